From an optimization exercise on the open Yosys and OpenROAD flow, aimed at small area, a short achievable clock period and few clock cycles per item; shortcuts taken in it are not production practice.
Function was checked by simulation only, so behaviour that the tests miss may differ from the original.
Runs are listed by start time; runs that overlapped did not see each other's results, and the first one shown may already differ from the original design.
Not every run is shown, and edits may drop behaviour that the tests do not exercise.

==> design/flow/run.sh <==
#!/bin/bash
# synth_recipe.tcl (not shown) runs the flow's synth.tcl, then flattens the netlist and writes it again
# the make line also repeats each setting of config.mk as NAME=value (left out here)
make -C /OpenROAD-flow-scripts/flow DESIGN_CONFIG=/design/flow/config.mk WORK_HOME=/design/flow/orfs CLKGATE_MAP_FILE= SYNTH_SCRIPT=/design/flow/synth_recipe.tcl finish
==> design/flow/config.mk <==
export PLATFORM = sky130hd
export DESIGN_NAME = signed_point_polygon_distance
export DESIGN_NICKNAME = signed_point_polygon_distance
export VERILOG_FILES = /design/flow/design.v
export SDC_FILE = /design/flow/constraint.sdc
export NUM_CORES = 4
export LEC_CHECK = 0
export CAP_MARGIN = 20
export CORE_MARGIN = 2
export CORE_UTILIZATION = 40
export SLEW_MARGIN = 20
==> design/flow/constraint.sdc <==
create_clock -name core_clock -period 11.0 [get_ports {clk_i}]
set_input_delay 2.2000 -clock core_clock [delete_from_list [all_inputs] [get_ports {clk_i}]]
set_output_delay 2.2000 -clock core_clock [all_outputs]
set_load 0.01 [all_outputs]
==> design/flow/design.v <==
`default_nettype none
package sppd_pkg;
  localparam int COORD_BITS = 12;
  localparam int FRAC_BITS  = 4;
  localparam int DIFF_W  = COORD_BITS + 1;
  localparam int PAIR_W  = 2 * COORD_BITS + 3;
  localparam int MAG_W   = 2 * COORD_BITS + 1;
  localparam int DEN_W   = MAG_W;
  localparam int NUM_W   = 2 * MAG_W;
  localparam int LACC_W  = NUM_W + DEN_W;
  localparam int QW      = NUM_W + 2 * FRAC_BITS;
  localparam int SQ_W    = (QW + 1) / 2;
  localparam int CNT_W   = $clog2(QW);
  localparam int DIST_W   = 18;
  localparam int DIST_MAX = (1 << (DIST_W - 1)) - 1;
  localparam logic CFG_QUERY_X = 1'b0;
  localparam logic CFG_QUERY_Y = 1'b1;
  typedef struct packed {
    logic [COORD_BITS-1:0] vertex_x;
    logic [COORD_BITS-1:0] vertex_y;
    logic                  final_vertex;
  } in_req_t;
  typedef struct packed {
    logic signed [DIST_W-1:0] signed_distance;
    logic [COORD_BITS-1:0]    nearest_x;
    logic [COORD_BITS-1:0]    nearest_y;
  } out_req_t;
  typedef enum logic [4:0] {
    CMD_NONE, CMD_TAKE, CMD_CLOSE, CMD_DIFF,
    CMD_DOT1, CMD_DOT2, CMD_D1SQ, CMD_D2SQ, CMD_CROSS, CMD_LEN,
    CMD_SQR, CMD_PICK, CMD_C1, CMD_C2, CMD_C3, CMD_C4, CMD_C5, CMD_UPD,
    CMD_DIV_INIT, CMD_DIV_STEP, CMD_SQ_INIT, CMD_SQ_STEP, CMD_EMIT
  } cmd_e;
  typedef enum logic [4:0] {
    ST_IDLE, ST_CLOSE, ST_DIFF,
    ST_DOT1, ST_DOT2, ST_D1SQ, ST_D2SQ, ST_CROSS, ST_LEN,
    ST_SQR, ST_PICK, ST_C1, ST_C2, ST_C3, ST_C4, ST_C5, ST_UPD,
    ST_DIV_INIT, ST_DIV, ST_SQ_INIT, ST_SQ, ST_EMIT
  } state_e;
  typedef struct packed {
    logic at_start;
  } dp_status_t;
endpackage
`default_nettype wire
`default_nettype none
module sppd_ctrl (
  input  wire logic       clk_i,
  input  wire logic       rst_ni,
  input  wire logic       in_valid_i,
  input  wire logic       in_final_i,
  output logic            in_stall_o,
  output logic            out_valid_o,
  input  wire logic       out_stall_i,
  input  sppd_pkg::dp_status_t status_i,
  output sppd_pkg::cmd_e  cmd_o
);
  sppd_pkg::state_e             state_q, state_d;
  logic               closing_q, closing_d;
  logic               fin_q, fin_d;
  logic               out_valid_q, out_valid_d;
  logic [sppd_pkg::CNT_W-1:0]   cnt_q, cnt_d;
  always_ff @(posedge clk_i or negedge rst_ni) begin
    if (!rst_ni) begin
      state_q     <= sppd_pkg::ST_IDLE;
      closing_q   <= 1'b0;
      fin_q       <= 1'b0;
      out_valid_q <= 1'b0;
      cnt_q       <= '0;
    end else begin
      state_q     <= state_d;
      closing_q   <= closing_d;
      fin_q       <= fin_d;
      out_valid_q <= out_valid_d;
      cnt_q       <= cnt_d;
    end
  end
  always_comb begin
    state_d     = state_q;
    closing_d   = closing_q;
    fin_d       = fin_q;
    cnt_d       = cnt_q;
    cmd_o       = sppd_pkg::CMD_NONE;
    out_valid_d = out_valid_q & out_stall_i;
    unique case (state_q)
      sppd_pkg::ST_IDLE: begin
        if (in_valid_i) begin
          cmd_o     = sppd_pkg::CMD_TAKE;
          fin_d     = in_final_i;
          closing_d = 1'b0;
          if (status_i.at_start) begin
            if (in_final_i) state_d = sppd_pkg::ST_CLOSE;
          end else begin
            state_d = sppd_pkg::ST_DIFF;
          end
        end
      end
      sppd_pkg::ST_CLOSE: begin
        cmd_o     = sppd_pkg::CMD_CLOSE;
        closing_d = 1'b1;
        state_d   = sppd_pkg::ST_DIFF;
      end
      sppd_pkg::ST_DIFF:  begin cmd_o = sppd_pkg::CMD_DIFF;  state_d = sppd_pkg::ST_DOT1;  end
      sppd_pkg::ST_DOT1:  begin cmd_o = sppd_pkg::CMD_DOT1;  state_d = sppd_pkg::ST_DOT2;  end
      sppd_pkg::ST_DOT2:  begin cmd_o = sppd_pkg::CMD_DOT2;  state_d = sppd_pkg::ST_D1SQ;  end
      sppd_pkg::ST_D1SQ:  begin cmd_o = sppd_pkg::CMD_D1SQ;  state_d = sppd_pkg::ST_D2SQ;  end
      sppd_pkg::ST_D2SQ:  begin cmd_o = sppd_pkg::CMD_D2SQ;  state_d = sppd_pkg::ST_CROSS; end
      sppd_pkg::ST_CROSS: begin cmd_o = sppd_pkg::CMD_CROSS; state_d = sppd_pkg::ST_LEN;   end
      sppd_pkg::ST_LEN:   begin cmd_o = sppd_pkg::CMD_LEN;   state_d = sppd_pkg::ST_SQR;   end
      sppd_pkg::ST_SQR:   begin cmd_o = sppd_pkg::CMD_SQR;   state_d = sppd_pkg::ST_PICK;  end
      sppd_pkg::ST_PICK:  begin cmd_o = sppd_pkg::CMD_PICK;  state_d = sppd_pkg::ST_C1;    end
      sppd_pkg::ST_C1:    begin cmd_o = sppd_pkg::CMD_C1;    state_d = sppd_pkg::ST_C2;    end
      sppd_pkg::ST_C2:    begin cmd_o = sppd_pkg::CMD_C2;    state_d = sppd_pkg::ST_C3;    end
      sppd_pkg::ST_C3:    begin cmd_o = sppd_pkg::CMD_C3;    state_d = sppd_pkg::ST_C4;    end
      sppd_pkg::ST_C4:    begin cmd_o = sppd_pkg::CMD_C4;    state_d = sppd_pkg::ST_C5;    end
      sppd_pkg::ST_C5:    begin cmd_o = sppd_pkg::CMD_C5;    state_d = sppd_pkg::ST_UPD;   end
      sppd_pkg::ST_UPD: begin
        cmd_o = sppd_pkg::CMD_UPD;
        if (closing_q)  state_d = sppd_pkg::ST_DIV_INIT;
        else if (fin_q) state_d = sppd_pkg::ST_CLOSE;
        else            state_d = sppd_pkg::ST_IDLE;
      end
      sppd_pkg::ST_DIV_INIT: begin
        cmd_o   = sppd_pkg::CMD_DIV_INIT;
        cnt_d   = sppd_pkg::CNT_W'(sppd_pkg::QW - 1);
        state_d = sppd_pkg::ST_DIV;
      end
      sppd_pkg::ST_DIV: begin
        cmd_o = sppd_pkg::CMD_DIV_STEP;
        if (cnt_q == '0) state_d = sppd_pkg::ST_SQ_INIT;
        else             cnt_d   = cnt_q - 1'b1;
      end
      sppd_pkg::ST_SQ_INIT: begin
        cmd_o   = sppd_pkg::CMD_SQ_INIT;
        cnt_d   = sppd_pkg::CNT_W'(sppd_pkg::SQ_W - 1);
        state_d = sppd_pkg::ST_SQ;
      end
      sppd_pkg::ST_SQ: begin
        cmd_o = sppd_pkg::CMD_SQ_STEP;
        if (cnt_q == '0) state_d = sppd_pkg::ST_EMIT;
        else             cnt_d   = cnt_q - 1'b1;
      end
      sppd_pkg::ST_EMIT: begin
        if (!out_valid_q || !out_stall_i) begin
          cmd_o       = sppd_pkg::CMD_EMIT;
          out_valid_d = 1'b1;
          state_d     = sppd_pkg::ST_IDLE;
        end
      end
      default: state_d = sppd_pkg::ST_IDLE;
    endcase
  end
  assign in_stall_o  = (state_q != sppd_pkg::ST_IDLE);
  assign out_valid_o = out_valid_q;
endmodule
`default_nettype wire
`default_nettype none
module sppd_dp (
  input  wire logic                  clk_i,
  input  wire logic                  rst_ni,
  input  wire logic                  cfg_we_i,
  input  wire logic                  cfg_idx_i,
  input  wire logic [sppd_pkg::COORD_BITS-1:0] cfg_data_i,
  input  sppd_pkg::in_req_t          in_data_i,
  input  sppd_pkg::cmd_e             cmd_i,
  output sppd_pkg::dp_status_t       status_o,
  output sppd_pkg::out_req_t         out_data_o
);
  logic [sppd_pkg::COORD_BITS-1:0] qx_q, qy_q;
  logic                  at_start_q;
  logic [sppd_pkg::COORD_BITS-1:0] first_x_q, first_y_q, prev_x_q, prev_y_q;
  logic [sppd_pkg::COORD_BITS-1:0] cur_x_q, cur_y_q;
  logic [sppd_pkg::COORD_BITS-1:0] ax_q, ay_q, bx_q, by_q;
  logic                  ties_q;
  logic signed [sppd_pkg::DIFF_W-1:0] dx_q, dy_q, dx1_q, dy1_q, dx2_q, dy2_q;
  logic signed [sppd_pkg::PAIR_W-1:0] dot1_q, dot2_q, d1sq_q, d2sq_q, cross_q, len_q;
  logic [sppd_pkg::NUM_W-1:0]         prod_q, num_q;
  logic [sppd_pkg::DEN_W-1:0]         den_q;
  logic [sppd_pkg::LACC_W-1:0]        lacc_q, racc_q;
  logic                  best_valid_q;
  logic [sppd_pkg::NUM_W-1:0]      best_num_q;
  logic [sppd_pkg::DEN_W-1:0]      best_den_q;
  logic [sppd_pkg::COORD_BITS-1:0] best_x_q, best_y_q;
  logic                  parity_q;
  logic [sppd_pkg::DEN_W-1:0]      rem_q;
  logic [sppd_pkg::QW-1:0]         quo_q;
  logic [2*sppd_pkg::SQ_W-1:0]     rad_q;
  logic [sppd_pkg::SQ_W+1:0]       srem_q;
  logic [sppd_pkg::SQ_W-1:0]       root_q;
  sppd_pkg::out_req_t              out_q;
  logic signed [sppd_pkg::DIFF_W-1:0]   pa1, pb1, pa2, pb2;
  logic signed [2*sppd_pkg::DIFF_W-1:0] pr1, pr2;
  logic signed [sppd_pkg::PAIR_W-1:0]   pair_sum;
  always_comb begin
    pa1 = dx1_q; pb1 = dx_q; pa2 = dy1_q; pb2 = dy_q;
    case (cmd_i)
      sppd_pkg::CMD_DOT2:  begin pa1 = dx2_q; pb1 = dx_q;  pa2 = dy2_q;  pb2 = dy_q;  end
      sppd_pkg::CMD_D1SQ:  begin pa1 = dx1_q; pb1 = dx1_q; pa2 = dy1_q;  pb2 = dy1_q; end
      sppd_pkg::CMD_D2SQ:  begin pa1 = dx2_q; pb1 = dx2_q; pa2 = dy2_q;  pb2 = dy2_q; end
      sppd_pkg::CMD_CROSS: begin pa1 = dy1_q; pb1 = dx_q;  pa2 = -dx1_q; pb2 = dy_q;  end
      sppd_pkg::CMD_LEN:   begin pa1 = dx_q;  pb1 = dx_q;  pa2 = dy_q;   pb2 = dy_q;  end
      default: ;
    endcase
  end
  assign pr1      = pa1 * pb1;
  assign pr2      = pa2 * pb2;
  assign pair_sum = sppd_pkg::PAIR_W'(pr1) + sppd_pkg::PAIR_W'(pr2);
  logic [sppd_pkg::PAIR_W-1:0] cross_abs;
  logic [sppd_pkg::MAG_W-1:0]  ma, mb;
  logic [sppd_pkg::NUM_W-1:0]  mprod;
  assign cross_abs = cross_q[sppd_pkg::PAIR_W-1] ? sppd_pkg::PAIR_W'(-cross_q) : sppd_pkg::PAIR_W'(cross_q);
  always_comb begin
    ma = cross_abs[sppd_pkg::MAG_W-1:0];
    mb = cross_abs[sppd_pkg::MAG_W-1:0];
    case (cmd_i)
      sppd_pkg::CMD_C1: begin ma = num_q[sppd_pkg::MAG_W-1:0];          mb = best_den_q; end
      sppd_pkg::CMD_C2: begin ma = num_q[sppd_pkg::NUM_W-1:sppd_pkg::MAG_W];      mb = best_den_q; end
      sppd_pkg::CMD_C3: begin ma = best_num_q[sppd_pkg::MAG_W-1:0];     mb = den_q;      end
      sppd_pkg::CMD_C4: begin ma = best_num_q[sppd_pkg::NUM_W-1:sppd_pkg::MAG_W]; mb = den_q;      end
      default: ;
    endcase
  end
  assign mprod = ma * mb;
  logic skip, cr_pos, nearer;
  assign skip = ((ay_q <= qy_q) && (by_q <= qy_q)) ||
                ((ay_q >  qy_q) && (by_q >  qy_q)) ||
                ((ax_q <  qx_q) && (bx_q <  qx_q));
  assign cr_pos = (cross_q != '0) && (cross_q[sppd_pkg::PAIR_W-1] == dy_q[sppd_pkg::DIFF_W-1]);
  assign nearer = !best_valid_q || (lacc_q < racc_q) ||
                  (ties_q && (lacc_q == racc_q));
  logic [sppd_pkg::DEN_W:0]    div_sh;
  logic [sppd_pkg::SQ_W+3:0]   sq_t;
  logic [sppd_pkg::SQ_W+3:0]   sq_trial;
  assign div_sh   = {rem_q, quo_q[sppd_pkg::QW-1]};
  assign sq_t     = {srem_q, rad_q[2*sppd_pkg::SQ_W-1 -: 2]};
  assign sq_trial = (sppd_pkg::SQ_W+4)'({root_q, 2'b01});
  logic [sppd_pkg::DIST_W-2:0] mag;
  assign mag = (root_q > sppd_pkg::SQ_W'(sppd_pkg::DIST_MAX)) ? (sppd_pkg::DIST_W-1)'(sppd_pkg::DIST_MAX) : root_q[sppd_pkg::DIST_W-2:0];
  always_ff @(posedge clk_i or negedge rst_ni) begin
    if (!rst_ni) begin
      qx_q         <= '0;
      qy_q         <= '0;
      at_start_q   <= 1'b1;
      best_valid_q <= 1'b0;
      parity_q     <= 1'b0;
    end else begin
      if (cfg_we_i) begin
        unique case (cfg_idx_i)
          sppd_pkg::CFG_QUERY_X: qx_q <= cfg_data_i;
          sppd_pkg::CFG_QUERY_Y: qy_q <= cfg_data_i;
          default: ;
        endcase
      end
      case (cmd_i)
        sppd_pkg::CMD_TAKE: at_start_q <= 1'b0;
        sppd_pkg::CMD_UPD: begin
          if (nearer) best_valid_q <= 1'b1;
          if (!skip && cr_pos) parity_q <= ~parity_q;
        end
        sppd_pkg::CMD_EMIT: begin
          at_start_q   <= 1'b1;
          best_valid_q <= 1'b0;
          parity_q     <= 1'b0;
        end
        default: ;
      endcase
    end
  end
  always_ff @(posedge clk_i) begin
    case (cmd_i)
      sppd_pkg::CMD_TAKE: begin
        cur_x_q  <= in_data_i.vertex_x;
        cur_y_q  <= in_data_i.vertex_y;
        ax_q     <= prev_x_q;
        ay_q     <= prev_y_q;
        bx_q     <= in_data_i.vertex_x;
        by_q     <= in_data_i.vertex_y;
        prev_x_q <= in_data_i.vertex_x;
        prev_y_q <= in_data_i.vertex_y;
        ties_q   <= 1'b0;
        if (at_start_q) begin
          first_x_q <= in_data_i.vertex_x;
          first_y_q <= in_data_i.vertex_y;
        end
      end
      sppd_pkg::CMD_CLOSE: begin
        ax_q   <= cur_x_q;
        ay_q   <= cur_y_q;
        bx_q   <= first_x_q;
        by_q   <= first_y_q;
        ties_q <= 1'b1;
      end
      sppd_pkg::CMD_DIFF: begin
        dx_q  <= $signed({1'b0, bx_q}) - $signed({1'b0, ax_q});
        dy_q  <= $signed({1'b0, by_q}) - $signed({1'b0, ay_q});
        dx1_q <= $signed({1'b0, qx_q}) - $signed({1'b0, ax_q});
        dy1_q <= $signed({1'b0, qy_q}) - $signed({1'b0, ay_q});
        dx2_q <= $signed({1'b0, qx_q}) - $signed({1'b0, bx_q});
        dy2_q <= $signed({1'b0, qy_q}) - $signed({1'b0, by_q});
      end
      sppd_pkg::CMD_DOT1:  dot1_q  <= pair_sum;
      sppd_pkg::CMD_DOT2:  dot2_q  <= pair_sum;
      sppd_pkg::CMD_D1SQ:  d1sq_q  <= pair_sum;
      sppd_pkg::CMD_D2SQ:  d2sq_q  <= pair_sum;
      sppd_pkg::CMD_CROSS: cross_q <= pair_sum;
      sppd_pkg::CMD_LEN:   len_q   <= pair_sum;
      sppd_pkg::CMD_SQR:   prod_q  <= mprod;
      sppd_pkg::CMD_PICK: begin
        if (dot1_q <= 0) begin
          num_q <= sppd_pkg::NUM_W'(d1sq_q[sppd_pkg::DEN_W-1:0]);
          den_q <= sppd_pkg::DEN_W'(1);
        end else if (dot2_q >= 0) begin
          num_q <= sppd_pkg::NUM_W'(d2sq_q[sppd_pkg::DEN_W-1:0]);
          den_q <= sppd_pkg::DEN_W'(1);
        end else begin
          num_q <= prod_q;
          den_q <= len_q[sppd_pkg::DEN_W-1:0];
        end
      end
      sppd_pkg::CMD_C1: prod_q <= mprod;
      sppd_pkg::CMD_C2: begin
        lacc_q <= sppd_pkg::LACC_W'(prod_q);
        prod_q <= mprod;
      end
      sppd_pkg::CMD_C3: begin
        lacc_q <= lacc_q + (sppd_pkg::LACC_W'(prod_q) << sppd_pkg::MAG_W);
        prod_q <= mprod;
      end
      sppd_pkg::CMD_C4: begin
        racc_q <= sppd_pkg::LACC_W'(prod_q);
        prod_q <= mprod;
      end
      sppd_pkg::CMD_C5: racc_q <= racc_q + (sppd_pkg::LACC_W'(prod_q) << sppd_pkg::MAG_W);
      sppd_pkg::CMD_UPD: begin
        if (nearer) begin
          best_num_q <= num_q;
          best_den_q <= den_q;
          best_x_q   <= bx_q;
          best_y_q   <= by_q;
        end
      end
      sppd_pkg::CMD_DIV_INIT: begin
        rem_q <= '0;
        quo_q <= sppd_pkg::QW'(best_num_q) << (2 * sppd_pkg::FRAC_BITS);
      end
      sppd_pkg::CMD_DIV_STEP: begin
        if (div_sh >= {1'b0, best_den_q}) begin
          rem_q <= sppd_pkg::DEN_W'(div_sh - {1'b0, best_den_q});
          quo_q <= {quo_q[sppd_pkg::QW-2:0], 1'b1};
        end else begin
          rem_q <= div_sh[sppd_pkg::DEN_W-1:0];
          quo_q <= {quo_q[sppd_pkg::QW-2:0], 1'b0};
        end
      end
      sppd_pkg::CMD_SQ_INIT: begin
        rad_q  <= (2*sppd_pkg::SQ_W)'(quo_q);
        srem_q <= '0;
        root_q <= '0;
      end
      sppd_pkg::CMD_SQ_STEP: begin
        rad_q <= {rad_q[2*sppd_pkg::SQ_W-3:0], 2'b00};
        if (sq_t >= sq_trial) begin
          srem_q <= (sppd_pkg::SQ_W+2)'(sq_t - sq_trial);
          root_q <= {root_q[sppd_pkg::SQ_W-2:0], 1'b1};
        end else begin
          srem_q <= sq_t[sppd_pkg::SQ_W+1:0];
          root_q <= {root_q[sppd_pkg::SQ_W-2:0], 1'b0};
        end
      end
      sppd_pkg::CMD_EMIT: begin
        out_q.signed_distance <= parity_q ? $signed({1'b0, mag})
                                          : -$signed({1'b0, mag});
        out_q.nearest_x       <= best_x_q;
        out_q.nearest_y       <= best_y_q;
      end
      default: ;
    endcase
  end
  assign status_o.at_start = at_start_q;
  assign out_data_o        = out_q;
endmodule
`default_nettype wire
`default_nettype none
module signed_point_polygon_distance (
  input  wire logic                  clk_i,
  input  wire logic                  rst_ni,
  input  wire logic                  cfg_we_i,
  input  wire logic                  cfg_idx_i,
  input  wire logic [sppd_pkg::COORD_BITS-1:0] cfg_data_i,
  input  wire logic                  in_valid_i,
  output logic                       in_stall_o,
  input  sppd_pkg::in_req_t          in_data_i,
  output logic                       out_valid_o,
  input  wire logic                  out_stall_i,
  output sppd_pkg::out_req_t         out_data_o
);
  sppd_pkg::cmd_e       cmd;
  sppd_pkg::dp_status_t status;
  sppd_ctrl u_ctrl (
    .clk_i       (clk_i),
    .rst_ni      (rst_ni),
    .in_valid_i  (in_valid_i),
    .in_final_i  (in_data_i.final_vertex),
    .in_stall_o  (in_stall_o),
    .out_valid_o (out_valid_o),
    .out_stall_i (out_stall_i),
    .status_i    (status),
    .cmd_o       (cmd)
  );
  sppd_dp u_dp (
    .clk_i      (clk_i),
    .rst_ni     (rst_ni),
    .cfg_we_i   (cfg_we_i),
    .cfg_idx_i  (cfg_idx_i),
    .cfg_data_i (cfg_data_i),
    .in_data_i  (in_data_i),
    .cmd_i      (cmd),
    .status_o   (status),
    .out_data_o (out_data_o)
  );
endmodule
`default_nettype wire
==> impl_metrics.ini, run 1 <==
[detailed_routing]
wl_mm = 262
vias = 63300
drtIter0Drc = 5263
drc = 0
first_pass_iters = 8
antenna_left = 0
wl_per_cell_um = 22.1
via_per_inst = 5.35

[synthesis]
synth-xor-area-share_pct = 2.73
synthArstFlopShare_pct = 4.26
synth.distinct_cells = 94
muxShareOfSynthArea_pct = 0.983
synth-seq-cells = 963
synthAdderAreaFrac_pct = 30.6
yosysWarnings = 2
syn_inst = 8577
seq_area_frac_synth_pct = 33.8
synth_fp_nets = 10100
synthSimpleGateAreaFrac_pct = 14.7
syn_area_per_cell_um2 = 9.90
synth_edf_count = 922
synth_comb_area_leader = adder cells
synth-compound-area-share_pct = 9.58
netlist_area_um2 = 84900
ys.flop_type = edfxtp_1

[run]
maxCapViolations = 0

[setup_path]
reg2reg_from = u_dp.cross_q[0]
cpLargestDelayFamily = adder cells
cp_slowest_cell = fa_1
cp-startpoint = out_stall_i
path_buf_inv = 11
critPathMaxStageDelay_ns = 0.54
worstSetupStartpointType = input pin
cp_data_required_time_ns = 11.47
endpoint_kind = register
arrival_ns = 11.23
critical_path_class = in2reg
cp_max_fo = 18
reg2reg_slack_ns = 0.98

[timing]
fmax_mhz = 92.9
slew_viol_final = 0
rsz0062_at_grt = no
setup_viol = 0
slew_headroom_pct = 21.7
post-route-min-period_ns = 10.76
hold_violations = 0
skew_ns = 0.0830
fin_crit_sh_pct = 97.8
worstMarginPinSlew_ns = 1.14

[die]
die_h_um = 465
fp.dieW_um = 465
initial_core_util_pct = 40.2
pin_count = 87
placementRows = 169
core_area_um2 = 211000
dieArea_um2 = 216000

[global_route]
track_usage_pct = 24.2
globalRouteMet2Util_pct = 39.6
grt_max_degree = 93
grt_overflow = 0
first_global_vias = 64900
grt_pass1_wl_mm = 399
antenna_found_initial = 12
grtUsageMet3_pct = 3.49
busiest_layer = met2
grt.met1_usage_pct = 32.7

[clock_network]
clk_pin_slew_ns = 0.06
cts_tree = done
root_buffer = clkbuf_16
cts.sink_count = 963
h-tree-depth = 3
cts_hold_buf = 0
clkLatencyLatePin_ns = 0.76
cts.path.max_buffers = 3
ctsResizeCount = 0
cts-buffers-inserted = 101
post_cts_buffers = 0

[placed_design]
dp_hpwl_mm = 208
gp_congestion = 1.01
io_buffers = 86

[outcome]
status = complete, no violations

[final_layout]
layout-drive-gt1-share_pct = 8.57
nets = 10500
area_growth_pct = 12.9
postLayoutCoreUtil_pct = 45.3

[hold_path]
hp-class = reg2reg
min_from = u_dp.prev_x_q[10]
[sequential cells by signal, indices dropped and copies added, names as in the netlist, 25 cells and up]
signal / flops
u_dp.best_den_q: 25
u_dp.best_num_q: 50
u_dp.cross_q: 27
u_dp.d1sq_q: 25
u_dp.d2sq_q: 25
u_dp.den_q: 25
u_dp.dot1_q: 27
u_dp.lacc_q: 75
u_dp.len_q: 25
u_dp.num_q: 50
u_dp.out_q: 42
u_dp.prod_q: 50
u_dp.quo_q: 58
u_dp.racc_q: 75
u_dp.rad_q: 58
u_dp.rem_q: 25
u_dp.root_q: 29
u_dp.srem_q: 31
[layer usage]
layer,wire length (um),vias up
li1,-,28900
met1,111000,31800
met2,121000,2214
met3,17500,406
met4,11400,4
met5,27,-
[Yosys cell counts (10+ instances only)]
library cell / instances / area share, %
nand2_1: 1414 / 6.3
inv_1: 1373 / 6.1
edfxtp_1: 922 / 33
fa_1: 920 / 22
ha_1: 602 / 8.9
nor2_1: 517 / 2.3
a21oi_1: 344 / 2.0
clkbuf_1: 295 / 1.3
o21ai_0: 291 / 1.7
and2_1: 201 / 1.5
a21o_1: 167 / 1.5
xnor2_1: 163 / 1.7
nand3_1: 109 / 0.64
nor2b_1: 107 / 0.79
xor2_1: 102 / 1.1
nor3_1: 95 / 0.56
nand2b_1: 92 / 0.68
nand4_1: 63 / 0.46
mux2i_1: 53 / 0.62
a211oi_1: 47 / 0.42
o21a_1: 41 / 0.36
and3_1: 40 / 0.29
dfrtp_1: 40 / 1.2
a221o_1: 38 / 0.45
a21boi_0: 34 / 0.30
or3_1: 34 / 0.25
a221oi_1: 33 / 0.34
o21bai_1: 30 / 0.27
a31oi_1: 28 / 0.21
a22o_1: 27 / 0.28
mux2_2: 27 / 0.36
buf_1: 26 / 0.11
nor4_1: 26 / 0.19
or2_2: 20 / 0.15
o31ai_1: 19 / 0.17
o211ai_1: 18 / 0.16
and4_1: 16 / 0.17
a22oi_1: 14 / 0.12
a211o_1: 11 / 0.11
a222oi_1: 11 / 0.13
o31a_1: 11 / 0.11
nor3b_1: 10 / 0.088
[final timing paths]
path,to,cells after the start
max in group asynchronous,u_ctrl.state_q[0],2
setup reg to reg,u_dp.prod_q[44],34
min in group asynchronous,u_dp.qx_q[5],2
hold reg to reg,u_dp.ax_q[10],0
setup / recovery,u_dp.prod_q[44],37
hold / removal,u_dp.ax_q[10],0
[cells in the final DEF, fill, tap and decap left out, types with 27 or more instances in the layout]
cell and n:
nand2_1 1409, inv_1 1371, edfxtp_1 922, fa_1 920, ha_1 602, nor2_1 507
buf_4 461, a21oi_1 338, o21ai_0 290, and2_1 201, a21o_1 167, xnor2_1 162
nand3_1 108, nor2b_1 107, xor2_1 102, clkbuf_16 102, nand2b_1 92, nor3_1 92
clkdlybuf4s50_1 85, nand4_1 63, mux2i_1 53, a211oi_1 46, o21a_1 40, a221o_1 38
dfrtp_1 38, and3_1 36, a21boi_0 34, or3_1 33, a221oi_1 32, o21bai_1 30
buf_12 28, a31oi_1 27, a22o_1 27, mux2_2 27
[worst register-to-register path: cells and delay by family (launching register included)]
family                     cells  cell delay [ns]
xor gates and xnor gates       2             0.29
adders and majority gates      9             4.13
AOI/OAI and AO/OA             10             2.55
and+or+nand+nor                5             1.65
buffers and inverters          8             0.54
DFF                            1             0.54
[final cells by class]
class | instances | area (um^2)
timing repair buffer | 576 | 4890
fill | 20000 | 116000
tap | 2821 | 3530
antenna | 7 | 17.5
inverter | 1374 | 5160
sequential | 963 | 28700
clock buffer | 125 | 2710
clock inverter | 66 | 892
multi-input combinational | 5905 | 49900
[through the flow]
step                instance area [um^2]  setup TNS (ns)  hold slack [ns]  std cells  worst slack, ns
floorplan                          84900               0            0.400       8577            0.379
global placement                   92200           -7.40            0.401      11600           -0.588
detailed placement                 92200           -8.03            0.405      11600           -0.626
CTS                                95800               0            0.419      11800            0.138
global route                       95800               0            0.421      11800          0.00463
finish                             95900               0            0.419      11800            0.240
[logic make-up after synthesis]
family / after synthesis
simple gates: 2786
xor+xnor: 265
flops: 963
fa+ha+maj: 1522
buf+inv: 1709
mux: 80
compound gates: 1252
Testbench counts, summed over its fixed seeds: cycles 259,680, vertices 8,938.
Power of run 1 is not shown: default switching activity piles up to over one toggle a cycle in this logic, so the estimate is an artifact.
==> run 2, diff against run 1 <==
==> design/flow/design.v (replaced) <==
`default_nettype none
package sppd_pkg;
  localparam int COORD_BITS = 12;
  localparam int DIST_W     = 18;
  localparam logic CFG_QUERY_X = 1'b0;
  localparam logic CFG_QUERY_Y = 1'b1;
  typedef struct packed {
    logic [COORD_BITS-1:0] vertex_x;
    logic [COORD_BITS-1:0] vertex_y;
    logic                  final_vertex;
  } in_req_t;
  typedef struct packed {
    logic signed [DIST_W-1:0] signed_distance;
    logic [COORD_BITS-1:0]    nearest_x;
    logic [COORD_BITS-1:0]    nearest_y;
  } out_req_t;
endpackage
`default_nettype wire
`default_nettype none
module sppd_ctrl #(
  parameter int NU = 1,            
  parameter int DS = 3,            
  parameter int SQ = 3             
) (
  input  wire logic        clk_i,
  input  wire logic        rst_ni,
  input  wire logic [11:0] qx_i,
  input  wire logic [11:0] qy_i,
  input  wire logic        ho_v_i,
  output logic             ho_rdy_o,
  input  wire logic        ho_int_i,
  input  wire logic        ho_zero_i,
  input  wire logic [49:0] ho_nn_i,
  input  wire logic [5:0]  ho_en_i,
  input  wire logic [24:0] ho_ln_i,
  input  wire logic [4:0]  ho_el_i,
  input  wire logic [25:0] ho_e2_i,
  input  wire logic        ho_par_i,
  output logic             out_valid_o,
  input  wire logic        out_stall_i,
  output logic [41:0]      out_data_o
);
  logic        pv_q, p_int_q, p_zero_q, p_par_q;
  logic [49:0] p_nn_q;
  logic [5:0]  p_en_q;
  logic [24:0] p_ln_q;
  logic [4:0]  p_el_q;
  logic [25:0] p_e2_q;
  logic        rr_in_q, rr_out_q, o_v_q;
  logic        rr_in, rr_out;
  logic [1:0]  busy, fin, ld, em;
  logic [16:0] rt [2];
  logic [1:0]  par;
  logic [25:0] e2 [2];
  wire out_free = ~o_v_q | ~out_stall_i;
  assign rr_in  = (NU == 2) & rr_in_q;
  assign rr_out = (NU == 2) & rr_out_q;
  wire emit     = (rr_out ? fin[1] : fin[0]) & out_free;
  assign em     = {emit & rr_out, emit & ~rr_out};
  wire tgt_busy = rr_in ? busy[1] : busy[0];
  wire tgt_idle = ~tgt_busy | (em[rr_in]);
  wire load     = tgt_idle & (pv_q | ho_v_i);
  assign ld     = {load & rr_in, load & ~rr_in};
  wire take_ho  = ho_v_i & ho_rdy_o;
  assign ho_rdy_o = ~pv_q | ~tgt_busy | ((rr_in ? fin[1] : fin[0]) & ~o_v_q &
                                         (rr_out == rr_in));
  always_ff @(posedge clk_i or negedge rst_ni) begin
    if (!rst_ni) begin
      pv_q     <= 1'b0;
      rr_in_q  <= 1'b0;
      rr_out_q <= 1'b0;
    end else begin
      pv_q <= pv_q ? ~load | take_ho : take_ho & ~load;
      if (load) rr_in_q  <= ~rr_in_q;
      if (emit) rr_out_q <= ~rr_out_q;
    end
  end
  always_ff @(posedge clk_i) begin
    if (take_ho & (pv_q | ~load)) begin
      p_int_q <= ho_int_i; p_zero_q <= ho_zero_i; p_par_q <= ho_par_i;
      p_nn_q  <= ho_nn_i;  p_en_q   <= ho_en_i;
      p_ln_q  <= ho_ln_i;  p_el_q   <= ho_el_i;
      p_e2_q  <= ho_e2_i;
    end
  end
  wire        j_int  = pv_q ? p_int_q  : ho_int_i;
  wire        j_zero = pv_q ? p_zero_q : ho_zero_i;
  wire        j_par  = pv_q ? p_par_q  : ho_par_i;
  wire [49:0] j_nn   = pv_q ? p_nn_q   : ho_nn_i;
  wire [5:0]  j_en   = pv_q ? p_en_q   : ho_en_i;
  wire [24:0] j_ln   = pv_q ? p_ln_q   : ho_ln_i;
  wire [4:0]  j_el   = pv_q ? p_el_q   : ho_el_i;
  wire [25:0] j_e2   = pv_q ? p_e2_q   : ho_e2_i;
  if (NU == 1) begin : g_tie
    assign busy[1] = 1'b0;
    assign fin[1]  = 1'b0;
    assign rt[1]   = '0;
    assign par[1]  = 1'b0;
    assign e2[1]   = '0;
  end
  for (genvar g = 0; g < NU; g++) begin : g_u
    sppd_root #(.DS(DS), .SQ(SQ)) u_root (
      .clk_i   (clk_i),
      .rst_ni  (rst_ni),
      .ld_i    (ld[g]),
      .int_i   (j_int),
      .zero_i  (j_zero),
      .par_i   (j_par),
      .nn_i    (j_nn),
      .en_i    (j_en),
      .ln_i    (j_ln),
      .el_i    (j_el),
      .e2_i    (j_e2),
      .emit_i  (em[g]),
      .busy_o  (busy[g]),
      .fin_o   (fin[g]),
      .rt_o    (rt[g]),
      .par_o   (par[g]),
      .e2_o    (e2[g])
    );
  end
  logic [16:0] o_mag_q;
  logic        o_par_q;
  logic [25:0] o_e2_q;
  always_ff @(posedge clk_i or negedge rst_ni) begin
    if (!rst_ni)           o_v_q <= 1'b0;
    else if (emit)         o_v_q <= 1'b1;
    else if (~out_stall_i) o_v_q <= 1'b0;
  end
  always_ff @(posedge clk_i) begin
    if (emit) begin
      o_mag_q <= rr_out ? rt[1]  : rt[0];
      o_par_q <= rr_out ? par[1] : par[0];
      o_e2_q  <= rr_out ? e2[1]  : e2[0];
    end
  end
  wire [17:0] mag = {1'b0, o_mag_q};
  assign out_valid_o = o_v_q;
  assign out_data_o  = {o_par_q ? mag : 18'(-mag),
                        qx_i - o_e2_q[24:13], qy_i - o_e2_q[11:0]};
endmodule
module sppd_root #(
  parameter int DS = 2,
  parameter int SQ = 2
) (
  input  wire logic        clk_i,
  input  wire logic        rst_ni,
  input  wire logic        ld_i,
  input  wire logic        int_i,
  input  wire logic        zero_i,
  input  wire logic        par_i,
  input  wire logic [49:0] nn_i,
  input  wire logic [5:0]  en_i,
  input  wire logic [24:0] ln_i,
  input  wire logic [4:0]  el_i,
  input  wire logic [25:0] e2_i,
  input  wire logic        emit_i,
  output logic             busy_o,
  output logic             fin_o,
  output logic [16:0]      rt_o,
  output logic             par_o,
  output logic [25:0]      e2_o
);
  wire [4:0]  ji_pairs = 5'((7'(en_i) + 7'd10) >> 1);
  wire [33:0] ji_y     = en_i[0] ? nn_i[49:16] : {1'b0, nn_i[49:17]};
  wire signed [7:0] jf_sd = $signed({2'b0, en_i}) - $signed({3'b0, el_i}) + 8'sd9;
  wire        jf_none  = (jf_sd <= 0);
  wire [5:0]  jf_bits  = jf_sd[5:0];
  wire [4:0]  jf_pairs = 5'((7'(jf_bits) + 7'd1) >> 1);
  wire [4:0]  j_scnt   = (zero_i || (!int_i && jf_none)) ? 5'd0 :
                         int_i ? ji_pairs : jf_pairs;
  logic        u_busy_q, u_frac_q, u_par_q;
  logic [25:0] u_e2_q;
  logic [4:0]  u_scnt_q;           
  logic [2:0]  u_qn_q;             
  logic [2:0]  s_np, d_np;         
  logic [24:0] u_rem_q, u_ln_q;
  logic [25:0] u_dsh_q;            
  logic [5:0]  u_dcnt_q;           
  logic [4:0]  u_qb_q;             
  logic [33:0] u_ysh_q;            
  logic [18:0] u_r_q;              
  logic [16:0] u_rt_q;             
  logic [24:0]   d_rem [DS+1];
  logic [25:0]   d_sh  [DS+1];
  logic [DS-1:0] d_q;
  always_comb begin
    d_rem[0] = u_rem_q;
    d_sh[0]  = u_dsh_q;
    for (int s = 0; s < DS; s++) begin
      logic [25:0] r2;
      logic [26:0] t;
      r2 = {d_rem[s], d_sh[s][25]};
      t  = {1'b0, r2} - {2'b0, u_ln_q};
      d_q[DS-1-s] = 1'b0;
      if (3'(s) < d_np) begin
        d_q[DS-1-s] = ~t[26];
        d_rem[s+1]  = t[26] ? r2[24:0] : t[24:0];
        d_sh[s+1]   = {d_sh[s][24:0], 1'b0};
      end else begin
        d_rem[s+1]  = d_rem[s];
        d_sh[s+1]   = d_sh[s];
      end
    end
  end
  wire [8:0]   qbx = {u_qb_q, 4'b0};
  logic [18:0] s_r  [SQ+1];
  logic [16:0] s_rt [SQ+1];
  always_comb begin
    s_r[0]  = u_r_q;
    s_rt[0] = u_rt_q;
    for (int s = 0; s < SQ; s++) begin
      logic [1:0]  pr;
      logic [20:0] r4;
      logic [21:0] t;
      if (u_frac_q) pr = qbx[8-2*s -: 2];
      else          pr = u_ysh_q[33-2*s -: 2];
      r4 = {s_r[s], pr};
      t  = {1'b0, r4} - {3'b0, s_rt[s], 2'b01};
      if (3'(s) < s_np) begin
        s_r[s+1]  = t[21] ? r4[18:0] : t[18:0];
        s_rt[s+1] = {s_rt[s][15:0], ~t[21]};
      end else begin
        s_r[s+1]  = s_r[s];
        s_rt[s+1] = s_rt[s];
      end
    end
  end
  wire [2:0] qb_keep = u_qn_q - {s_np[1:0], 1'b0};
  wire [4:0] qb_rest = u_qb_q << {s_np[1:0], 1'b0};
  wire [8:0] qb_ins  = {d_q, (9-DS)'(0)} >> qb_keep;
  wire [8:0] qb_all  = {qb_rest, 4'b0} | qb_ins;
  function automatic logic [2:0] f_snp(input logic frac, input logic [2:0] qn,
                                       input logic [4:0] scnt);
    logic [2:0] av;
    av = frac ? 3'(qn >> 1) : 3'(SQ);
    if (av > 3'(SQ)) av = 3'(SQ);
    f_snp = (5'(av) > scnt) ? 3'(scnt) : av;
  endfunction
  function automatic logic [2:0] f_dnp(input logic frac, input logic [5:0] dcnt);
    f_dnp = !frac ? 3'd0 : (dcnt >= 6'(DS)) ? 3'(DS) : 3'(dcnt);
  endfunction
  wire [2:0] nx_qn   = qb_keep + d_np;
  wire [4:0] nx_scnt = u_scnt_q - 5'(s_np);
  wire [5:0] nx_dcnt = u_dcnt_q - 6'(d_np);
  assign fin_o  = u_busy_q & (u_scnt_q == 5'(s_np));
  assign busy_o = u_busy_q;
  assign rt_o   = s_rt[SQ];
  assign par_o  = u_par_q;
  assign e2_o   = u_e2_q;
  always_ff @(posedge clk_i or negedge rst_ni) begin
    if (!rst_ni) begin
      u_busy_q <= 1'b0;
      u_scnt_q <= '0;
      s_np     <= '0;
      d_np     <= '0;
    end else begin
      if (ld_i) begin
        u_busy_q <= 1'b1;
        u_scnt_q <= j_scnt;
        s_np     <= f_snp(~int_i, {2'b0, jf_bits[0]}, j_scnt);
        d_np     <= f_dnp(~int_i, jf_bits);
      end else begin
        if (emit_i) u_busy_q <= 1'b0;
        if (u_busy_q) begin
          u_scnt_q <= nx_scnt;
          s_np     <= f_snp(u_frac_q, nx_qn, nx_scnt);
          d_np     <= f_dnp(u_frac_q, nx_dcnt);
        end
      end
    end
  end
  always_ff @(posedge clk_i) begin
    if (ld_i) begin
      u_frac_q <= ~int_i;
      u_par_q  <= par_i;
      u_e2_q   <= e2_i;
      u_rem_q  <= {1'b0, nn_i[49:26]};
      u_dsh_q  <= nn_i[25:0];
      u_ln_q   <= ln_i;
      u_dcnt_q <= jf_bits;
      u_qb_q   <= '0;
      u_qn_q   <= {2'b0, jf_bits[0]};
      u_ysh_q  <= ji_y;
      u_r_q    <= '0;
      u_rt_q   <= '0;
    end else if (u_busy_q) begin
      u_rem_q  <= d_rem[DS];
      u_dsh_q  <= d_sh[DS];
      u_dcnt_q <= nx_dcnt;
      u_qb_q   <= qb_all[8:4];
      u_qn_q   <= nx_qn;
      u_ysh_q  <= u_ysh_q << {s_np, 1'b0};
      u_r_q    <= s_r[SQ];
      u_rt_q   <= s_rt[SQ];
    end
  end
endmodule
`default_nettype wire
`default_nettype none
module sppd_dp #(
  parameter int M = 16                
) (
  input  wire logic        clk_i,
  input  wire logic        rst_ni,
  input  wire logic        cfg_we_i,
  input  wire logic        cfg_idx_i,
  input  wire logic [11:0] cfg_data_i,
  input  wire logic        in_valid_i,
  output logic             in_stall_o,
  input  wire logic [24:0] in_data_i,
  output logic [11:0]      qx_o,
  output logic [11:0]      qy_o,
  output logic             ho_v_o,
  input  wire logic        ho_rdy_i,
  output logic             ho_int_o,
  output logic             ho_zero_o,
  output logic [49:0]      ho_nn_o,
  output logic [5:0]       ho_en_o,
  output logic [24:0]      ho_ln_o,
  output logic [4:0]       ho_el_o,
  output logic [25:0]      ho_e2_o,
  output logic             ho_par_o
);
  localparam int EB = (1 << (M + 2)) + 4;    
  function automatic logic [4:0] msb25(input logic [24:0] x);
    integer i;
    msb25 = 5'd0;
    for (i = 0; i < 25; i = i + 1) if (x[i]) msb25 = i[4:0];
  endfunction
  logic [11:0] qx_q, qy_q;
  always_ff @(posedge clk_i or negedge rst_ni) begin
    if (!rst_ni) begin
      qx_q <= '0;
      qy_q <= '0;
    end else if (cfg_we_i) begin
      if (cfg_idx_i == sppd_pkg::CFG_QUERY_Y) qy_q <= cfg_data_i;
      else                                    qx_q <= cfg_data_i;
    end
  end
  assign qx_o = qx_q;
  assign qy_o = qy_q;
  logic hold;        
  logic               start_q;       
  logic               s0_v_q, sk_v_q;
  logic               s0_fin_q, s0_first_q, sk_fin_q, sk_first_q;
  logic signed [12:0] s0_ex_q, s0_ey_q, sk_ex_q, sk_ey_q;
  wire                in_fire = in_valid_i & ~sk_v_q;
  wire [11:0]         in_vx   = in_data_i[24:13];
  wire [11:0]         in_vy   = in_data_i[12:1];
  wire                in_fin  = in_data_i[0];
  wire signed [12:0]  in_ex   = $signed({1'b0, qx_q}) - $signed({1'b0, in_vx});
  wire signed [12:0]  in_ey   = $signed({1'b0, qy_q}) - $signed({1'b0, in_vy});
  assign in_stall_o = sk_v_q;
  always_ff @(posedge clk_i or negedge rst_ni) begin
    if (!rst_ni) begin
      start_q <= 1'b1;
      s0_v_q  <= 1'b0;
      sk_v_q  <= 1'b0;
    end else begin
      if (in_fire) start_q <= in_fin;
      if (!hold) begin
        s0_v_q <= sk_v_q | in_fire;
        sk_v_q <= 1'b0;
      end else if (in_fire) begin
        if (s0_v_q) sk_v_q <= 1'b1;
        else        s0_v_q <= 1'b1;
      end
    end
  end
  always_ff @(posedge clk_i) begin
    if (!hold) begin
      if (sk_v_q) begin
        s0_ex_q <= sk_ex_q; s0_ey_q <= sk_ey_q;
        s0_fin_q <= sk_fin_q; s0_first_q <= sk_first_q;
      end else if (in_fire) begin
        s0_ex_q <= in_ex; s0_ey_q <= in_ey;
        s0_fin_q <= in_fin; s0_first_q <= start_q;
      end
    end else if (in_fire) begin
      if (s0_v_q) begin
        sk_ex_q <= in_ex; sk_ey_q <= in_ey;
        sk_fin_q <= in_fin; sk_first_q <= start_q;
      end else begin
        s0_ex_q <= in_ex; s0_ey_q <= in_ey;
        s0_fin_q <= in_fin; s0_first_q <= start_q;
      end
    end
  end
  logic               cl_pend_q, cl_first_q, nseg0_q;
  logic signed [12:0] pe_x_q, pe_y_q, fe_x_q, fe_y_q;
  logic [23:0]        psx_q, psy_q;
  logic [24:0]        fs_q;
  logic [23:0]        sqx, sqy;
  sppd_sqs #(.N(12)) u_sqx (.x_i(s0_ex_q), .p_o(sqx));
  sppd_sqs #(.N(12)) u_sqy (.x_i(s0_ey_q), .p_o(sqy));
  wire [24:0]         s0_s  = 25'(sqx) + 25'(sqy);
  wire                seg_norm = s0_v_q & ~s0_first_q;
  wire                seg_v    = seg_norm | cl_pend_q;
  wire signed [12:0]  e1x = pe_x_q;
  wire signed [12:0]  e1y = pe_y_q;
  wire signed [12:0]  e2x = cl_pend_q ? fe_x_q : s0_ex_q;
  wire signed [12:0]  e2y = cl_pend_q ? fe_y_q : s0_ey_q;
  wire [24:0]         e2s = cl_pend_q ? fs_q : s0_s;
  wire [24:0]         e1s = 25'(psx_q) + 25'(psy_q);
  wire signed [12:0]  dxx = e1x - e2x;
  wire signed [12:0]  dyy = e1y - e2y;
  logic [23:0]        sqdx, sqdy;
  sppd_sqs #(.N(12)) u_sqdx (.x_i(dxx), .p_o(sqdx));
  sppd_sqs #(.N(12)) u_sqdy (.x_i(dyy), .p_o(sqdy));
  wire [24:0]         len = 25'(sqdx) + 25'(sqdy);
  wire [12:0]         u1x = e1x ^ 13'h1000;
  wire [12:0]         u1y = e1y ^ 13'h1000;
  wire [12:0]         u2x = e2x ^ 13'h1000;
  wire [12:0]         u2y = e2y ^ 13'h1000;
  wire [27:0]         c28 = 28'(u1x) * 28'(u2y) - 28'(u1y) * 28'(u2x)
                          - ((28'(u1x) + 28'(u2y) - 28'(u1y) - 28'(u2x)) << 12);
  wire signed [26:0]  c12 = c28[26:0];
  wire                cneg = c12[26];
  wire                ax0  = (e1x == e2x);
  wire                ay0  = (e1y == e2y);
  wire [23:0]         nax  = ax0 ? psx_q : psy_q;
  wire                e1yge = ~e1y[12];
  wire                e2yge = ~e2y[12];
  wire                e1xgt = ~e1x[12] & (e1x != 0);
  wire                e2xgt = ~e2x[12] & (e2x != 0);
  wire                skip  = (e1yge == e2yge) | (e1xgt & e2xgt);
  logic               s1_v_q, s1_close_q, s1_first_q;
  logic [24:0]        s1_e1s_q, s1_e2s_q, s1_len_q;
  logic [25:0]        s1_c_q;
  logic               s1_cneg_q, s1_axis_q, s1_skip_q, s1_e1yge_q;
  logic [23:0]        s1_nax_q;
  logic [25:0]        s1_e2_q;
  always_ff @(posedge clk_i or negedge rst_ni) begin
    if (!rst_ni) begin
      cl_pend_q <= 1'b0;
      cl_first_q <= 1'b0;
      nseg0_q   <= 1'b0;
      s1_v_q    <= 1'b0;
    end else if (!hold) begin
      cl_pend_q  <= s0_v_q & s0_fin_q;
      cl_first_q <= s0_first_q;
      if (s0_v_q & s0_first_q) nseg0_q <= 1'b1;
      else if (seg_norm)       nseg0_q <= 1'b0;
      s1_v_q <= seg_v;
    end
  end
  always_ff @(posedge clk_i) begin
    if (!hold) begin
      if (s0_v_q) begin
        pe_x_q <= s0_ex_q; pe_y_q <= s0_ey_q;
        psx_q  <= sqx;     psy_q  <= sqy;
      end
      if (s0_v_q & s0_first_q) begin
        fe_x_q <= s0_ex_q; fe_y_q <= s0_ey_q;
        fs_q   <= s0_s;
      end
      s1_close_q <= cl_pend_q;
      s1_first_q <= cl_pend_q ? cl_first_q : nseg0_q;
      s1_e1s_q   <= e1s;
      s1_e2s_q   <= e2s;
      s1_len_q   <= len;
      s1_c_q     <= c12[25:0];
      s1_cneg_q  <= cneg;
      s1_axis_q  <= ax0 | ay0;
      s1_nax_q   <= nax;
      s1_skip_q  <= skip;
      s1_e1yge_q <= e1yge;
      s1_e2_q    <= {e2x, e2y};
    end
  end
  wire        s1_cz_q = (s1_c_q == 0);
  wire [25:0] t1   = 26'(s1_e1s_q) + 26'(s1_len_q);
  wire [25:0] t2   = 26'(s1_e2s_q) + 26'(s1_len_q);
  wire        endA = (26'(s1_e2s_q) >= t1);
  wire        endB = (26'(s1_e1s_q) >= t2);
  wire        perp = ~endA & ~endB;
  wire        isint = ~perp | s1_axis_q | s1_cz_q;
  wire [24:0] ni   = endA ? s1_e1s_q : endB ? s1_e2s_q :
                     s1_cz_q ? 25'd0 : 25'(s1_nax_q);
  wire        nz   = (ni == 0);
  wire [4:0]  eni  = msb25(ni);
  wire [24:0] nin  = ni << (5'd24 - eni);
  wire [24:0] cabs = s1_cneg_q ? 25'(-s1_c_q) : s1_c_q[24:0];
  wire [4:0]  kc   = msb25(cabs);
  wire [24:0] cn   = cabs << (5'd24 - kc);
  wire [4:0]  el   = msb25(s1_len_q);
  wire [24:0] lnn  = s1_len_q << (5'd24 - el);
  wire        flip = ~s1_skip_q & ~s1_cz_q & (~s1_cneg_q == s1_e1yge_q);
  logic          a_v_q, a_close_q, a_first_q, a_int_q, a_zero_q, a_flip_q;
  logic          a_sni_q, a_sl_q;
  logic [24:0]   a_v25_q, a_ln_q;
  logic [4:0]    a_e5_q, a_el_q;
  logic [25:0]   a_e2_q;
  always_ff @(posedge clk_i or negedge rst_ni) begin
    if (!rst_ni)    a_v_q <= 1'b0;
    else if (!hold) a_v_q <= s1_v_q;
  end
  always_ff @(posedge clk_i) begin
    if (!hold) begin
      a_close_q <= s1_close_q;
      a_first_q <= s1_first_q;
      a_int_q   <= isint;
      a_zero_q  <= isint & nz;
      a_flip_q  <= flip;
      a_e2_q    <= s1_e2_q;
      a_sni_q   <= |nin[24-M:0];
      if (isint) begin
        a_v25_q <= nz ? 25'd0 : nin;
        a_e5_q  <= nz ? 5'd0 : eni;
        a_ln_q  <= 25'h1000000;
        a_el_q  <= 5'd0;
        a_sl_q  <= 1'b0;
      end else begin
        a_v25_q <= cn;
        a_e5_q  <= kc;
        a_ln_q  <= lnn;
        a_el_q  <= el;
        a_sl_q  <= |lnn[24-M:0];
      end
    end
  end
  wire [M+1:0] ct  = a_v25_q[24 -: (M+2)];
  logic [2*M+3:0] ct2;
  sppd_sq #(.N(M+2)) u_sqct (.a_i(ct), .p_o(ct2));
  wire        ctb  = ct2[2*M+3];
  wire [M-1:0] nmf = ctb ? ct2[2*M+3 -: M] : ct2[2*M+2 -: M];
  logic          s2_v_q, s2_close_q, s2_first_q, s2_int_q, s2_zero_q, s2_flip_q;
  logic [M-1:0]  s2_nm_q;
  logic [5:0]    s2_en_q;
  logic          s2_sn_q, s2_sl_q;
  logic [24:0]   s2_v25_q, s2_ln_q;
  logic [4:0]    s2_el_q;
  logic [25:0]   s2_e2_q;
  logic signed [7:0] s2_d_q;
  wire  signed [7:0] s2_d_c = a_int_q ? $signed({3'b0, a_e5_q})
                                      : $signed({2'b0, a_e5_q, ctb}) - $signed({3'b0, a_el_q});
  always_ff @(posedge clk_i or negedge rst_ni) begin
    if (!rst_ni)    s2_v_q <= 1'b0;
    else if (!hold) s2_v_q <= a_v_q;
  end
  always_ff @(posedge clk_i) begin
    if (!hold) begin
      s2_close_q <= a_close_q;
      s2_first_q <= a_first_q;
      s2_int_q   <= a_int_q;
      s2_zero_q  <= a_zero_q;
      s2_flip_q  <= a_flip_q;
      s2_e2_q    <= a_e2_q;
      s2_d_q     <= s2_d_c;
      s2_v25_q   <= a_v25_q;
      s2_ln_q    <= a_ln_q;
      s2_el_q    <= a_el_q;
      s2_sl_q    <= a_sl_q;
      if (a_int_q) begin
        s2_nm_q  <= a_v25_q[24 -: M];
        s2_en_q  <= {1'b0, a_e5_q};
        s2_sn_q  <= a_sni_q;
      end else begin
        s2_nm_q  <= nmf;
        s2_en_q  <= {a_e5_q, ctb};
        s2_sn_q  <= 1'b1;
      end
    end
  end
  logic          b_int_q, b_zero_q, b_sn_q, b_sl_q, par_q;
  logic [49:0]   b_nn_q;
  logic [5:0]    b_en_q;
  logic [24:0]   b_ln_q;
  logic [4:0]    b_el_q;
  logic [25:0]   b_e2_q;
  logic [24:0]   b_cn_q;
  logic signed [7:0] b_d_q, sb_d_q;
  logic [M-1:0]  b_nmc_q, sb_nmc_q;    
  logic [49:0]   csq;
  sppd_sq #(.N(25)) u_sqc (.a_i(s2_v25_q), .p_o(csq));
  wire [49:0]    nn_f  = csq[49] ? csq : {csq[48:0], 1'b0};
  wire [5:0]     en_f  = {s2_en_q[5:1], csq[49]};
  wire [49:0]    n_nn  = s2_int_q ? {s2_v25_q, 25'd0} : nn_f;
  wire [5:0]     n_en  = s2_int_q ? s2_en_q : en_f;
  wire           n_sn  = s2_int_q ? s2_sn_q : (|nn_f[49-M:0]);
  wire [M-1:0]   b_nm  = b_nmc_q;
  wire [M-1:0]   b_lm  = b_ln_q[24 -: M];
  wire [M-1:0]   n_lm  = s2_ln_q[24 -: M];
  logic          d_hi, d_lo;
  logic [1:0]    sxa, sya;
  wire [M+1:0]   nm_sh = (M+2)'(s2_nm_q) << sxa;
  wire [M+1:0]   bm_sh = (M+2)'(b_nm) << sya;
  wire [2*M+3:0] yw    = (2*M+4)'(bm_sh) * (2*M+4)'(n_lm);
  wire [2*M+3:0] xw    = (2*M+4)'(nm_sh) * (2*M+4)'(b_lm);
  wire [2*M+3:0] dw    = yw - xw;
  localparam int KB = M + 3;                
  wire           x_in  = s2_sn_q | b_sl_q;
  wire           y_in  = b_sn_q | s2_sl_q;
  logic [2*M+2:0] orv, andv;                 
  for (genvar k = 0; k <= 2*M+2; k++) begin : g_sfx
    assign orv[k]  = |dw[2*M+2:k];
    assign andv[k] = &dw[2*M+2:k];
  end
  wire           d_ge  = x_in ? orv[KB + 32'(sxa)] : orv[sxa];
  wire           d_le  = ~(y_in ? andv[KB + 32'(sya)] : andv[sya]);
  wire           lt_dec = d_hi | (~d_lo & ~dw[2*M+3] & d_ge);
  wire           gt_dec = d_lo | (~d_hi &  dw[2*M+3] & d_le);
  wire [30:0]    key_n = {~s2_zero_q, s2_en_q[4:0], s2_v25_q};
  wire [30:0]    key_b = {~b_zero_q, b_en_q[4:0], b_nn_q[49:25]};
  wire           lt_i  = key_n < key_b;
  wire           eq_i  = key_n == key_b;
  wire           eqx   = ~s2_int_q & ~b_int_q & (s2_v25_q == b_cn_q) &
                         (s2_en_q[5:1] == b_en_q[5:1]) &
                         (s2_ln_q == b_ln_q) & (s2_el_q == b_el_q);
  logic lt, eq, amb;
  always_comb begin
    lt = 1'b0; eq = 1'b0; amb = 1'b0;
    if (s2_int_q & b_int_q) begin
      lt = lt_i; eq = eq_i;
    end else if (s2_zero_q) begin
      lt = 1'b1;
    end else if (b_zero_q) begin
      lt = 1'b0;
    end else if (eqx) begin
      eq = 1'b1;
    end else begin
      lt  = lt_dec;
      amb = ~lt_dec & ~gt_dec;
    end
  end
  logic          fbh_q;
  logic          fb_lowz_q;
  logic [4:0]    fb_cnt_q;
  logic signed [55:0] fb_acc_q;
  logic          sb_int_q, sb_zero_q, sb_sn_q, sb_sl_q, sb_close_q;
  logic [49:0]   sb_nn_q;
  logic [5:0]    sb_en_q;
  logic [24:0]   sb_ln_q, sb_cn_q;
  logic [4:0]    sb_el_q;
  logic [25:0]   sb_e2_q;
  logic ho_pend_q;
  wire  ho_block = ho_pend_q & ~ho_rdy_i;
  assign hold    = fbh_q | (s2_v_q & ho_block);
  wire  adv      = s2_v_q & ~hold;
  wire  defer    = adv & ~s2_first_q & amb;
  wire  take     = ~defer & (s2_first_q | lt | (s2_close_q & eq));
  wire  retire   = fbh_q & (fb_cnt_q == 5'd25);
  wire  fb_lt    = fb_acc_q[55];
  wire  fb_eq    = (fb_acc_q == 0) & fb_lowz_q;
  wire  take_sb  = retire & (fb_lt | (sb_close_q & fb_eq));
  always_ff @(posedge clk_i or negedge rst_ni) begin
    if (!rst_ni) begin
      ho_pend_q <= 1'b0;
      fbh_q     <= 1'b0;
    end else begin
      ho_pend_q <= (adv & s2_close_q & ~defer) | (retire & sb_close_q) | ho_block;
      if (defer)       fbh_q <= 1'b1;
      else if (retire) fbh_q <= 1'b0;
    end
  end
  always_ff @(posedge clk_i) begin
    if (take_sb) begin
      b_int_q  <= sb_int_q;
      b_zero_q <= sb_zero_q;
      b_nn_q   <= sb_nn_q;
      b_en_q   <= sb_en_q;
      b_sn_q   <= sb_sn_q;
      b_nmc_q  <= sb_nmc_q;
      b_ln_q   <= sb_ln_q;
      b_el_q   <= sb_el_q;
      b_sl_q   <= sb_sl_q;
      b_e2_q   <= sb_e2_q;
      b_cn_q   <= sb_cn_q;
      b_d_q    <= sb_d_q;
    end else if (adv & take) begin
      b_int_q  <= s2_int_q;
      b_zero_q <= s2_zero_q;
      b_nn_q   <= n_nn;
      b_en_q   <= n_en;
      b_sn_q   <= s2_sn_q;
      b_nmc_q  <= s2_nm_q;
      b_ln_q   <= s2_ln_q;
      b_el_q   <= s2_el_q;
      b_sl_q   <= s2_sl_q;
      b_e2_q   <= s2_e2_q;
      b_cn_q   <= s2_v25_q;
      b_d_q    <= s2_d_q;
    end
    if (adv) par_q <= (s2_first_q ? 1'b0 : par_q) ^ s2_flip_q;
    if (defer) begin
      sb_int_q   <= s2_int_q;
      sb_zero_q  <= s2_zero_q;
      sb_nn_q    <= n_nn;
      sb_en_q    <= n_en;
      sb_sn_q    <= s2_sn_q;
      sb_nmc_q   <= s2_nm_q;
      sb_ln_q    <= s2_ln_q;
      sb_el_q    <= s2_el_q;
      sb_sl_q    <= s2_sl_q;
      sb_e2_q    <= s2_e2_q;
      sb_cn_q    <= s2_v25_q;
      sb_d_q     <= s2_d_q;
      sb_close_q <= s2_close_q;
    end
  end
  wire signed [7:0] s2_d_nx = hold ? s2_d_q : s2_d_c;
  logic [5:0] dsel_sb, dsel_n, dsel_b;
  wire signed [7:0] dg_sb = sb_d_q - s2_d_nx;
  wire signed [7:0] dg_n  = s2_d_q - s2_d_nx;
  wire signed [7:0] dg_b  = b_d_q - s2_d_nx;
  sppd_dsel u_dsel_sb (.d_i(dg_sb), .sel_o(dsel_sb));
  sppd_dsel u_dsel_n  (.d_i(dg_n),  .sel_o(dsel_n));
  sppd_dsel u_dsel_b  (.d_i(dg_b),  .sel_o(dsel_b));
  always_ff @(posedge clk_i)
    {d_hi, d_lo, sxa, sya} <= take_sb ? dsel_sb : (adv & take) ? dsel_n : dsel_b;
  wire [6:0]     fex   = 7'(sb_en_q) + 7'(b_el_q);
  wire [6:0]     fey   = 7'(b_en_q) + 7'(sb_el_q);
  wire signed [7:0] ddx = $signed({1'b0, fey}) - $signed({1'b0, fex});
  wire [51:0]    fx_op = (ddx < 0) ? (52'(sb_nn_q) << 2'(-ddx)) : 52'(sb_nn_q);
  wire [51:0]    fy_op = (ddx > 0) ? (52'(b_nn_q) << 2'(ddx)) : 52'(b_nn_q);
  wire           fx_b  = b_ln_q[fb_cnt_q];
  wire           fy_b  = sb_ln_q[fb_cnt_q];
  wire signed [55:0] fb_sum = fb_acc_q + (fx_b ? $signed({4'b0, fx_op}) : 56'sd0)
                                       - (fy_b ? $signed({4'b0, fy_op}) : 56'sd0);
  always_ff @(posedge clk_i) begin
    if (!fbh_q) begin
      fb_acc_q  <= '0;
      fb_lowz_q <= 1'b1;
      fb_cnt_q  <= '0;
    end else if (!retire) begin
      fb_acc_q  <= fb_sum >>> 1;
      fb_lowz_q <= fb_lowz_q & ~fb_sum[0];
      fb_cnt_q  <= fb_cnt_q + 5'd1;
    end
  end
  assign ho_v_o    = ho_pend_q;
  assign ho_int_o  = b_int_q;
  assign ho_zero_o = b_zero_q;
  assign ho_nn_o   = b_nn_q;
  assign ho_en_o   = b_en_q;
  assign ho_ln_o   = b_ln_q;
  assign ho_el_o   = b_el_q;
  assign ho_e2_o   = b_e2_q;
  assign ho_par_o  = par_q;
endmodule
module sppd_sqs #(
  parameter int N = 12
) (
  input  wire logic [N:0]     x_i,
  output logic      [2*N-1:0] p_o
);
  logic         sg;
  logic [N-1:0] y;
  always_comb begin
    sg  = x_i[N];
    y   = x_i[N-1:0] ^ {N{sg}};
    p_o = (2*N)'(sg);
    for (int i = 0; i < N; i++) begin
      p_o = p_o + ((2*N)'(y[i]) << (2*i));
      p_o = p_o + ((2*N)'(y[i] & sg) << (i + 1));
      for (int j = i + 1; j < N; j++)
        p_o = p_o + ((2*N)'(y[i] & y[j]) << (i + j + 1));
    end
  end
endmodule
module sppd_dsel (
  input  wire logic [7:0] d_i,
  output logic      [5:0] sel_o
);
  wire       neg = d_i[7];
  wire [7:0] nd  = 8'd0 - d_i;
  wire       hi  = ~neg & (d_i >= 8'd3);
  wire       lo  = neg & (nd >= 8'd3);
  assign sel_o = {hi, lo, neg ? nd[1:0] : 2'd0, neg ? 2'd0 : d_i[1:0]};
endmodule
module sppd_sq #(
  parameter int N = 12
) (
  input  wire logic [N-1:0]   a_i,
  output logic      [2*N-1:0] p_o
);
  always_comb begin
    p_o = '0;
    for (int i = 0; i < N; i++) begin
      p_o = p_o + ((2*N)'(a_i[i]) << (2*i));
      for (int j = i + 1; j < N; j++)
        p_o = p_o + ((2*N)'(a_i[i] & a_i[j]) << (i + j + 1));
    end
  end
endmodule
`default_nettype wire
`default_nettype none
module signed_point_polygon_distance (
  input  wire logic                  clk_i,
  input  wire logic                  rst_ni,
  input  wire logic                  cfg_we_i,
  input  wire logic                  cfg_idx_i,
  input  wire logic [sppd_pkg::COORD_BITS-1:0] cfg_data_i,
  input  wire logic                  in_valid_i,
  output logic                       in_stall_o,
  input  sppd_pkg::in_req_t          in_data_i,
  output logic                       out_valid_o,
  input  wire logic                  out_stall_i,
  output sppd_pkg::out_req_t         out_data_o
);
  logic [11:0] qx, qy;
  logic        ho_v, ho_rdy, ho_int, ho_zero, ho_par;
  logic [49:0] ho_nn;
  logic [5:0]  ho_en;
  logic [24:0] ho_ln;
  logic [4:0]  ho_el;
  logic [25:0] ho_e2;
  sppd_dp u_dp (
    .clk_i      (clk_i),
    .rst_ni     (rst_ni),
    .cfg_we_i   (cfg_we_i),
    .cfg_idx_i  (cfg_idx_i),
    .cfg_data_i (cfg_data_i),
    .in_valid_i (in_valid_i),
    .in_stall_o (in_stall_o),
    .in_data_i  (in_data_i),
    .qx_o       (qx),
    .qy_o       (qy),
    .ho_v_o     (ho_v),
    .ho_rdy_i   (ho_rdy),
    .ho_int_o   (ho_int),
    .ho_zero_o  (ho_zero),
    .ho_nn_o    (ho_nn),
    .ho_en_o    (ho_en),
    .ho_ln_o    (ho_ln),
    .ho_el_o    (ho_el),
    .ho_e2_o    (ho_e2),
    .ho_par_o   (ho_par)
  );
  sppd_ctrl u_ctrl (
    .clk_i       (clk_i),
    .rst_ni      (rst_ni),
    .qx_i        (qx),
    .qy_i        (qy),
    .ho_v_i      (ho_v),
    .ho_rdy_o    (ho_rdy),
    .ho_int_i    (ho_int),
    .ho_zero_i   (ho_zero),
    .ho_nn_i     (ho_nn),
    .ho_en_i     (ho_en),
    .ho_ln_i     (ho_ln),
    .ho_el_i     (ho_el),
    .ho_e2_i     (ho_e2),
    .ho_par_i    (ho_par),
    .out_valid_o (out_valid_o),
    .out_stall_i (out_stall_i),
    .out_data_o  (out_data_o)
  );
endmodule
`default_nettype wire
--- a/design/flow/config.mk
+++ b/design/flow/config.mk
@@ -5,7 +5,9 @@
 export SDC_FILE = /design/flow/constraint.sdc
 export NUM_CORES = 4
 export LEC_CHECK = 0
+export ABC_CLOCK_PERIOD_IN_PS = 5000
 export CAP_MARGIN = 20
 export CORE_MARGIN = 2
 export CORE_UTILIZATION = 40
+export SETUP_SLACK_MARGIN = 4
 export SLEW_MARGIN = 20
==> run 2 against run 1 <==
  * Synthesized area rose by 75%
  * Core utilization rose by 0.070 points
  * Sequential cell count rose by 362
  * Count of clock-buffer cells in the layout rose by 70
  * Wire length rose by 66%
  * Critical path type is now reg2reg
  * Sequential share of layout area fell by 7.0 points
==> impl_metrics.ini, run 2 <==
[outcome]
status = complete, no violations

[synthesis]
synth_fp_nets = 18800
yosys-top-cells-area = edfxtp_1 23%, fa_1 18%, ha_1 13%
netlist_area_um2 = 148000
synth_edf_count = 1157
ys.flop_type = edfxtp_1
syn_area_per_cell_um2 = 9.32
synth.top_cell.area_share_pct = 23.4
synthArstFlopShare_pct = 3.70
yosys-top-cells-count = 2169 x inv_1, 2089 x nand2_1, 1493 x ha_1
yosysWarnings = 14
yosys.area.top_type = edfxtp_1
synth.distinct_cells = 120
synth_most_common_cell = inv_1
seq_area_frac_synth_pct = 25.9
synth-seq-cells = 1325
syn_inst = 15900

[timing]
fin_crit_sh_pct = 96.7
rsz0062_at_grt = yes
slew_headroom_pct = 21.9
slew_viol_final = 0
skew_ns = 0.0867
hold_violations = 0
setup_viol = 0
worstMarginPinSlew_ns = 1.17
fmax_mhz = 94.1
post-route-min-period_ns = 10.63
setup_ws_ns = 0.368

[clock_network]
cts_tree = done
clk_pin_slew_ns = 0.06
cts.path.max_buffers = 4
cts.sink_count = 1325
clkLatencyLatePin_ns = 0.88
h-tree-depth = 4
root_buffer = clkbuf_16
cts-buffers-inserted = 161

[setup_path]
cp_max_fo = 8
critical_path_class = reg2reg
arrival_ns = 11.19
cp_slowest_cell = mux4_2
cpLargestDelayFamily = adder cells
critPathMaxStageDelay_ns = 0.61
endpoint_kind = register
path_buf_inv = 11
worstSetupStartpointType = register
path_common_cell = fa_1
cp_data_required_time_ns = 11.56

[final_layout]
layout-drive-gt1-share_pct = 11.5
final_cell_mix = 2136 x inv_1, 2077 x nand2_1, 1459 x ha_1
multi_input_area_um2 = 101000
n_fill_cell = 35400
nets = 19100
ff_latch_area_um2 = 38400
area_growth_pct = 12.9
stdcell_area_um2 = 167000
largest_reg_flops = 55
layout_commonest_cell = inv_1
regMostFlops = u_dp.fb_acc_q

[detailed_routing]
drtIter0Drc = 9579
via_per_inst = 5.37
vias = 114000
first_pass_iters = 7
wl_mm = 433
antenna_left = 0
wl_per_cell_um = 20.3
drc = 0

[placed_design]
dpl_worst_slack_ns = -0.478
dp_hpwl_mm = 334
io_buffers = 86
place_area_um2 = 157000
gp_congestion = 0.919

[global_route]
first_global_vias = 112000
antenna_found_initial = 16
grt_overflow = 0
grt_pass1_wl_mm = 668
track_usage_pct = 22.7
grt_max_degree = 137

[run]
maxCapViolations = 0

[die]
die_h_um = 613
fp.dieW_um = 613
pin_count = 87
core_area_um2 = 369000
dieArea_um2 = 376000
placementRows = 223
initial_core_util_pct = 40.2

[hold_path]
hp-class = reg2reg
run 2: cell count changes after synthesis, sizes merged, moves of 158 or more:
cell	before	now
ha	602	1493
inv	1374	2175
nand2	1415	2090
a21oi	344	824
fa	920	1326
nor2	519	925
mux2i	53	443
o21ai	297	679
xnor2	163	476
and2	207	512
clkbuf	295	550
edfxtp	922	1157
mux2	27	196
xor2	102	260
run 2: path summary, 6_finish.rpt:
kind	to	cells after the start	startpoint	slack (ns)
min	u_dp.s2_v25_q[1]	0	u_dp.a_v25_q[1]	0.37
max reg2reg	u_dp.sb_e2_q[2]	42	u_dp.sxa[0]	0.37
max in group asynchronous	u_dp.qx_q[5]	2	rst_ni	8.62
min in group asynchronous	u_ctrl.o_v_q	1	rst_ni	1.25
max	u_dp.sb_e2_q[2]	42	u_dp.sxa[0]	0.37
min reg2reg	u_dp.s2_v25_q[1]	0	u_dp.a_v25_q[1]	0.37
run 2: worst register-to-register path: cells and delay by family, from the launching register on:
family | cells | cell delay [ns]
AO/OA/AOI/OAI | 7 | 1.45
XOR/XNOR | 2 | 0.32
adder cells (fa/ha/maj) | 9 | 4.07
buffers and inverters | 11 | 1.45
flip-flops | 1 | 0.41
multiplexers | 1 | 0.62
AND/OR/NAND/NOR | 12 | 2.07
run 2: metal layers:
| metal | vias up | routed length [um] | share of wire [%] | GRT usage [%] |
|---|---|---|---|---|
| met5 | - | 143 | 0.033 | 0 |
| met4 | 16 | 15700 | 3.6 | 7.13 |
| met3 | 615 | 22700 | 5.2 | 2.34 |
| met2 | 3122 | 203000 | 47 | 37.5 |
| met1 | 56700 | 191000 | 44 | 31.4 |
| li1 | 54100 | - | - | - |
run 2: metrics by stage:
| stage | utilization, % | setup TNS, ns | instances | hold slack, ns |
|---|---|---|---|---|
| after floorplan | - | -612.16 | 15900 | 0.400 |
| after global placement | 42.6 | -10.03 | 20800 | 0.401 |
| after detailed placement | 42.6 | -9.20 | 20800 | 0.405 |
| after CTS | 44.8 | 0 | 21200 | 0.357 |
| after global routing | 45.4 | -1.77 | 21300 | 0.374 |
| final | 45.4 | 0 | 21300 | 0.370 |
run 2: timing repair:
item | in CTS | in global routing
endpoints found under the setup margin | 666 | 691
resized for setup | 307 | 296
setup buffers | 119 | 111
hold buffers | 0 | 0
cloned | 26 | 7
pin swaps | 195 | 156
run 2: area by class of cell:
class                           count  area share [%]
Antenna cell                        2         0.00299
Clock buffer                      195            2.54
Clock inverter                     90           0.637
Inverter                         2185            4.92
Multi-Input combinational cell  11700            60.6
Sequential cell                  1325            22.9
Tap cell                         4950            3.70
Timing Repair Buffer              814            4.70
run 2: logic make-up (layout without fill, tap and decap cells):
group / Yosys count / count (layout) / share of synthesized area (%)
mux: 720 / 720 / 5.71
flops: 1325 / 1325 / 25.9
buf+inv: 2836 / 3284 / 7.22
compound gates: 2696 / 2696 / 11.4
fa+ha+maj: 2820 / 2820 / 30.5
other cells: 0 / 2 / 0
simple gates: 4775 / 4776 / 14.9
xor+xnor: 736 / 736 / 4.38
Testbench counts for the RTL of run 2, summed over its fixed seeds: cycles 11,007, vertices 8,938.
Power of run 2 is left out for the same reason.
==> run 3, diff against run 2 <==
--- a/design/flow/design.v
+++ b/design/flow/design.v
@@ -683,7 +683,7 @@
       b_d_q    <= s2_d_q;
     end
     if (adv) par_q <= (s2_first_q ? 1'b0 : par_q) ^ s2_flip_q;
-    if (defer) begin
+    if (adv) begin    
       sb_int_q   <= s2_int_q;
       sb_zero_q  <= s2_zero_q;
       sb_nn_q    <= n_nn;
==> run 3 against run 2 <==
  * Still clean on timing, DRC and antenna
  * Non-clock buffer count decreased by 244
  * Via count increased by 0.24%
  * Clock skew increased by 0.010 ns
  * Synthesized cell count increased by 0.13%
  * Cell area decreased by 0.92%
  * Wire length increased by 0.81%
  * Final cell count decreased by 0.88%
  * Register-to-register slack improved by 0.20 ns
  * Maximum frequency increased by 2.0%
  * Critical path type unchanged
  * Critical endpoint is now u_dp.b_nmc_q[6]
  * Highest routed layer unchanged
==> impl_metrics.ini, run 3 <==
[timing]
post-route-min-period_ns = 10.43
hold_violations = 0
worstMarginPinSlew_ns = 1.13
slew_viol_final = 0
fin_hold_ws_ns = 0.387
fin_crit_sh_pct = 94.8
setup_viol = 0
slew_headroom_pct = 24.7
rsz0062_at_grt = yes
fmax_mhz = 95.9
skew_ns = 0.0970

[setup_path]
cp_slowest_cell = mux4_2
cp_max_fo = 8
critPathMaxStageDelay_ns = 0.56
cpLargestDelayFamily = adder cells
path_common_cell = fa_1
critical_path_class = reg2reg
path_buf_inv = 8
endpoint_kind = register
cp_data_required_time_ns = 11.62
arrival_ns = 11.05
worstSetupStartpointType = register

[clock_network]
cts.sink_count = 1325
cts-buffers-inserted = 165
cts.path.max_buffers = 4
h-tree-depth = 4
clkLatencyLatePin_ns = 0.92
cts_tree = done
clk_pin_slew_ns = 0.06
root_buffer = clkbuf_16

[final_layout]
regMostFlops = u_dp.fb_acc_q
postLayoutCoreUtil_pct = 44.5
layout-drive-gt1-share_pct = 10.1
area_growth_pct = 10.8
final_cells = 21100
multi_input_area_um2 = 102000
nets = 18900
layout_commonest_cell = inv_1
n_fill_cell = 35900
final_cell_mix = 2107 x inv_1, 1913 x nand2_1, 1466 x ha_1
largest_reg_flops = 55
stdcell_area_um2 = 166000
ff_latch_area_um2 = 38400

[detailed_routing]
drtIter0Drc = 8541
drc = 0
wl_per_cell_um = 20.7
vias = 115000
via_per_inst = 5.43
antenna_left = 0
wl_mm = 437
first_pass_iters = 6

[placed_design]
io_buffers = 86
dp_hpwl_mm = 338
placed_cells = 20600
place_area_um2 = 158000
gp_congestion = 0.945

[hold_path]
hp-class = reg2reg

[synthesis]
synth_most_common_cell = inv_1
synthArstFlopShare_pct = 3.70
netlist_area_um2 = 150000
synth_edf_count = 1157
synth.distinct_cells = 110
synth.top_cell.area_share_pct = 23.2
ys.flop_type = edfxtp_1
yosys-top-cells-area = edfxtp_1 23%, fa_1 18%, ha_1 12%
syn_inst = 15900
seq_area_frac_synth_pct = 25.6
synth_fp_nets = 18800
yosys.area.top_type = edfxtp_1
synth-seq-cells = 1325
syn_area_per_cell_um2 = 9.40
yosys-top-cells-count = 2124 x inv_1, 1919 x nand2_1, 1493 x ha_1
yosysWarnings = 14

[global_route]
first_global_vias = 116000
grt_max_degree = 140
grt_pass1_wl_mm = 682
grt_overflow = 0
track_usage_pct = 22.8
antenna_found_initial = 11

[die]
pin_count = 87
die_h_um = 616
placementRows = 224
initial_core_util_pct = 40.2
core_area_um2 = 372000
fp.dieW_um = 616
dieArea_um2 = 379000

[outcome]
status = complete, no violations

[run]
maxCapViolations = 0
run 3: cell types whose count changed after synthesis, sizes merged, moves of 40 or more:
cell and delta:
a211oi +50, nand2 -171, nand3 +40, mux2 +55
nor2 +57, a21oi -121, inv -47
run 3: what timing repair did:
| item | 4_1_cts | 5_1_grt |
|---|---|---|
| hold buffers | 0 | 0 |
| pin swaps | 87 | 36 |
| setup endpoints to repair | 509 | 523 |
| setup buffers | 134 | 11 |
| cloned | 14 | 3 |
| resized for setup | 138 | 36 |
run 3: per-layer routing:
metal | global-route usage, % | up-vias | wire length, um
li1 | - | 54100 | -
met1 | 30.4 | 57000 | 192000
met2 | 38.7 | 2972 | 208000
met3 | 2.30 | 695 | 21400
met4 | 7.42 | 2 | 15800
met5 | 0 | - | 13
run 3: logic make-up (layout without fill, tap and decap cells):
logic type,after synthesis,count (layout),share of synthesized area (%)
buffers and inverters,2802,3012,7.09
and+or+nand+nor,4794,4795,14.9
other,0,10,0
AOI/OAI and AO/OA,2662,2662,11.4
adders and majority gates,2819,2819,30.2
xor gates and xnor gates,730,730,4.28
DFF,1325,1325,25.6
muxes,796,796,6.53
run 3: path summary, 6_finish.rpt:
path / slack (ns) / from / to / depth (start not counted)
max: 0.57 / u_dp.sxa[0] / u_dp.b_nmc_q[6] / 42
min: 0.39 / u_ctrl.g_u[0].u_root.u_e2_q[20] / u_ctrl.o_e2_q[20] / 0
max reg2reg: 0.57 / u_dp.sxa[0] / u_dp.b_nmc_q[6] / 42
min reg2reg: 0.39 / u_ctrl.g_u[0].u_root.u_e2_q[20] / u_ctrl.o_e2_q[20] / 0
max in group asynchronous: 8.80 / rst_ni / u_ctrl.pv_q / 1
min in group asynchronous: 1.42 / rst_ni / u_dp.qx_q[3] / 1
run 3: per-stage QoR:
stage / setup slack [ns] / setup TNS (ns)
6_report: 0.572 / 0
5_1_grt: 0.203 / 0
4_1_cts: 0.635 / 0
3_5_place_dp: -0.000190 / -0.000645
3_3_place_gp: 0.102 / 0
2_1_floorplan: 0.967 / 0
run 3: worst register-to-register path, delay by kind of cell (launching register included):
kind / cells / cell delay, ns
flops: 1 / 0.40
xor+xnor: 1 / 0.22
simple gates: 11 / 2.01
compound gates: 13 / 2.45
fa+ha+maj: 8 / 3.58
buf+inv: 8 / 0.96
mux: 1 / 0.56
run 3: layout make-up:
type | count | share of cell area (%)
well taps | 4972 | 3.75
multi-input cells | 11800 | 61.7
clock buffers | 202 | 2.67
flip-flops and latches | 1325 | 23.1
clock inverters | 101 | 0.829
inverters | 2139 | 4.85
diodes | 10 | 0.0151
repair buffers | 570 | 3.11
Testbench counts for the RTL of run 3, summed over its fixed seeds: cycles 11,007, vertices 8,938.
Power of run 3 is left out for the same reason.
==> run 4, diff against run 3 <==
--- a/design/flow/config.mk
+++ b/design/flow/config.mk
@@ -5,9 +5,7 @@
 export SDC_FILE = /design/flow/constraint.sdc
 export NUM_CORES = 4
 export LEC_CHECK = 0
-export ABC_CLOCK_PERIOD_IN_PS = 5000
 export CAP_MARGIN = 20
 export CORE_MARGIN = 2
 export CORE_UTILIZATION = 40
-export SETUP_SLACK_MARGIN = 4
 export SLEW_MARGIN = 20
==> run 4 against run 3 <==
  * Critical endpoint is now u_dp.b_e2_q[23]
  * Core utilization down 0.63 points
  * Register-to-register slack got worse by 0.18 ns
  * Sequential cell count stayed put
  * Wire length decreased by 2.0%
  * First-iteration DRC count increased by 3.9%
  * Critical path depth is 1 lower
  * Still clean on timing, DRC and antenna
  * Via count fell by 0.94%
  * Synthesized area unchanged
  * Highest routed layer unchanged
  * Sequential share of layout area rose by 0.33 points
  * Non-clock buffer count down 60
==> impl_metrics.ini, run 4 <==
[timing]
setup_viol = 0
skew_ns = 0.120
fmax_mhz = 94.3
setup_ws_ns = 0.394
worstMarginPinSlew_ns = 1.16
fin_crit_sh_pct = 96.4
post-route-min-period_ns = 10.61
fin_hold_ws_ns = 0.316
slew_viol_final = 0
slew_headroom_pct = 22.9
hold_violations = 0

[detailed_routing]
vias = 114000
wl_mm = 428
drtIter0Drc = 8874
wl_per_cell_um = 20.3
antenna_left = 0
via_per_inst = 5.40
drc = 0
first_pass_iters = 6

[synthesis]
synthArstFlopShare_pct = 3.70
synth_comb_area_leader = adder cells
netlist_area_um2 = 150000
syn_inst = 15900
yosysWarnings = 14
synth.distinct_cells = 110
ys.flop_type = edfxtp_1
synthAdderAreaFrac_pct = 30.2
synth-compound-area-share_pct = 11.4
synth-xor-area-share_pct = 4.28
yosys-top-cells-count = 2124 x inv_1, 1919 x nand2_1, 1493 x ha_1
synth-seq-cells = 1325
synth_edf_count = 1157
seq_area_frac_synth_pct = 25.6
syn_area_per_cell_um2 = 9.40
muxShareOfSynthArea_pct = 6.53
yosys-top-cells-area = edfxtp_1 23%, fa_1 18%, ha_1 12%
synth_fp_nets = 18800
synth.top_cell.area_share_pct = 23.2
synthSimpleGateAreaFrac_pct = 14.9
synth_most_common_cell = inv_1
yosys.area.top_type = edfxtp_1

[setup_path]
path_common_cell = buf_4
endpoint_kind = register
worstSetupStartpointType = register
critical_path_class = reg2reg
arrival_ns = 11.21
cp_max_fo = 15
critPathMaxStageDelay_ns = 0.59
cp_data_required_time_ns = 11.61
cp_slowest_cell = fa_1

[clock_network]
cts_tree = done
h-tree-depth = 4
clkLatencyLatePin_ns = 0.92
cts-buffers-inserted = 163
cts_hold_buf = 0
cts.path.max_buffers = 4
clk_pin_slew_ns = 0.07
cts.sink_count = 1325
root_buffer = clkbuf_16

[die]
die_h_um = 616
core_area_um2 = 372000
dieArea_um2 = 379000
pin_count = 87
initial_core_util_pct = 40.2
placementRows = 224
fp.dieW_um = 616

[final_layout]
area_growth_pct = 9.22
ff_latch_area_um2 = 38400
largest_reg_flops = 55
regMostFlops = u_dp.fb_acc_q
multi_input_area_um2 = 101000
final_cell_mix = 2120 x inv_1, 1916 x nand2_1, 1489 x ha_1
nets = 18800
layout-drive-gt1-share_pct = 8.67
n_fill_cell = 36000
layout_commonest_cell = inv_1

[global_route]
grt_overflow = 0
antenna_found_initial = 14
first_global_vias = 113000
track_usage_pct = 22.2
grt_pass1_wl_mm = 664
grt_max_degree = 151

[run]
maxCapViolations = 0

[placed_design]
dpl_worst_slack_ns = 0.0326
gp_congestion = 0.934
dp_hpwl_mm = 334
io_buffers = 86

[outcome]
status = complete, no violations

[hold_path]
hp-class = reg2reg
-- run 4: changes by cell type in the layout (fill, tap and decap cells not counted), sizes merged, moves of 2 or more --
cell / change
bufbuf: -3
clkbuf: +9
diode: -6
bufinv: -20
buf: -58
clkinvlp: -7
clkinv: +11
inv: +2
-- run 4: critical path: cells and delay by family (launching register included) --
family / cells / cell delay, ns
simple gates: 9 / 1.50
fa+ha+maj: 8 / 3.78
flops: 1 / 0.46
buf+inv: 13 / 1.93
mux: 1 / 0.47
compound gates: 9 / 1.97
xor+xnor: 1 / 0.21
-- run 4: cells by family after synthesis --
logic type                 after synthesis
adders and majority gates             2819
DFF                                   1325
AOI/OAI and AO/OA                     2662
muxes                                  796
xor gates and xnor gates               730
buffers and inverters                 2802
and+or+nand+nor                       4794
-- run 4: metal layers --
metal	wire length, um	global-route usage [%]	vias to the layer above
li1	-	-	53900
met1	193000	30.9	56100
met2	197000	36.3	3033
met3	22700	2.11	605
met4	14600	6.99	2
met5	12	0	-
-- run 4: layout make-up --
cell class / instances / area share, %
multi-input cells: 11800 / 61.9
inverters: 2139 / 4.92
clock buffers: 210 / 2.71
flip-flops and latches: 1325 / 23.5
well taps: 4972 / 3.80
repair buffers: 510 / 2.68
clock inverters: 87 / 0.507
diodes: 4 / 0.00612
-- run 4: worst paths after layout --
| path | startpoint | end | slack [ns] | cells past startpoint |
|---|---|---|---|---|
| min in group asynchronous | rst_ni | u_dp.qy_q[6] | 1.34 | 1 |
| worst min register to register | u_dp.a_ln_q[16] | u_dp.s2_ln_q[16] | 0.32 | 0 |
| worst max register to register | u_dp.s2_nm_q[3] | u_dp.b_e2_q[23] | 0.39 | 41 |
| worst max-delay path | u_dp.s2_nm_q[3] | u_dp.b_e2_q[23] | 0.39 | 41 |
| max in group asynchronous | rst_ni | u_ctrl.pv_q | 8.61 | 2 |
| worst min-delay path | u_dp.a_ln_q[16] | u_dp.s2_ln_q[16] | 0.32 | 0 |
-- run 4: repair_timing --
item	4_1_cts	5_1_grt
cloned	0	7
endpoints found under the hold margin	0	0
setup buffers	0	14
resized for setup	2	64
endpoints found under the setup margin	3	206
pin swaps	0	18
-- run 4: metrics by stage --
step	TNS [ns]	instances	util, %	area, um^2
after floorplan	0	15900	-	150000
after global placement	0	20700	42.3	158000
after detailed placement	0	20700	42.3	158000
after CTS	0	21000	43.8	163000
after global routing	-7.25	21000	43.9	164000
final	0	21000	43.9	164000
Power of run 4 is left out for the same reason.
==> run 5, diff against run 4 <==
--- a/design/flow/config.mk
+++ b/design/flow/config.mk
@@ -5,7 +5,9 @@
 export SDC_FILE = /design/flow/constraint.sdc
 export NUM_CORES = 4
 export LEC_CHECK = 0
+export ABC_CLOCK_PERIOD_IN_PS = 4000
 export CAP_MARGIN = 20
 export CORE_MARGIN = 2
 export CORE_UTILIZATION = 40
+export SETUP_SLACK_MARGIN = 5
 export SLEW_MARGIN = 20
==> run 5 against run 4 <==
  * Sequential share of layout area is 2.4 points lower
  * Critical endpoint is now u_dp.b_ln_q[8]
  * Critical path type unchanged
  * Die area unchanged
  * First-iteration DRC count fell by 1.1%
  * Global-route usage up 1.6 points
  * Still clean
  * Cell area grew 11%
  * Maximum frequency up 3.5%
  * Non-clock buffer count grew 772
  * Final cell count is 3.7% higher
  * Core utilization rose by 4.9 points
  * Via count up 4.9%
==> impl_metrics.ini, run 5 <==
[die]
pin_count = 87
dieArea_um2 = 379000
fp.dieW_um = 616
initial_core_util_pct = 40.2
die_h_um = 616
placementRows = 224
core_area_um2 = 372000

[setup_path]
worstSetupStartpointType = register
cp_max_fo = 7
critPathMaxStageDelay_ns = 0.58
cp_slowest_cell = mux4_2
arrival_ns = 10.82
reg2reg_depth = 42
crit_cells = 42
endpoint_kind = register
reg2reg_from = u_dp.sxa[0]
cpLargestDelayFamily = adder cells
cp-startpoint = u_dp.sxa[0]
critical_path_class = reg2reg
worstSetupEndpoint = u_dp.b_ln_q[8]
cp_data_required_time_ns = 11.57
path_buf_inv = 9
reg2reg_slack_ns = 0.75
reg2reg_to = u_dp.b_ln_q[8]

[timing]
fmax_mhz = 97.6
fin_crit_sh_pct = 93.2
setup_tns_ns = 0
post-route-min-period_ns = 10.25
slew_headroom_pct = 8.02
skew_ns = 0.109
rsz0062_at_grt = yes
hold_violations = 0
setup_viol = 0
slew_viol_final = 0
worstMarginPinSlew_ns = 1.37

[clock_network]
cts-buffers-inserted = 167
clkLatencyLatePin_ns = 0.91
cts_tree = done
cts_hold_buf = 0
h-tree-depth = 4
cts.sink_count = 1325
clk_pin_slew_ns = 0.06
cts.path.max_buffers = 4
root_buffer = clkbuf_16

[synthesis]
synth.distinct_cells = 110
syn_inst = 15900
synth-compound-area-share_pct = 11.4
netlist_area_um2 = 150000
synth-seq-cells = 1325
yosys-top-cells-area = edfxtp_1 23%, fa_1 18%, ha_1 12%
synth_fp_nets = 18800
synth-xor-area-share_pct = 4.28
yosys.area.top_type = edfxtp_1
synth_most_common_cell = inv_1
ys.flop_type = edfxtp_1
muxShareOfSynthArea_pct = 6.53
synth_edf_count = 1157
seq_area_frac_synth_pct = 25.6
syn_area_per_cell_um2 = 9.40
synthSimpleGateAreaFrac_pct = 14.9
synth.top_cell.area_share_pct = 23.2
synthAdderAreaFrac_pct = 30.2
synth_comb_area_leader = adder cells
yosys-top-cells-count = 2124 x inv_1, 1919 x nand2_1, 1493 x ha_1
yosysWarnings = 14
synthArstFlopShare_pct = 3.70

[detailed_routing]
via_per_inst = 5.46
wl_mm = 463
drc = 0
vias = 119000
antenna_left = 0
first_pass_iters = 8
wl_per_cell_um = 21.2
drtIter0Drc = 8772

[run]
maxCapViolations = 0

[global_route]
antenna_found_initial = 5
first_global_vias = 119000
grt_overflow = 0
grt_pass1_wl_mm = 707
grt_max_degree = 129
track_usage_pct = 23.7

[final_layout]
layout-drive-gt1-share_pct = 20.6
regMostFlops = u_dp.fb_acc_q
area_growth_pct = 21.5
nets = 19600
largest_reg_flops = 55
layout_commonest_cell = inv_1
n_fill_cell = 33800
final_cell_mix = 2029 x inv_1, 1877 x nand2_1, 1297 x fa_1

[placed_design]
gp_congestion = 0.925
dp_hpwl_mm = 342
io_buffers = 86

[outcome]
status = complete, no violations

[hold_path]
hp-class = reg2reg
-- run 5: cell counts after synthesis --
Identical to the previous run, type by type.
-- run 5: timing repair --
| action | CTS | global route |
|---|---|---|
| pin swaps | 607 | 550 |
| gates cloned | 37 | 10 |
| gates resized for setup | 1587 | 733 |
| setup endpoints to repair | 614 | 657 |
| setup buffers | 569 | 233 |
-- run 5: stage by stage --
step	std cells	area, um^2	setup slack, ns	util (%)	hold slack [ns]
global placement	20700	158000	0.409	42.4	0.401
global route	21800	182000	0.400	48.9	0.386
detailed placement	20700	158000	0.314	42.4	0.405
CTS	21600	176000	0.699	47.4	0.378
finish	21800	182000	0.750	48.9	0.387
floorplan	15900	151000	0.967	-	0.400
-- run 5: cells by family after synthesis --
kind of cell | after synthesis
flip-flops | 1325
buffers and inverters | 2802
AND/OR/NAND/NOR | 4794
AO/OA/AOI/OAI | 2662
multiplexers | 796
XOR/XNOR | 730
adder cells (fa/ha/maj) | 2819
-- run 5: area by class of cell --
class | instances | area, um^2 | share of cell area [%]
clock inverters | 110 | 1370 | 0.751
clock buffers | 196 | 4370 | 2.40
well taps | 4972 | 6220 | 3.42
flip-flops and latches | 1325 | 38400 | 21.1
multi-input cells | 11800 | 111000 | 60.9
repair buffers | 1282 | 12700 | 6.98
repair inverters | 1 | 7.51 | 0.00413
inverters | 2139 | 8130 | 4.47
diodes | 3 | 7.51 | 0.00413
-- run 5: worst min path at each step --
stage                                    startpoint                end  slack [ns]  cells after the start
floorplan            u_ctrl.g_u[0].u_root.u_e2_q[0]   u_ctrl.o_e2_q[0]        0.40                      0
global placement                    u_dp.s1_e2_q[8]     u_dp.a_e2_q[8]        0.40                      0
detailed placement  u_ctrl.g_u[0].u_root.u_e2_q[11]  u_ctrl.o_e2_q[11]        0.40                      0
CTS                                  u_dp.b_e2_q[5]   u_ctrl.p_e2_q[5]        0.38                      0
global route                        u_dp.a_v25_q[1]   u_dp.s2_v25_q[1]        0.39                      0
finish                               u_dp.b_e2_q[5]   u_ctrl.p_e2_q[5]        0.39                      0
-- run 5: worst register-to-register path: cells and delay by family, from the launching register on --
kind,cells,cell delay [ns]
adder cells (fa/ha/maj),8,3.52
AO/OA/AOI/OAI,13,2.46
AND/OR/NAND/NOR,10,1.85
buffers and inverters,9,1.03
multiplexers,1,0.58
flip-flops,1,0.35
XOR/XNOR,1,0.19
-- run 5: per-layer routing --
| metal | GRT usage [%] | part of all wire, % | vias up |
|---|---|---|---|
| met5 | 0 | 0.0086 | - |
| met4 | 7.87 | 3.9 | 4 |
| met3 | 2.49 | 5.5 | 763 |
| met2 | 39.6 | 47 | 3602 |
| met1 | 32.1 | 43 | 59400 |
| li1 | - | - | 55500 |
Power of run 5 is left out for the same reason.

==> separate check: timing with driven ports <==
In the flow no input, the clock included, has a driving cell. The finished layouts below were timed again as built, in two steps.
Step 1 (the two cells are an assumption about what drives the block):
set clk [get_ports {clk_i}]
set_driving_cell -lib_cell sky130_fd_sc_hd__clkbuf_16 $clk
set_driving_cell -lib_cell sky130_fd_sc_hd__buf_2 [delete_from_list [all_inputs] $clk]
Step 2 adds t to the input delays and takes it off the output delays; t is the mean of the earliest and latest rising clock arrival at the registers after step 1. Input paths then give back, and output paths get back, about the clock's delay inside the block.
Three values: ideal, step 1, step 2; two values: the first two.
| run | t (ns) | slack for setup (ns) | slew at the worst register clock pin (ns) | cell pins on the clock port's net |
|---|---|---|---|---|
| run 1 | 0.784 | 0.240 / 0.280 / -0.505 | 0.08 / 0.08 | 1 |
| run 2 | 0.946 | 0.368 / 0.368 / 0.368 | 0.08 / 0.08 | 1 |
| run 3 | 0.993 | 0.572 / 0.572 / 0.572 | 0.07 / 0.07 | 1 |
| run 4 | 0.980 | 0.394 / 0.394 / 0.394 | 0.07 / 0.07 | 1 |
| run 5 | 0.973 | 0.750 / 0.750 / 0.750 | 0.07 / 0.07 | 1 |
With both steps, setup timing fails in run 1, where it was met with ideal ports. For run 1, which loses most, drivers alone change the setup slack by +0.040 ns; drivers and shift together by -0.745 ns.
